What follows belongs to an exercise in optimizing a design on an open flow for small area, a short achievable clock period and few clock cycles per item; a production flow would make more cautious choices. RTL that was checked went through simulation tests only; none was proved equivalent to the original. Order is by start time. A run may have started before the one above it ended, and the first run may already hold edits. Not every run is shown, and edits may drop behaviour that the tests do not exercise. Only the layout flow was run in runs 3 to 6; the RTL was not checked for function there. Power figures rest on the tool's default switching activity, not on a simulated workload.

==> flow/design.v <==
`default_nettype none
package pss_pkg;
  localparam int DEF_MAX_PROCS = 8;
  localparam int REQ_W   = 2;
  localparam int ARR_W   = 16;
  localparam int BURST_W = 12;
  localparam int PRIO_W  = 8;
  localparam int TIME_W  = 17;
  localparam int STAT_W  = 2;
  localparam int IDX_W   = 3;
  localparam int MODE_W  = 3;
  localparam int QNT_W   = 12;
  localparam int CFG_W   = 1;
  localparam int CFG_D_W = 12;
  localparam logic [TIME_W-1:0] TIME_LIMIT = 17'h1FFFF;
  localparam logic [PRIO_W-1:0] PRIO_MIN   = 8'h80;
  localparam logic [REQ_W-1:0] REQ_LOAD  = 2'd0;
  localparam logic [REQ_W-1:0] REQ_STEP  = 2'd1;
  localparam logic [REQ_W-1:0] REQ_CLEAR = 2'd2;
  localparam logic [STAT_W-1:0] ST_SLICE = 2'd0;
  localparam logic [STAT_W-1:0] ST_OK    = 2'd1;
  localparam logic [STAT_W-1:0] ST_FULL  = 2'd2;
  localparam logic [STAT_W-1:0] ST_DONE  = 2'd3;
  localparam logic [MODE_W-1:0] MODE_FCFS  = 3'd0;
  localparam logic [MODE_W-1:0] MODE_SJF   = 3'd1;
  localparam logic [MODE_W-1:0] MODE_SRTF  = 3'd2;
  localparam logic [MODE_W-1:0] MODE_RR    = 3'd3;
  localparam logic [MODE_W-1:0] MODE_SPRIO = 3'd4;
  localparam logic [MODE_W-1:0] MODE_DPRIO = 3'd5;
  localparam logic [CFG_W-1:0] REG_MODE    = 1'd0;
  localparam logic [CFG_W-1:0] REG_QUANTUM = 1'd1;
  typedef struct packed {
    logic accept;
    logic load;
    logic clear;
    logic none_left;
    logic scan_start;
    logic scan1;
    logic decide;
    logic scan2;
    logic update;
  } pss_cmd_t;
  typedef struct packed {
    logic [REQ_W-1:0] req_type;
    logic             empty;
    logic             last;
    logic             any_left;
  } pss_stat_t;
endpackage
`default_nettype wire
`default_nettype none
module pss_ctrl (
  input  wire logic                clk,
  input  wire logic                rst,
  input  wire pss_pkg::pss_stat_t  stat,
  output pss_pkg::pss_cmd_t        cmd,
  input  wire logic                in_valid,
  output logic                     in_ready,
  output logic                     out_valid,
  input  wire logic                out_ready
);
  typedef enum logic [2:0] {
    S_IDLE, S_DISPATCH, S_SCAN1, S_DECIDE, S_SCAN2, S_UPDATE, S_OUT
  } state_t;
  state_t state;
  assign in_ready  = (state == S_IDLE);
  assign out_valid = (state == S_OUT);
  always_comb begin
    cmd = '0;
    case (state)
      S_IDLE: cmd.accept = in_valid;
      S_DISPATCH: begin
        case (stat.req_type)
          pss_pkg::REQ_LOAD:  cmd.load = 1'b1;
          pss_pkg::REQ_CLEAR: cmd.clear = 1'b1;
          pss_pkg::REQ_STEP: begin
            cmd.scan_start = !stat.empty;
            cmd.none_left  = stat.empty;
          end
          default: ;
        endcase
      end
      S_SCAN1:  cmd.scan1 = 1'b1;
      S_DECIDE: begin
        cmd.decide    = stat.any_left;
        cmd.none_left = !stat.any_left;
      end
      S_SCAN2:  cmd.scan2 = 1'b1;
      S_UPDATE: cmd.update = 1'b1;
      default: ;
    endcase
  end
  always_ff @(posedge clk) begin
    if (rst) begin
      state <= S_IDLE;
    end else begin
      case (state)
        S_IDLE: if (in_valid) state <= S_DISPATCH;
        S_DISPATCH: begin
          case (stat.req_type)
            pss_pkg::REQ_LOAD, pss_pkg::REQ_CLEAR: state <= S_OUT;
            pss_pkg::REQ_STEP: state <= stat.empty ? S_OUT : S_SCAN1;
            default: state <= S_IDLE;  
          endcase
        end
        S_SCAN1:  if (stat.last) state <= S_DECIDE;
        S_DECIDE: state <= stat.any_left ? S_SCAN2 : S_OUT;
        S_SCAN2:  if (stat.last) state <= S_UPDATE;
        S_UPDATE: state <= S_OUT;
        S_OUT:    if (out_ready) state <= S_IDLE;
        default:  state <= S_IDLE;
      endcase
    end
  end
endmodule
`default_nettype wire
`default_nettype none
module pss_datapath #(
  parameter int MAX_PROCS = pss_pkg::DEF_MAX_PROCS
) (
  input  wire logic                   clk,
  input  wire logic                   rst,
  input  wire pss_pkg::pss_cmd_t      cmd,
  output pss_pkg::pss_stat_t          stat,
  input  wire logic [pss_pkg::REQ_W-1:0]   req_type,
  input  wire logic [pss_pkg::ARR_W-1:0]   req_arrival,
  input  wire logic [pss_pkg::BURST_W-1:0] req_burst,
  input  wire logic [pss_pkg::PRIO_W-1:0]  req_priority,
  output logic [pss_pkg::STAT_W-1:0]       res_status,
  output logic [pss_pkg::IDX_W-1:0]        res_proc_index,
  output logic [pss_pkg::TIME_W-1:0]       res_start_time,
  output logic [pss_pkg::TIME_W-1:0]       res_end_time,
  output logic                             res_completed,
  output logic [pss_pkg::TIME_W-1:0]       res_turnaround,
  output logic [pss_pkg::TIME_W-1:0]       res_waiting,
  input  wire logic                        cfg_valid,
  output logic                             cfg_ready,
  input  wire logic [pss_pkg::CFG_W-1:0]   cfg_index,
  input  wire logic [pss_pkg::CFG_D_W-1:0] cfg_data
);
  localparam int IW = (MAX_PROCS > 1) ? $clog2(MAX_PROCS) : 1;
  localparam int CW = $clog2(MAX_PROCS + 1);
  localparam int TW = pss_pkg::TIME_W;
  logic [pss_pkg::ARR_W-1:0]   arr_mem   [MAX_PROCS];
  logic [pss_pkg::BURST_W-1:0] burst_mem [MAX_PROCS];
  logic [pss_pkg::BURST_W-1:0] rem_mem   [MAX_PROCS];
  logic [pss_pkg::PRIO_W-1:0]  prio_mem  [MAX_PROCS];
  logic [TW-1:0]               rq_mem    [MAX_PROCS];
  logic [MAX_PROCS-1:0]        done;
  logic [CW-1:0]               count;
  logic [TW-1:0]               now;
  logic                        running;
  logic [pss_pkg::MODE_W-1:0]  mode;
  logic [pss_pkg::QNT_W-1:0]   quantum;
  logic [pss_pkg::REQ_W-1:0]   rq_type;
  logic [pss_pkg::ARR_W-1:0]   rq_arr;
  logic [pss_pkg::BURST_W-1:0] rq_burst;
  logic [pss_pkg::PRIO_W-1:0]  rq_prio;
  logic [IW-1:0]               idx;
  logic                        any_left;
  logic                        any_arr;
  logic [pss_pkg::ARR_W-1:0]   earliest;
  logic                        pick_vld;
  logic [IW-1:0]               pick;
  logic [TW-1:0]               best_key;
  logic [pss_pkg::STAT_W-1:0]  o_status;
  logic [pss_pkg::IDX_W-1:0]   o_index;
  logic [TW-1:0]               o_start;
  logic [TW-1:0]               o_end;
  logic                        o_done;
  logic [TW-1:0]               o_ta;
  logic [TW-1:0]               o_wait;
  logic [pss_pkg::MODE_W-1:0]  m;
  logic                        preempt;
  logic [pss_pkg::ARR_W-1:0]   e_arr;
  logic [pss_pkg::BURST_W-1:0] e_burst;
  logic [pss_pkg::BURST_W-1:0] e_rem;
  logic [pss_pkg::PRIO_W-1:0]  e_prio;
  logic [TW-1:0]               e_key;
  logic                        e_cand;
  logic [pss_pkg::QNT_W-1:0]   q;
  logic [pss_pkg::BURST_W-1:0] run;
  logic [TW:0]                 sum;
  logic [TW-1:0]               end_t;
  logic [pss_pkg::BURST_W-1:0] rem_next;
  logic [TW-1:0]               ta;
  logic [TW-1:0]               wait_t;
  assign cfg_ready = 1'b1;
  assign stat.req_type = rq_type;
  assign stat.empty    = (count == '0);
  assign stat.last     = ({{(CW > IW ? CW - IW : 1){1'b0}}, idx} == CW'(count - 1'b1)) ||
                         (count == '0);
  assign stat.any_left = any_left;
  always_comb begin
    m = (mode > pss_pkg::MODE_DPRIO) ? pss_pkg::MODE_FCFS : mode;
    preempt = (m == pss_pkg::MODE_SRTF) || (m == pss_pkg::MODE_RR) || (m == pss_pkg::MODE_DPRIO);
    e_arr   = arr_mem[idx];
    e_burst = burst_mem[idx];
    e_rem   = rem_mem[idx];
    e_prio  = prio_mem[idx];
    case (m)
      pss_pkg::MODE_SJF, pss_pkg::MODE_SRTF: e_key = TW'(e_rem);
      pss_pkg::MODE_RR: e_key = rq_mem[idx];
      pss_pkg::MODE_SPRIO, pss_pkg::MODE_DPRIO: e_key = TW'(~(e_prio ^ pss_pkg::PRIO_MIN));
      default: e_key = TW'(e_arr);
    endcase
    e_cand = !done[idx] && (TW'(e_arr) <= now);
    q   = (quantum == '0) ? pss_pkg::QNT_W'(1) : quantum;
    run = (preempt && e_rem > q) ? q : e_rem;
    sum = {1'b0, now} + (TW + 1)'(run);
    end_t = sum[TW] ? pss_pkg::TIME_LIMIT : sum[TW-1:0];
    rem_next = e_rem - run;
    ta = end_t - TW'(e_arr);
    wait_t = (ta > TW'(e_burst)) ? ta - TW'(e_burst) : '0;
  end
  always_ff @(posedge clk) begin
    if (rst) begin
      done     <= '0;
      count    <= '0;
      now      <= '0;
      running  <= 1'b0;
      mode     <= pss_pkg::MODE_FCFS;
      quantum  <= pss_pkg::QNT_W'(1);
      idx      <= '0;
      any_left <= 1'b0;
      any_arr  <= 1'b0;
      pick_vld <= 1'b0;
    end else begin
      if (cfg_valid) begin
        case (cfg_index)
          pss_pkg::REG_MODE:    mode <= cfg_data[pss_pkg::MODE_W-1:0];
          pss_pkg::REG_QUANTUM: quantum <= cfg_data;
          default: ;
        endcase
      end
      if (cmd.accept) begin
        rq_type  <= req_type;
        rq_arr   <= req_arrival;
        rq_burst <= req_burst;
        rq_prio  <= req_priority;
      end
      if (cmd.load) begin
        o_status <= (count >= CW'(MAX_PROCS)) ? pss_pkg::ST_FULL : pss_pkg::ST_OK;
        if (count < CW'(MAX_PROCS)) begin
          arr_mem[count[IW-1:0]]   <= rq_arr;
          burst_mem[count[IW-1:0]] <= rq_burst;
          rem_mem[count[IW-1:0]]   <= rq_burst;
          prio_mem[count[IW-1:0]]  <= rq_prio;
          rq_mem[count[IW-1:0]]    <= TW'(rq_arr);
          done[count[IW-1:0]]      <= 1'b0;
          count <= count + 1'b1;
        end
      end
      if (cmd.clear) begin
        done     <= '0;
        count    <= '0;
        now      <= '0;
        running  <= 1'b0;
        o_status <= pss_pkg::ST_OK;
      end
      if (cmd.none_left) begin
        o_status <= pss_pkg::ST_DONE;
      end
      if (cmd.load || cmd.clear || cmd.none_left) begin
        o_index <= '0;
        o_start <= '0;
        o_end   <= '0;
        o_done  <= 1'b0;
        o_ta    <= '0;
        o_wait  <= '0;
      end
      if (cmd.scan_start) begin
        idx      <= '0;
        any_left <= 1'b0;
        any_arr  <= 1'b0;
      end
      if (cmd.scan1) begin
        if (!done[idx]) begin
          if (!any_left || e_arr < earliest) begin
            earliest <= e_arr;
          end
          any_left <= 1'b1;
          if (TW'(e_arr) <= now) begin
            any_arr <= 1'b1;
          end
        end
        idx <= idx + 1'b1;
      end
      if (cmd.decide) begin
        if (!running || !any_arr) begin
          now <= TW'(earliest);
        end
        running  <= 1'b1;
        idx      <= '0;
        pick_vld <= 1'b0;
      end
      if (cmd.scan2) begin
        if (e_cand && (!pick_vld || e_key < best_key)) begin
          pick_vld <= 1'b1;
          pick     <= idx;
          best_key <= e_key;
        end
        if (stat.last) begin
          idx <= (e_cand && (!pick_vld || e_key < best_key)) ? idx : pick;
        end else begin
          idx <= idx + 1'b1;
        end
      end
      if (cmd.update) begin
        now <= end_t;
        rem_mem[idx] <= rem_next;
        o_status <= pss_pkg::ST_SLICE;
        o_index  <= pss_pkg::IDX_W'(idx);
        o_start  <= now;
        o_end    <= end_t;
        if (rem_next == '0) begin
          done[idx] <= 1'b1;
          o_done <= 1'b1;
          o_ta   <= ta;
          o_wait <= wait_t;
        end else begin
          o_done <= 1'b0;
          o_ta   <= '0;
          o_wait <= '0;
          if (m == pss_pkg::MODE_RR) begin
            rq_mem[idx] <= end_t;
          end
          if (m == pss_pkg::MODE_DPRIO && e_prio != pss_pkg::PRIO_MIN) begin
            prio_mem[idx] <= e_prio - 1'b1;
          end
        end
      end
    end
  end
  assign res_status     = o_status;
  assign res_proc_index = o_index;
  assign res_start_time = o_start;
  assign res_end_time   = o_end;
  assign res_completed  = o_done;
  assign res_turnaround = o_ta;
  assign res_waiting    = o_wait;
endmodule
`default_nettype wire
`default_nettype none
module process_slice_scheduler #(
  parameter int MAX_PROCS = pss_pkg::DEF_MAX_PROCS
) (
  input  wire logic                        clk,
  input  wire logic                        rst,
  input  wire logic                        req_valid,
  output logic                             req_ready,
  input  wire logic [pss_pkg::REQ_W-1:0]   req_type,
  input  wire logic [pss_pkg::ARR_W-1:0]   req_arrival,
  input  wire logic [pss_pkg::BURST_W-1:0] req_burst,
  input  wire logic [pss_pkg::PRIO_W-1:0]  req_priority,
  output logic                             res_valid,
  input  wire logic                        res_ready,
  output logic [pss_pkg::STAT_W-1:0]       res_status,
  output logic [pss_pkg::IDX_W-1:0]        res_proc_index,
  output logic [pss_pkg::TIME_W-1:0]       res_start_time,
  output logic [pss_pkg::TIME_W-1:0]       res_end_time,
  output logic                             res_completed,
  output logic [pss_pkg::TIME_W-1:0]       res_turnaround,
  output logic [pss_pkg::TIME_W-1:0]       res_waiting,
  input  wire logic                        cfg_valid,
  output logic                             cfg_ready,
  input  wire logic [pss_pkg::CFG_W-1:0]   cfg_index,
  input  wire logic [pss_pkg::CFG_D_W-1:0] cfg_data
);
  pss_pkg::pss_cmd_t  cmd;
  pss_pkg::pss_stat_t stat;
  pss_ctrl u_ctrl (
    .clk       (clk),
    .rst       (rst),
    .stat      (stat),
    .cmd       (cmd),
    .in_valid  (req_valid),
    .in_ready  (req_ready),
    .out_valid (res_valid),
    .out_ready (res_ready)
  );
  pss_datapath #(.MAX_PROCS(MAX_PROCS)) u_dp (
    .clk            (clk),
    .rst            (rst),
    .cmd            (cmd),
    .stat           (stat),
    .req_type       (req_type),
    .req_arrival    (req_arrival),
    .req_burst      (req_burst),
    .req_priority   (req_priority),
    .res_status     (res_status),
    .res_proc_index (res_proc_index),
    .res_start_time (res_start_time),
    .res_end_time   (res_end_time),
    .res_completed  (res_completed),
    .res_turnaround (res_turnaround),
    .res_waiting    (res_waiting),
    .cfg_valid      (cfg_valid),
    .cfg_ready      (cfg_ready),
    .cfg_index      (cfg_index),
    .cfg_data       (cfg_data)
  );
endmodule
`default_nettype wire
==> flow/run.sh <==
#!/bin/bash
# synth_recipe.tcl (not shown) runs the flow's synth.tcl, then flattens the netlist and writes it again
# the make line also repeats each setting of config.mk as NAME=value (left out here)
make -C /OpenROAD-flow-scripts/flow DESIGN_CONFIG=/design/flow/config.mk WORK_HOME=/design/flow/orfs CLKGATE_MAP_FILE= SYNTH_SCRIPT=/design/flow/synth_recipe.tcl finish
==> flow/config.mk <==
export PLATFORM = sky130hd
export DESIGN_NAME = process_slice_scheduler
export DESIGN_NICKNAME = process_slice_scheduler
export VERILOG_FILES = /design/flow/design.v
export SDC_FILE = /design/flow/constraint.sdc
export NUM_CORES = 4
export LEC_CHECK = 0
export CAP_MARGIN = 20
export CORE_MARGIN = 2
export CORE_UTILIZATION = 40
export SLEW_MARGIN = 20
==> flow/constraint.sdc <==
create_clock -name core_clock -period 11.0 [get_ports {clk}]
set_input_delay 2.2000 -clock core_clock [delete_from_list [all_inputs] [get_ports {clk}]]
set_output_delay 2.2000 -clock core_clock [all_outputs]
set_load 0.01 [all_outputs]
==> results of run 1 <==
sequential cells by signal, indices dropped and copies added (netlist names), 4 cells and up, named ones only:
signal and flops:
u_dp.best_key 17, u_dp.rq_mem 136, u_dp.rem_mem 96, u_dp.rq_prio 8
u_dp.done 8, u_dp.now 17, u_dp.quantum 12, u_dp.burst_mem 96
u_dp.prio_mem 64, u_dp.o_end 17, u_dp.o_start 17, u_dp.earliest 16
u_dp.rq_arr 16, u_dp.arr_mem 128, u_dp.rq_burst 12, u_dp.o_ta 17
u_dp.count 4, u_dp.o_wait 17
area by class of cell:
| cell class | instances | area (sq um) | share of cell area, % |
|---|---|---|---|
| Sequential cell | 725 | 21200 | 55.9 |
| Multi-Input combinational cell | 1233 | 10900 | 28.7 |
| Clock inverter | 43 | 424 | 1.12 |
| Clock buffer | 100 | 2080 | 5.47 |
| Timing Repair Buffer | 164 | 1560 | 4.11 |
| Tap cell | 1070 | 1340 | 3.53 |
| Inverter | 115 | 432 | 1.14 |
| Antenna cell | 1 | 2.50 | 0.00659 |
critical path: cells and delay by family (launching register included):
kind                     cells  cell delay, ns
buffers and inverters        1            0.27
adder cells (fa/ha/maj)      5            1.90
multiplexers                 3            1.32
AND/OR/NAND/NOR              6            1.26
AO/OA/AOI/OAI               16            3.86
flip-flops                   1            0.87
placed cells by master (no fill, tap or decap), types with 18 or more instances in the layout:
| cell | synthesis | final |
|---|---|---|
| a21o_1 | 32 | 32 |
| a21oi_1 | 103 | 101 |
| and2_1 | 23 | 23 |
| buf_4 | 3 | 32 |
| clkbuf_1 | 45 | 20 |
| clkbuf_16 | 0 | 80 |
| clkdlybuf4s50_1 | 0 | 130 |
| dfxtp_1 | 57 | 53 |
| edfxtp_1 | 668 | 668 |
| ha_1 | 119 | 119 |
| inv_1 | 113 | 105 |
| mux2_2 | 62 | 62 |
| mux2i_1 | 62 | 61 |
| mux4_2 | 132 | 132 |
| nand2_1 | 137 | 137 |
| nand3_1 | 32 | 32 |
| nand4_1 | 18 | 18 |
| nor2_1 | 116 | 116 |
| nor2b_1 | 19 | 19 |
| nor3_1 | 44 | 43 |
| o21ai_0 | 68 | 51 |
| xnor2_1 | 32 | 32 |
| xor2_1 | 27 | 27 |
logic make-up (layout without fill, tap and decap cells):
kind of cell             count (synthesis)  in the layout  share of synthesized area [%]
flip-flops                             725            725                           64.6
AND/OR/NAND/NOR                        445            445                           6.43
AO/OA/AOI/OAI                          346            346                           6.92
multiplexers                           256            256                           13.1
buffers and inverters                  204            422                           2.53
adder cells (fa/ha/maj)                125            125                           4.84
XOR/XNOR                                60             60                           1.62
other                                    1              2                         0.0114
synth_stat cells (7+ instances only):
cell type	instances	area, sq um
edfxtp_1	668	20100
nand2_1	137	514
mux4_2	132	2970
ha_1	119	1490
nor2_1	116	435
inv_1	113	424
a21oi_1	103	515
o21ai_0	68	340
mux2_2	62	698
mux2i_1	62	621
dfxtp_1	57	1140
clkbuf_1	45	169
nor3_1	44	220
a21o_1	32	240
nand3_1	32	160
xnor2_1	32	280
buf_2	31	155
xor2_1	27	236
and2_1	23	144
nor2b_1	19	119
nand4_1	18	113
a211oi_1	17	128
o211ai_1	16	120
a221oi_1	15	131
o21a_1	11	82.6
o31ai_1	10	75.1
a31oi_1	8	50.1
and3_1	8	50.1
buf_1	8	30.0
or3_1	8	50.1
a2111oi_0	7	61.3
worst min path at each step:
stage	start	endpoint	slack [ns]	cells past startpoint
floorplan	u_dp.running$_SDFFE_PP0P_	u_dp.running$_SDFFE_PP0P_	0.44	2
global placement	u_dp.done[3]$_SDFF_PP0_	u_dp.done[3]$_SDFF_PP0_	0.46	2
detailed placement	u_dp.running$_SDFFE_PP0P_	u_dp.running$_SDFFE_PP0P_	0.47	2
CTS	u_dp.running$_SDFFE_PP0P_	u_dp.running$_SDFFE_PP0P_	0.48	2
global route	u_dp.running$_SDFFE_PP0P_	u_dp.running$_SDFFE_PP0P_	0.51	2
finish	u_dp.running$_SDFFE_PP0P_	u_dp.running$_SDFFE_PP0P_	0.47	2
per-layer routing:
metal / vias up / GRT usage (%) / part of all wire (%) / wire, um
met2: 747 / 33.2 / 46 / 41200
met5: - / 0 / 0.015 / 13
met1: 10000 / 29.5 / 43 / 38700
met3: 157 / 3.69 / 7.2 / 6410
li1: 8711 / - / - / -
met4: 2 / 7.44 / 3.2 / 2890
report_power, final:
group	internal (W)	total, W	switching [W]	leakage [nW]
logic	0.000753	0.00179	0.00104	4.99
registers	0.00311	0.00321	0.0000997	6.49
clock network	0.00147	0.00256	0.00109	1.20
total	0.00533	0.00756	0.00223	12.7
through the flow:
step                      setup slack, ns  power, W  hold WS (ns)  cells
after CTS                            1.27   0.00760         0.476   3450
final                                1.19   0.00756         0.474   3451
after floorplan                      1.83   0.00451         0.436   2162
after global routing                0.560   0.00788         0.510   3450
after detailed placement             1.30   0.00504         0.467   3307
after global placement               1.56   0.00502         0.458   3306
==> key figures, run 1 <==
Status
  • Status: complete, no violations

CTS
  • Clock slew seen by the registers of the worst setup and hold paths: 0.06 ns
  • PostCTS Resize Cnt: 0
  • Clock Tree Root: clkbuf_16
  • Num CTS Buffers: 79
  • Post-CTS Setup Inserts: 0
  • Clock Sinks: 725
  • Clock Latency Late Sink: 0.64 ns
  • CTS tree: done
  • Count of hold-fix buffers inserted at cts: 0
  • Clock tree buffer depth: 3
  • Depth of the CTS H-tree: 3

Detailed routing
  • Vias per cell: 5.69
  • Final wirelength: 89,300 um
  • Wire per inst: 25.9 um
  • DR pass1 iterations: 5
  • Iter 0 DRT Violations: 1,861
  • Antenna-violating nets left: 0
  • Vias: 19,600
  • # DRC: 0

Floorplanning
  • Number of I/O pins: 133
  • Core area: 81,700 sq um
  • Rows: 105
  • Die area: 84,400 sq um
  • Die width: 291 um
  • Die Y: 291 um
  • Starting Density: 40.2%

Place
  • Placed inst area: 35,400 sq um
  • PortBufs: 131
  • GP Congestion: 0.904
  • DP HPWL: 61,100 um

Synth
  • Synth Area per Inst: 15.2 sq um
  • Top FF cell, synth: edfxtp_1
  • Seq/Total Area, Yosys: 64.6%
  • Gate count of the mapped netlist: 2,162
  • Post-synth EDFFs: 668
  • FF+latch count, synth: 725
  • Distinct cells, synth: 84
  • Ys async rst share: 0%
  • Synth Cell Area: 32,800 sq um
  • Ys Warns: 2

Critical path
  • CP max stage cell: dfxtp_4
  • Critical path type: flop to flop
  • Critical Path Max Stage Delay: 0.87 ns
  • Most common cell on crit path: ha_1
  • FF-to-FF setup slack: 1.19 ns
  • Largest fanout on the critical path: 41
  • Endpoint type of the worst setup path: flop
  • CP required: 11.37 ns
  • FF-to-FF path depth: 31
  • Startpoint class of the critical path: flop
  • WP data arrival: 10.18 ns
  • Reg2reg end: u_dp.o_wait[16]$_SDFFCE_PP0P_
  • Crit path to: u_dp.o_wait[16]$_SDFFCE_PP0P_

Timing
  • Layout Skew: 0.0399 ns
  • Unrepaired setup endpoints after global routing: no
  • Slew Limit Headroom: 24.7%
  • Fin. Hold Viols: 0
  • Fin crit share: 89.2%
  • Sum of negative setup slack: 0 ns
  • Max Freq: 102 MHz
  • Fin crit period: 9.81 ns
  • Setup violators final: 0
  • Fin. max-slew vios: 0
  • Worst-margin pin slew: 1.12 ns

Cells and area
  • Number of fill cells: 7,063
  • Synthesis-to-finish area growth: 15.6%
  • Finished Core Util: 46.4%
  • Layout cell share with drive strength beyond 1: 16.6%
  • Fin nets: 2,497
  • Final design instance area without fill: 37,900 sq um

Run
  • MaxCap Viol Count: 0

Power
  • Peak supply drop: 0.000113 V
  • Pwr dens: 199 nW/um^2
  • Leak: 12.7 nW

Global route
  • GRT Overall Usage: 21.1%
  • First-pass GRT wire length: 131,000 um
  • Total grt overflow: 0
  • Initial antenna violation count: 2
  • Vias in the first global route: 19,600
  • Pin count of the biggest net entering global routing: 73

Worst hold path
  • Worst hold path class: flop to flop
Testbench counts, summed over its fixed seeds: cycles 106,289, requests 8,496.
==> inputs of run 2 (changes only) <==
==> flow/design.v (replaced) <==
`default_nettype none
package pss_pkg;
  localparam int DEF_MAX_PROCS = 8;
  localparam int REQ_W   = 2;
  localparam int ARR_W   = 16;
  localparam int BURST_W = 12;
  localparam int PRIO_W  = 8;
  localparam int TIME_W  = 17;
  localparam int STAT_W  = 2;
  localparam int IDX_W   = 3;
  localparam int MODE_W  = 3;
  localparam int QNT_W   = 12;
  localparam int CFG_W   = 1;
  localparam int CFG_D_W = 12;
  localparam logic [TIME_W-1:0] TIME_LIMIT = 17'h1FFFF;
  localparam logic [PRIO_W-1:0] PRIO_MIN   = 8'h80;
  localparam logic [REQ_W-1:0] REQ_LOAD  = 2'd0;
  localparam logic [REQ_W-1:0] REQ_STEP  = 2'd1;
  localparam logic [REQ_W-1:0] REQ_CLEAR = 2'd2;
  localparam logic [STAT_W-1:0] ST_SLICE = 2'd0;
  localparam logic [STAT_W-1:0] ST_OK    = 2'd1;
  localparam logic [STAT_W-1:0] ST_FULL  = 2'd2;
  localparam logic [STAT_W-1:0] ST_DONE  = 2'd3;
  localparam logic [MODE_W-1:0] MODE_FCFS  = 3'd0;
  localparam logic [MODE_W-1:0] MODE_SJF   = 3'd1;
  localparam logic [MODE_W-1:0] MODE_SRTF  = 3'd2;
  localparam logic [MODE_W-1:0] MODE_RR    = 3'd3;
  localparam logic [MODE_W-1:0] MODE_SPRIO = 3'd4;
  localparam logic [MODE_W-1:0] MODE_DPRIO = 3'd5;
  localparam logic [CFG_W-1:0] REG_MODE    = 1'd0;
  localparam logic [CFG_W-1:0] REG_QUANTUM = 1'd1;
  typedef struct packed {
    logic accept;
    logic load;
    logic clear;
    logic none_left;
    logic scan_start;
    logic scan1;
    logic decide;
    logic scan2;
    logic update;
  } pss_cmd_t;
  typedef struct packed {
    logic [REQ_W-1:0] req_type;
    logic             empty;
    logic             last;
    logic             any_left;
  } pss_stat_t;
endpackage
`default_nettype wire
`default_nettype none
module process_slice_scheduler #(
  parameter int MAX_PROCS = pss_pkg::DEF_MAX_PROCS
) (
  input  wire logic                        clk,
  input  wire logic                        rst,
  input  wire logic                        req_valid,
  output logic                             req_ready,
  input  wire logic [pss_pkg::REQ_W-1:0]   req_type,
  input  wire logic [pss_pkg::ARR_W-1:0]   req_arrival,
  input  wire logic [pss_pkg::BURST_W-1:0] req_burst,
  input  wire logic [pss_pkg::PRIO_W-1:0]  req_priority,
  output logic                             res_valid,
  input  wire logic                        res_ready,
  output logic [pss_pkg::STAT_W-1:0]       res_status,
  output logic [pss_pkg::IDX_W-1:0]        res_proc_index,
  output logic [pss_pkg::TIME_W-1:0]       res_start_time,
  output logic [pss_pkg::TIME_W-1:0]       res_end_time,
  output logic                             res_completed,
  output logic [pss_pkg::TIME_W-1:0]       res_turnaround,
  output logic [pss_pkg::TIME_W-1:0]       res_waiting,
  input  wire logic                        cfg_valid,
  output logic                             cfg_ready,
  input  wire logic [pss_pkg::CFG_W-1:0]   cfg_index,
  input  wire logic [pss_pkg::CFG_D_W-1:0] cfg_data
);
  localparam int N  = 8;
  localparam int TW = 17;
  logic [15:0] arr  [N];
  logic [11:0] bur  [N];
  logic [11:0] rem  [N];
  logic [7:0]  prio [N];
  logic [16:0] rq   [N];
  logic [N-1:0] live;           
  logic [N*N-1:0] a_le;         
  logic [N*N-1:0] a_ge;         
  logic [3:0]  count;
  logic [16:0] now;
  logic        k_rem, k_rr, k_prio, preempt, dprio;
  logic [11:0] q;               
  logic        o_valid;
  logic [1:0]  o_status;
  logic [2:0]  o_idx;
  logic [16:0] o_start;
  logic        o_comp;
  logic fire;
  assign req_ready = !o_valid || res_ready;
  assign fire      = req_valid && req_ready && !rst;
  assign cfg_ready = 1'b1;
  wire is_load  = (req_type == pss_pkg::REQ_LOAD);
  wire is_step  = (req_type == pss_pkg::REQ_STEP);
  wire is_clear = (req_type == pss_pkg::REQ_CLEAR);
  logic [N-1:0] le_now, is_e, cand, wf, wg, w;
  logic [16:0]  key [N];
  logic         anyle, anylive, generic;
  logic [15:0]  earliest;
  logic [16:0]  now_eff;
  logic [11:0]  rem_w;
  logic [7:0]   prio_w;
  logic [2:0]   idx_w;
  logic         gt, pre;
  logic [11:0]  run;
  logic [17:0]  sum;
  logic [16:0]  end_t;
  logic [15:0]  arr_m  [N];
  logic [11:0]  rem_m  [N];
  logic [7:0]   prio_m [N];
  logic [2:0]   idx_m  [N];
  logic [N-1:0] a_lt_new, a_eq_new;
  wire do_load = fire && is_load && !count[3];
  wire do_step = fire && is_step && anylive;
  genvar i, j;
  for (i = 0; i < N; i++) begin : g_ent
    logic [N-1:0] e_ok, g_ok;
    assign le_now[i] = ({1'b0, arr[i]} <= now);
    assign key[i] = k_rr   ? rq[i] :
                    k_rem  ? {5'd0, rem[i]} :
                    k_prio ? {9'd0, prio[i] ^ 8'h7F} : 17'd0;
    assign a_lt_new[i] = arr[i] < req_arrival;
    assign a_eq_new[i] = arr[i] == req_arrival;
    for (j = 0; j < N; j++) begin : g_pair
      if (j < i) begin : g_lo
        assign e_ok[j] = !live[j] | a_ge[j*N+i];
        assign g_ok[j] = !cand[j] | (key[i] < key[j]);
      end else if (j > i) begin : g_hi
        assign e_ok[j] = !live[j] | a_le[i*N+j];
        assign g_ok[j] = !cand[j] | (key[i] <= key[j]);
        always_ff @(posedge clk) begin
          if (do_load && count[2:0] == 3'(j)) begin
            a_le[i*N+j] <= a_lt_new[i] | a_eq_new[i];
            a_ge[i*N+j] <= !a_lt_new[i];
          end
        end
      end else begin : g_eq
        assign e_ok[j] = 1'b1;
        assign g_ok[j] = 1'b1;
      end
    end
    assign is_e[i] = live[i] & (&e_ok);
    assign cand[i] = live[i] & (le_now[i] | is_e[i]);
    assign wg[i]   = cand[i] & (&g_ok);
    if (i == 0) begin : g_f0
      assign wf[i] = is_e[i];
    end else begin : g_fn
      assign wf[i] = is_e[i] & ~(|is_e[i-1:0]);
    end
    assign w[i] = generic ? wg[i] : wf[i];
    assign arr_m[i]  = is_e[i] ? arr[i] : 16'd0;
    assign rem_m[i]  = w[i] ? rem[i]  : 12'd0;
    assign prio_m[i] = w[i] ? prio[i] : 8'd0;
    assign idx_m[i]  = w[i] ? 3'(i)   : 3'd0;
  end
  assign generic = k_rr | k_rem | k_prio;
  assign anylive = |live;
  assign anyle   = |(live & le_now);
  assign earliest = arr_m[0] | arr_m[1] | arr_m[2] | arr_m[3] | arr_m[4] | arr_m[5] | arr_m[6] | arr_m[7];
  assign rem_w    = rem_m[0] | rem_m[1] | rem_m[2] | rem_m[3] | rem_m[4] | rem_m[5] | rem_m[6] | rem_m[7];
  assign prio_w   = prio_m[0] | prio_m[1] | prio_m[2] | prio_m[3] | prio_m[4] | prio_m[5] | prio_m[6] | prio_m[7];
  assign idx_w    = idx_m[0] | idx_m[1] | idx_m[2] | idx_m[3] | idx_m[4] | idx_m[5] | idx_m[6] | idx_m[7];
  assign now_eff  = anyle ? now : {1'b0, earliest};
  assign gt    = rem_w > q;
  assign pre   = preempt & gt;
  assign run   = pre ? q : rem_w;
  assign sum   = {1'b0, now_eff} + {6'd0, run};
  assign end_t = sum[17] ? 17'h1FFFF : sum[16:0];
  always_ff @(posedge clk) begin
    for (int k = 0; k < N; k++) begin
      if (do_load && count[2:0] == 3'(k)) begin
        arr[k]  <= req_arrival;
        bur[k]  <= req_burst;
        rem[k]  <= req_burst;
        prio[k] <= req_priority;
        rq[k]   <= {1'b0, req_arrival};
      end
      if (do_step && w[k]) begin
        rem[k] <= rem_w - q;
        if (pre && k_rr) rq[k] <= end_t;
        if (pre && dprio && prio_w != 8'h80) prio[k] <= prio_w - 8'd1;
      end
    end
  end
  always_ff @(posedge clk) begin
    if (rst) begin
      live    <= '0;
      count   <= '0;
      now     <= '0;
      k_rem   <= 1'b0;
      k_rr    <= 1'b0;
      k_prio  <= 1'b0;
      preempt <= 1'b0;
      dprio   <= 1'b0;
      q       <= 12'd1;
      o_valid <= 1'b0;
    end else begin
      if (cfg_valid) begin
        if (cfg_index == pss_pkg::REG_MODE) begin
          k_rem   <= cfg_data[2:0] == 3'd1 || cfg_data[2:0] == 3'd2;
          k_rr    <= cfg_data[2:0] == 3'd3;
          k_prio  <= cfg_data[2:0] == 3'd4 || cfg_data[2:0] == 3'd5;
          preempt <= cfg_data[2:0] == 3'd2 || cfg_data[2:0] == 3'd3 || cfg_data[2:0] == 3'd5;
          dprio   <= cfg_data[2:0] == 3'd5;
        end else begin
          q <= (cfg_data == '0) ? 12'd1 : cfg_data;
        end
      end
      if (res_ready) o_valid <= 1'b0;
      if (fire && req_type != 2'd3) begin
        o_valid  <= 1'b1;
        o_idx    <= '0;
        o_start  <= '0;
        o_comp   <= 1'b0;
        if (is_load) begin
          o_status <= count[3] ? pss_pkg::ST_FULL : pss_pkg::ST_OK;
          if (!count[3]) begin
            live[count[2:0]] <= 1'b1;
            count <= count + 4'd1;
          end
        end else if (is_clear) begin
          o_status <= pss_pkg::ST_OK;
          live  <= '0;
          count <= '0;
          now   <= '0;
        end else if (!anylive) begin
          o_status <= pss_pkg::ST_DONE;
        end else begin
          o_status <= pss_pkg::ST_SLICE;
          o_idx    <= idx_w;
          o_start  <= now_eff;
          o_comp   <= !pre;
          now      <= end_t;
          if (!pre) live <= live & ~w;
        end
      end
    end
  end
  logic [15:0] arr_o;
  logic [11:0] bur_o;
  logic [16:0] ta;
  always_comb begin
    arr_o = arr[o_idx];
    bur_o = bur[o_idx];
    ta    = now - {1'b0, arr_o};
  end
  assign res_valid      = o_valid;
  assign res_status     = o_status;
  assign res_proc_index = o_idx;
  assign res_start_time = o_start;
  assign res_end_time   = (o_status == pss_pkg::ST_SLICE) ? now : '0;
  assign res_completed  = o_comp;
  assign res_turnaround = o_comp ? ta : '0;
  assign res_waiting    = (o_comp && ta > {5'd0, bur_o}) ? ta - {5'd0, bur_o} : '0;
endmodule
`default_nettype wire
==> run 2 against run 1 <==
Fmax shrank 6.4%. Worst hold slack got worse by 0.020 ns. Combinational power shrank 42%. First-iteration DRC count rose to 3.3 times the previous value. Cell count up 110%. Synthesized cell count up 140%. Final area is 49% higher. Routed wire length grew to 2.6 times the previous value. Global-route usage grew 15 points. Die area grew 48%. Count of clock-buffer cells in the layout shrank 7. Critical path depth up 19. Critical path type unchanged. Critical endpoint is now rq[2][11]$_DFF_P_.
==> key figures, run 2 <==
Place
  • Placed cell count: 6,933 (+110%)
  • Place WS: 0.245 ns (-1.06 ns)
  • PortBufs: 131 (unchanged)
  • GP Congestion: 1.04 (+15%)
  • DP HPWL: 177,000 um (+190%)
  • Placed inst area: 53,600 sq um (+51%)

Cells and area
  • Commonest non-fill, non-tap cell in the layout: ha_1
  • Synthesis-to-finish area growth: 15.3%
  • Number of flip-flops under the largest register name: 136 (unchanged)
  • Top reg by flops: rq
  • Most frequent cells in the layout: 767 x ha_1, 407 x a21oi_1, 399 x edfxtp_1
  • Final design instance area without fill: 56,400 sq um (+49%)
  • Finished Core Util: 46.4% (about the same)
  • Fin nets: 6,219 (+150%)
  • Final Non-Filler Cells: 7,083 (+110%)
  • Layout cell share with drive strength beyond 1: 11.1% (-5.5 points)

CTS
  • Clock Latency Late Sink: 0.67 ns (+0.03 ns)
  • Clock Sinks: 646 (-11%)
  • Clock slew seen by the registers of the worst setup and hold paths: 0.06 ns (about the same)
  • Clock tree buffer depth: 3 (unchanged)
  • Num CTS Buffers: 73 (-7.6%)
  • CTS tree: done
  • Clock Tree Root: clkbuf_16
  • Depth of the CTS H-tree: 3 (unchanged)

Synth
  • Area contributors post-synth: edfxtp_1 24%, ha_1 20%, dfxtp_1 10%
  • Synth Cell Area: 48,900 sq um (+49%)
  • Ys async rst share: 0% (unchanged)
  • Distinct cells, synth: 102 (+21%)
  • Top-count cell post-synth: ha_1
  • Post-synth EDFFs: 399 (-40%)
  • Ys Warns: 11 (+9)
  • Synth top cells by count: 767 x ha_1, 413 x a21oi_1, 399 x edfxtp_1, 395 x nand2_1, 347 x nor2_1
  • Leading area contributor after synthesis: edfxtp_1
  • Seq/Total Area, Yosys: 34.6% (-30 points)
  • Post-synth top area share: 24.5% (-37 points)
  • Gate count of the mapped netlist: 5,146 (+140%)
  • FF+latch count, synth: 646 (-11%)
  • Synth Area per Inst: 9.51 sq um (-37%)
  • Top FF cell, synth: edfxtp_1

Global route
  • Vias in the first global route: 42,100 (+110%)
  • Total grt overflow: 0 (unchanged)
  • First-pass GRT wire length: 322,000 um (+150%)
  • Pin count of the biggest net entering global routing: 97 (+33%)
  • GRT Overall Usage: 35.8% (+15 points)
  • Initial antenna violation count: 9 (+7)

Detailed routing
  • Vias: 45,600 (+130%)
  • DR pass1 iterations: 8 (+3)
  • Antenna-violating nets left: 0 (unchanged)
  • Iter 0 DRT Violations: 6,138 (+230%)
  • # DRC: 0 (unchanged)
  • Final wirelength: 231,000 um (+160%)
  • Vias per cell: 6.44 (+13%)
  • Wire per inst: 32.6 um (+26%)

Floorplanning
  • Die area: 125,000 sq um (+48%)
  • Starting Density: 40.3% (+0.074 points)
  • Die width: 354 um (+22%)
  • Rows: 128 (+22%)
  • Die Y: 354 um (+22%)
  • Number of I/O pins: 133 (unchanged)
  • Core area: 122,000 sq um (+49%)

Timing
  • Fin crit share: 95.2% (+6.1 points)
  • Worst-margin pin slew: 1.15 ns (+0.0282 ns)
  • Setup violators final: 0 (unchanged)
  • Slew Limit Headroom: 23.3% (-1.4 points)
  • Setup ws final: 0.523 ns (-0.671 ns)
  • Fin. max-slew vios: 0 (unchanged)
  • Max Freq: 95.4 MHz (-6.4%)
  • Fin crit period: 10.48 ns (+0.671 ns)
  • Fin. Hold Viols: 0 (unchanged)
  • Layout Skew: 0.0409 ns (+0.00101 ns)

Power
  • Peak supply drop: 0.000120 V (+5.8%)
  • Total power: 0.00633 W (-16%)
  • Leak: 23.5 nW (+85%)
  • Pwr dens: 112 nW/um^2 (-44%)

Critical path
  • WP data arrival: 11.04 ns (+0.86 ns)
  • Critical path type: flop to flop
  • Largest fanout on the critical path: 25 (-39%)
  • Largest delay share family, worst path: compound AO/OA/AOI/OAI gates
  • Worst path bufs/invs: 9 (+8)
  • CP required: 11.57 ns (+0.20 ns)
  • CP max stage cell: nor2_1
  • Most common cell on crit path: o21ai_0
  • Endpoint type of the worst setup path: flop
  • Startpoint class of the critical path: flop
  • Critical Path Max Stage Delay: 0.60 ns (-0.27 ns)

Worst hold path
  • Worst hold path class: flop to flop

Run
  • MaxCap Viol Count: 0 (unchanged)

Status
  • Status: complete, no violations
-- run 2: cell types whose count changed after synthesis, sizes merged, moves of 112 or more --
cell / before / now
o21ai: 73 / 296
edfxtp: 668 / 399
a22oi: 2 / 114
dfxtp: 57 / 247
ha: 119 / 767
a21oi: 104 / 417
nand2: 138 / 395
mux2i: 62 / 182
clkbuf: 45 / 178
inv: 113 / 253
nor2: 116 / 352
-- run 2: area by class of cell --
| type | instances | area [sq um] |
|---|---|---|
| inverter | 253 | 951 |
| clock buffer | 93 | 2020 |
| timing repair buffer | 398 | 3450 |
| sequential | 646 | 16900 |
| clock inverter | 42 | 548 |
| antenna | 6 | 15.0 |
| fill | 11500 | 65100 |
| tap | 1625 | 2030 |
| multi-input combinational | 4020 | 30500 |
-- run 2: report_power, final --
part / internal (W) / total (W) / switching (W)
logic: 0.000387 / 0.00104 / 0.000653
clock network: 0.00149 / 0.00263 / 0.00114
registers: 0.00261 / 0.00266 / 0.0000499
-- run 2: metal layers --
layer  track usage, %  vias up  wire (um)
met1             48.6    22200      95000
met5                0        -         52
met4             16.4        6      12800
met3             8.54      623      25000
met2             53.6     2716      98300
li1                 -    20100          -
-- run 2: cells by family after synthesis --
| group | after synthesis | synth area share (%) |
|---|---|---|
| flip-flops | 646 | 34.6 |
| other | 1 | 0.00766 |
| buffers and inverters | 480 | 3.78 |
| AND/OR/NAND/NOR | 1414 | 14.1 |
| XOR/XNOR | 52 | 0.931 |
| AO/OA/AOI/OAI | 1486 | 20.0 |
| adder cells (fa/ha/maj) | 774 | 19.8 |
| multiplexers | 293 | 6.76 |
-- run 2: repair_timing --
| action | CTS | global route |
|---|---|---|
| setup buffers | 0 | 8 |
| gates resized for setup | 0 | 38 |
| setup endpoints to repair | 0 | 153 |
| hold buffers | 0 | 0 |
-- run 2: tightest hold or removal path, stage by stage (launching register included) --
cell	delay [ns]
dfxtp_1	0.31
nand2_1	0.05
a21oi_1	0.05
-- run 2: final timing paths --
| kind | to | from | slack [ns] | cells past startpoint |
|---|---|---|---|---|
| max reg2reg | rq[2][11]$_DFF_P_ | k_rem$_SDFFE_PP0P_ | 0.52 | 50 |
| max | rq[2][11]$_DFF_P_ | k_rem$_SDFFE_PP0P_ | 0.52 | 50 |
| min | q[8]$_SDFFE_PP0P_ | q[8]$_SDFFE_PP0P_ | 0.45 | 2 |
| min reg2reg | q[8]$_SDFFE_PP0P_ | q[8]$_SDFFE_PP0P_ | 0.45 | 2 |
-- run 2: stage by stage --
| stage | setup TNS, ns | hold WS (ns) |
|---|---|---|
| 3_5_place_dp | 0 | 0.450 |
| 4_1_cts | 0 | 0.458 |
| 6_report | 0 | 0.454 |
| 5_1_grt | -1.38 | 0.474 |
| 3_3_place_gp | 0 | 0.445 |
| 2_1_floorplan | 0 | 0.430 |
Testbench counts for the RTL of run 2, summed over its fixed seeds: cycles 8,560, requests 8,496.
==> inputs of run 3 (changes only) <==
--- a/flow/design.v
+++ b/flow/design.v
@@ -75,6 +75,50 @@
   input  wire logic [pss_pkg::CFG_D_W-1:0] cfg_data
 );
-  localparam int N  = 8;
-  localparam int TW = 17;
+  localparam int N = 8;
+  function automatic logic [1:0] cmp(input logic [16:0] a, input logic [16:0] b);
+    logic [31:0] l, g;
+    l = '0;
+    g = '0;
+    l[16:0] = ~a & b;
+    g[16:0] = a & ~b;
+    for (int s = 1; s < 32; s = s * 2) begin
+      for (int k = 0; k + s < 32; k = k + 2 * s) begin
+        l[k] = l[k + s] | (~g[k + s] & l[k]);
+        g[k] = g[k + s] | (~l[k + s] & g[k]);
+      end
+    end
+    cmp = {g[0], l[0]};
+  endfunction
+  function automatic logic lt(input logic [16:0] a, input logic [16:0] b);
+    logic [1:0] r;
+    r = cmp(a, b);
+    lt = r[0];
+  endfunction
+  function automatic logic gt(input logic [16:0] a, input logic [16:0] b);
+    logic [1:0] r;
+    r = cmp(a, b);
+    gt = r[1];
+  endfunction
+  function automatic logic [18:0] add(input logic [17:0] a, input logic [17:0] b,
+                                      input logic cin);
+    logic [17:0] p, g, gg, pp;
+    logic [18:0] c;
+    p  = a ^ b;
+    g  = a & b;
+    gg = g;
+    pp = p;
+    gg[0] = g[0] | (p[0] & cin);
+    for (int s = 1; s < 18; s = s * 2) begin
+      for (int k = 0; k < 18; k++) begin
+        if ((k / s) % 2 == 1) begin
+          gg[k] = gg[k] | (pp[k] & gg[(k / s) * s - 1]);
+          pp[k] = pp[k] & pp[(k / s) * s - 1];
+        end
+      end
+    end
+    c[0] = cin;
+    for (int k = 0; k < 18; k++) c[k + 1] = gg[k];
+    add = {c[18], p ^ c[17:0]};
+  endfunction
   logic [15:0] arr  [N];
   logic [11:0] bur  [N];
@@ -82,11 +126,11 @@
   logic [7:0]  prio [N];
   logic [16:0] rq   [N];
-  logic [N-1:0] live;           
-  logic [N*N-1:0] a_le;         
-  logic [N*N-1:0] a_ge;         
+  logic [N-1:0] live;             
+  logic [N*N-1:0] a_le;           
+  logic [N*N-1:0] a_ge;           
   logic [3:0]  count;
   logic [16:0] now;
   logic        k_rem, k_rr, k_prio, preempt, dprio;
-  logic [11:0] q;               
+  logic [11:0] q;                 
   logic        o_valid;
   logic [1:0]  o_status;
@@ -109,6 +153,6 @@
   logic [7:0]   prio_w;
   logic [2:0]   idx_w;
-  logic         gt, pre;
-  logic [11:0]  run;
+  logic         gtq, pre;
+  logic [18:0]  sum_r, sum_q, rem_d;
   logic [17:0]  sum;
   logic [16:0]  end_t;
@@ -117,5 +161,5 @@
   logic [7:0]   prio_m [N];
   logic [2:0]   idx_m  [N];
-  logic [N-1:0] a_lt_new, a_eq_new;
+  logic [1:0]   a_cmp_new [N];
   wire do_load = fire && is_load && !count[3];
   wire do_step = fire && is_step && anylive;
@@ -123,21 +167,20 @@
   for (i = 0; i < N; i++) begin : g_ent
     logic [N-1:0] e_ok, g_ok;
-    assign le_now[i] = ({1'b0, arr[i]} <= now);
+    assign le_now[i] = !gt({1'b0, arr[i]}, now);
     assign key[i] = k_rr   ? rq[i] :
                     k_rem  ? {5'd0, rem[i]} :
                     k_prio ? {9'd0, prio[i] ^ 8'h7F} : 17'd0;
-    assign a_lt_new[i] = arr[i] < req_arrival;
-    assign a_eq_new[i] = arr[i] == req_arrival;
+    assign a_cmp_new[i] = cmp({1'b0, arr[i]}, {1'b0, req_arrival});
     for (j = 0; j < N; j++) begin : g_pair
       if (j < i) begin : g_lo
         assign e_ok[j] = !live[j] | a_ge[j*N+i];
-        assign g_ok[j] = !cand[j] | (key[i] < key[j]);
+        assign g_ok[j] = !cand[j] | lt(key[i], key[j]);
       end else if (j > i) begin : g_hi
         assign e_ok[j] = !live[j] | a_le[i*N+j];
-        assign g_ok[j] = !cand[j] | (key[i] <= key[j]);
+        assign g_ok[j] = !cand[j] | !gt(key[i], key[j]);
         always_ff @(posedge clk) begin
           if (do_load && count[2:0] == 3'(j)) begin
-            a_le[i*N+j] <= a_lt_new[i] | a_eq_new[i];
-            a_ge[i*N+j] <= !a_lt_new[i];
+            a_le[i*N+j] <= !a_cmp_new[i][1];
+            a_ge[i*N+j] <= !a_cmp_new[i][0];
           end
         end
@@ -161,7 +204,7 @@
     assign idx_m[i]  = w[i] ? 3'(i)   : 3'd0;
   end
-  assign generic = k_rr | k_rem | k_prio;
-  assign anylive = |live;
-  assign anyle   = |(live & le_now);
+  assign generic  = k_rr | k_rem | k_prio;
+  assign anylive  = |live;
+  assign anyle    = |(live & le_now);
   assign earliest = arr_m[0] | arr_m[1] | arr_m[2] | arr_m[3] | arr_m[4] | arr_m[5] | arr_m[6] | arr_m[7];
   assign rem_w    = rem_m[0] | rem_m[1] | rem_m[2] | rem_m[3] | rem_m[4] | rem_m[5] | rem_m[6] | rem_m[7];
@@ -169,9 +212,11 @@
   assign idx_w    = idx_m[0] | idx_m[1] | idx_m[2] | idx_m[3] | idx_m[4] | idx_m[5] | idx_m[6] | idx_m[7];
   assign now_eff  = anyle ? now : {1'b0, earliest};
-  assign gt    = rem_w > q;
-  assign pre   = preempt & gt;
-  assign run   = pre ? q : rem_w;
-  assign sum   = {1'b0, now_eff} + {6'd0, run};
+  assign gtq   = gt({5'd0, rem_w}, {5'd0, q});
+  assign pre   = preempt & gtq;
+  assign sum_r = add({1'b0, now_eff}, {6'd0, rem_w}, 1'b0);
+  assign sum_q = add({1'b0, now_eff}, {6'd0, q}, 1'b0);
+  assign sum   = pre ? sum_q[17:0] : sum_r[17:0];
   assign end_t = sum[17] ? 17'h1FFFF : sum[16:0];
+  assign rem_d = add({6'd0, rem_w}, {6'd0, ~q}, 1'b1);
   always_ff @(posedge clk) begin
     for (int k = 0; k < N; k++) begin
@@ -184,5 +229,5 @@
       end
       if (do_step && w[k]) begin
-        rem[k] <= rem_w - q;
+        rem[k] <= rem_d[11:0];
         if (pre && k_rr) rq[k] <= end_t;
         if (pre && dprio && prio_w != 8'h80) prio[k] <= prio_w - 8'd1;
@@ -244,11 +289,16 @@
     end
   end
-  logic [15:0] arr_o;
-  logic [11:0] bur_o;
-  logic [16:0] ta;
+  logic [17:0] arr_o, bur_o, now_o, cs_s, cs_c;
+  logic [18:0] ta_s, wt_s;
+  logic        wt_positive;
   always_comb begin
-    arr_o = arr[o_idx];
-    bur_o = bur[o_idx];
-    ta    = now - {1'b0, arr_o};
+    now_o = {1'b0, now};
+    arr_o = {2'd0, arr[o_idx]};
+    bur_o = {6'd0, bur[o_idx]};
+    ta_s  = add(now_o, ~arr_o, 1'b1);
+    cs_s  = now_o ^ ~arr_o ^ ~bur_o;
+    cs_c  = (now_o & ~arr_o) | (now_o & ~bur_o) | (~arr_o & ~bur_o);
+    wt_s  = add(cs_s, {cs_c[16:0], 1'b1}, 1'b1);
+    wt_positive = !wt_s[17];
   end
   assign res_valid      = o_valid;
@@ -258,6 +308,6 @@
   assign res_end_time   = (o_status == pss_pkg::ST_SLICE) ? now : '0;
   assign res_completed  = o_comp;
-  assign res_turnaround = o_comp ? ta : '0;
-  assign res_waiting    = (o_comp && ta > {5'd0, bur_o}) ? ta - {5'd0, bur_o} : '0;
+  assign res_turnaround = o_comp ? ta_s[16:0] : '0;
+  assign res_waiting    = (o_comp && wt_positive) ? wt_s[16:0] : '0;
 endmodule
 `default_nettype wire
==> run 3 against run 2 <==
Still clean. Non-clock buffer count is 71 lower. Synthesized cell count is 10% higher. Final area shrank 2.4%. Sequential cell count unchanged. Critical path depth is 24 lower. Power shrank 0.43%. Combinational power about the same. Die area grew 1.0%. Sequential power barely moved. Sequential share of layout area grew 0.73 points. Critical path type is now flop to output pin. Largest cell class unchanged. Highest routed layer unchanged.
==> key figures, run 3 <==
CTS
  • Clock Sinks: 646 (unchanged)
  • Clock slew seen by the registers of the worst setup and hold paths: 0.06 ns (about the same)
  • Num CTS Buffers: 74 (+1.4%)
  • CTS tree: done
  • Clock Tree Root: clkbuf_16
  • Clock tree buffer depth: 3 (unchanged)
  • Depth of the CTS H-tree: 3 (unchanged)
  • Clock Latency Late Sink: 0.69 ns (+0.02 ns)

Critical path
  • Endpoint type of the worst setup path: output pin
  • Startpoint class of the critical path: flop
  • Critical Path Max Stage Delay: 0.56 ns (-0.04 ns)
  • Most common cell on crit path: o21ai_0
  • CP max stage cell: fa_1
  • Critical path type: flop to output pin
  • WP data arrival: 8.09 ns (-2.95 ns)
  • CP required: 8.80 ns (-2.77 ns)
  • Largest fanout on the critical path: 13 (-48%)

Synth
  • Post-synth top area share: 24.2% (-0.25 points)
  • Seq/Total Area, Yosys: 34.2% (-0.35 points)
  • Leading area contributor after synthesis: edfxtp_1
  • Synth top cells by count: 498 x nand2_1, 409 x o21ai_0, 407 x a21oi_1, 399 x edfxtp_1, 324 x nor2_1
  • Distinct cells, synth: 108 (+5.9%)
  • Area contributors post-synth: edfxtp_1 24%, dfxtp_1 10%, mux2i_1 4.5%
  • Top-count cell post-synth: nand2_1
  • Synth Area per Inst: 8.71 sq um (-8.4%)
  • Top FF cell, synth: edfxtp_1
  • Synth Cell Area: 49,400 sq um (+1.0%)
  • FF+latch count, synth: 646 (unchanged)
  • Ys async rst share: 0% (unchanged)
  • Ys Warns: 12 (+1)
  • Post-synth EDFFs: 399 (unchanged)
  • Gate count of the mapped netlist: 5,674 (+10%)

Floorplanning
  • Core area: 122,000 sq um (+0.53%)
  • Die area: 126,000 sq um (+1.0%)
  • Starting Density: 40.5% (+0.20 points)
  • Number of I/O pins: 133 (unchanged)
  • Die Y: 356 um (+0.51%)
  • Rows: 128 (unchanged)
  • Die width: 356 um (+0.51%)

Cells and area
  • Synthesis-to-finish area growth: 11.5%
  • Fin nets: 5,832 (-6.2%)
  • Most frequent cells in the layout: 493 x nand2_1, 408 x o21ai_0, 405 x a21oi_1
  • Diode count: 0 (-6)
  • Top reg by flops: rq
  • Commonest non-fill, non-tap cell in the layout: nand2_1
  • Layout cell share with drive strength beyond 1: 9.38% (-1.7 points)
  • Number of flip-flops under the largest register name: 136 (unchanged)
  • Finished Core Util: 45.1% (-1.3 points)

Timing
  • Layout Skew: 0.0639 ns (+0.0230 ns)
  • Worst-margin pin slew: 1.26 ns (+0.105 ns)
  • Fin crit share: 93.5% (-1.7 points)
  • Fin. max-slew vios: 0 (unchanged)
  • Sum of negative setup slack: 0 ns (unchanged)
  • Setup violators final: 0 (unchanged)
  • Unrepaired setup endpoints after global routing: no
  • Fin. Hold Viols: 0 (unchanged)
  • Fin crit period: 10.29 ns (-0.189 ns)
  • Max Freq: 97.2 MHz (+1.8%)
  • Slew Limit Headroom: 15.8% (-7.4 points)

Global route
  • GRT Overall Usage: 37.2% (+1.5 points)
  • Pin count of the biggest net entering global routing: 71 (-27%)
  • Initial antenna violation count: 10 (+1)
  • Vias in the first global route: 45,200 (+7.4%)
  • First-pass GRT wire length: 343,000 um (+6.6%)
  • Total grt overflow: 0 (unchanged)

Detailed routing
  • Final wirelength: 244,000 um (+5.6%)
  • Vias per cell: 6.81 (+5.8%)
  • # DRC: 0 (unchanged)
  • Vias: 50,000 (+9.6%)
  • Antenna-violating nets left: 0 (unchanged)
  • DR pass1 iterations: 7 (-1)
  • Iter 0 DRT Violations: 8,198 (+34%)
  • Wire per inst: 33.3 um (+1.9%)

Status
  • Status: complete, no violations

Run
  • MaxCap Viol Count: 0 (unchanged)

Power
  • Pwr dens: 114 nW/um^2 (+2.0%)
  • Peak supply drop: 0.000108 V (-10%)
  • Leak: 21.1 nW (-10%)
  • Total power: 0.00631 W (-0.43%)

Place
  • GP Congestion: 1.06 (+2.2%)
  • DP HPWL: 185,000 um (+4.7%)
  • PortBufs: 131 (unchanged)

Worst hold path
  • Worst hold path class: flop to flop
[run 3: worst max-delay path: cells and delay by family (launching register included)]
kind	cells	cell delay, ns
mux	3	0.93
fa+ha+maj	3	1.38
buf+inv	3	0.87
compound gates	13	3.03
flops	1	0.47
simple gates	4	0.74
[run 3: kinds of logic after synthesis]
logic type	Yosys count	synth area share (%)
simple gates	1592	16.3
fa+ha+maj	331	7.82
xor+xnor	37	0.656
mux	327	7.34
other cells	1	0.00759
compound gates	2039	27.7
buf+inv	701	5.92
flops	646	34.2
[run 3: power by group]
part           internal (W)  total [W]  switching [W]
combinational      0.000350    0.00102       0.000665
sequential          0.00261    0.00269      0.0000756
clock               0.00149    0.00260        0.00111
[run 3: routing by layer]
layer / track usage, % / wire length, um / vias to the layer above
met5: 0 / 23 / -
met3: 9.92 / 31000 / 573
met2: 54.0 / 101000 / 3506
met4: 14.8 / 11900 / 4
met1: 52.3 / 100000 / 24400
li1: - / - / 21500
[run 3: layout make-up]
class | instances | area (sq um)
fill | 11900 | 67100
multi-input combinational | 4327 | 29800
sequential | 646 | 16900
timing repair buffer | 327 | 2820
clock buffer | 107 | 2110
tap | 1625 | 2030
inverter | 277 | 1040
clock inverter | 29 | 429
[run 3: worst paths after layout]
path / start / end / slack, ns / cells past startpoint
setup / recovery: o_idx[0]$_SDFFCE_PP0P_ / res_waiting[15] / 0.71 / 26
hold / removal: rq[2][7]$_DFF_P_ / rq[2][7]$_DFF_P_ / 0.48 / 2
setup reg to reg: k_prio$_SDFFE_PP0P_ / now[7]$_SDFFE_PP0P_ / 0.77 / 32
hold reg to reg: rq[2][7]$_DFF_P_ / rq[2][7]$_DFF_P_ / 0.48 / 2
[run 3: timing repair]
action | in CTS | in global routing
setup buffers | 0 | 0
endpoints found under the hold margin | 0 | 0
gates resized for setup | 0 | 2
hold buffers | 0 | 0
setup endpoints to repair | 0 | 12
[run 3: per-stage QoR]
step / hold slack [ns] / instance area [sq um] / setup slack (ns) / std cells
after global placement: 0.459 / 52500 / 1.26 / 7200
final: 0.483 / 55100 / 0.712 / 7338
after floorplan: 0.452 / 49400 / 2.49 / 5674
after CTS: 0.478 / 55100 / 0.601 / 7336
after detailed placement: 0.464 / 52600 / 1.31 / 7200
after global routing: 0.504 / 55100 / 0.00283 / 7338
==> inputs of run 4 (changes only) <==
--- a/flow/design.v
+++ b/flow/design.v
@@ -165,6 +165,27 @@
   wire do_step = fire && is_step && anylive;
   genvar i, j;
+  logic        t1_v [4];
+  logic [16:0] t1_k [4];
+  logic [0:0]  t1_i [4];
+  logic        t2_v [2];
+  logic [16:0] t2_k [2];
+  logic [1:0]  t2_i [2];
+  logic [2:0]  t3_i;
+  for (i = 0; i < 4; i++) begin : g_t1
+    wire s = cand[2*i+1] & (!cand[2*i] | lt(key[2*i+1], key[2*i]));
+    assign t1_v[i] = cand[2*i] | cand[2*i+1];
+    assign t1_k[i] = s ? key[2*i+1] : key[2*i];
+    assign t1_i[i] = s;
+  end
+  for (i = 0; i < 2; i++) begin : g_t2
+    wire s = t1_v[2*i+1] & (!t1_v[2*i] | lt(t1_k[2*i+1], t1_k[2*i]));
+    assign t2_v[i] = t1_v[2*i] | t1_v[2*i+1];
+    assign t2_k[i] = s ? t1_k[2*i+1] : t1_k[2*i];
+    assign t2_i[i] = s ? {1'b1, t1_i[2*i+1]} : {1'b0, t1_i[2*i]};
+  end
+  wire t3_s = t2_v[1] & (!t2_v[0] | lt(t2_k[1], t2_k[0]));
+  assign t3_i = t3_s ? {1'b1, t2_i[1]} : {1'b0, t2_i[0]};
   for (i = 0; i < N; i++) begin : g_ent
-    logic [N-1:0] e_ok, g_ok;
+    logic [N-1:0] e_ok;
     assign le_now[i] = !gt({1'b0, arr[i]}, now);
     assign key[i] = k_rr   ? rq[i] :
@@ -175,8 +196,6 @@
       if (j < i) begin : g_lo
         assign e_ok[j] = !live[j] | a_ge[j*N+i];
-        assign g_ok[j] = !cand[j] | lt(key[i], key[j]);
       end else if (j > i) begin : g_hi
         assign e_ok[j] = !live[j] | a_le[i*N+j];
-        assign g_ok[j] = !cand[j] | !gt(key[i], key[j]);
         always_ff @(posedge clk) begin
           if (do_load && count[2:0] == 3'(j)) begin
@@ -187,10 +206,9 @@
       end else begin : g_eq
         assign e_ok[j] = 1'b1;
-        assign g_ok[j] = 1'b1;
       end
     end
     assign is_e[i] = live[i] & (&e_ok);
     assign cand[i] = live[i] & (le_now[i] | is_e[i]);
-    assign wg[i]   = cand[i] & (&g_ok);
+    assign wg[i]   = (t3_i == 3'(i));
     if (i == 0) begin : g_f0
       assign wf[i] = is_e[i];
==> run 4 against run 3 <==
Final area is 2.6% lower. Still clean. Synthesized cell count fell by 20%. Core utilization is 6.6 points higher. Power down 1.5%. Sequential power barely moved. Count of clock-buffer cells in the layout shrank 1. Fmax fell by 2.8%.
==> key figures, run 4 <==
Global route
  • Pin count of the biggest net entering global routing: 71 (unchanged)
  • M1 GR Usage: 48.9% (-3.4 points)
  • Initial antenna violation count: 11 (+1)
  • Most Crowded Layer GR: met2
  • Met2 Use GR: 49.2% (-4.8 points)
  • Vias in the first global route: 37,800 (-16%)
  • Total grt overflow: 0 (unchanged)
  • GRT met3 Usage: 8.91% (-1.0 points)
  • GRT Overall Usage: 34.0% (-3.2 points)
  • First-pass GRT wire length: 268,000 um (-22%)

Critical path
  • Most common cell on crit path: buf_4
  • Endpoint type of the worst setup path: flop
  • Critical Path Max Stage Delay: 0.46 ns (-0.10 ns)
  • Startpoint class of the critical path: flop
  • Largest fanout on the critical path: 27 (+14)
  • Critical path type: flop to flop
  • FF-to-FF path depth: 52 (+63%)
  • CP required: 11.53 ns (+2.73 ns)
  • WP data arrival: 11.12 ns (+3.03 ns)
  • CP max stage cell: nor3b_1

Timing
  • Setup violators final: 0 (unchanged)
  • Layout Skew: 0.0299 ns (-0.0340 ns)
  • Slew Limit Headroom: 23.5% (+7.7 points)
  • Worst-margin pin slew: 1.14 ns (-0.111 ns)
  • Fin crit share: 96.2% (+2.7 points)
  • Fin. max-slew vios: 0 (unchanged)
  • Fin. Hold Viols: 0 (unchanged)
  • Fin crit period: 10.59 ns (+0.299 ns)
  • Max Freq: 94.5 MHz (-2.8%)

Cells and area
  • Sequential cell area: 16,900 sq um (about the same)
  • Layout cell share with drive strength beyond 1: 23.3% (+14 points)
  • Final Non-Filler Cells: 6,584 (-10%)
  • Number of flip-flops under the largest register name: 136 (unchanged)
  • Fin nets: 5,318 (-8.8%)
  • Top reg by flops: rq
  • Final design instance area without fill: 53,700 sq um (-2.6%)
  • Commonest non-fill, non-tap cell in the layout: buf_4
  • Synthesis-to-finish area growth: 27.7%
  • Finished Core Util: 51.7% (+6.6 points)
  • Area of the multi-input gates: 24,200 sq um (-19%)
  • Most frequent cells in the layout: 627 x buf_4, 403 x nand2_1, 399 x edfxtp_1
  • Number of fill cells: 9,653 (-19%)

Place
  • GP Congestion: 1.04 (-1.8%)
  • Placed inst area: 49,400 sq um (-6.0%)
  • PortBufs: 131 (unchanged)
  • Placed cell count: 6,391 (-11%)
  • DP HPWL: 143,000 um (-23%)

Status
  • Status: complete, no violations

Synth
  • Simple-Gate Fraction of Synth Area: 15.6% (-0.72 points)
  • Top FF cell, synth: edfxtp_1
  • Gate count of the mapped netlist: 4,514 (-20%)
  • XOR/XNOR Fraction of Synth Area: 0.937% (+0.28 points)
  • Synth Area per Inst: 9.32 sq um (+6.9%)
  • Synth Cell Area: 42,100 sq um (-15%)
  • Largest family of logic cells by synthesized area: compound AO/OA/AOI/OAI gates
  • Leading area contributor after synthesis: edfxtp_1
  • Post-synth top area share: 28.5% (+4.3 points)
  • Area contributors post-synth: edfxtp_1 28%, dfxtp_1 12%, mux2i_1 5.0%
  • Distinct cells, synth: 98 (-9.3%)
  • Top-count cell post-synth: nand2_1
  • Ys Warns: 18 (+6)
  • Fraction of the mapped netlist area in compound gates: 22.0% (-5.7 points)
  • Synth top cells by count: 404 x nand2_1, 399 x edfxtp_1, 352 x a21oi_1, 275 x nor2_1, 251 x o21ai_0
  • Post-synth EDFFs: 399 (unchanged)
  • Mux cell area share after synthesis: 9.21% (+1.9 points)
  • FF+latch count, synth: 646 (unchanged)
  • Adder-cell share of the synthesized area: 7.00% (-0.81 points)
  • Seq/Total Area, Yosys: 40.3% (+6.0 points)
  • Ys async rst share: 0% (unchanged)

Detailed routing
  • DR pass1 iterations: 10 (+3)
  • Vias per cell: 6.25 (-8.2%)
  • Final wirelength: 189,000 um (-23%)
  • Wire per inst: 28.7 um (-14%)
  • Vias: 41,200 (-18%)
  • # DRC: 0 (unchanged)
  • Antenna-violating nets left: 0 (unchanged)
  • Iter 0 DRT Violations: 6,157 (-25%)

Power
  • Pwr dens: 116 nW/um^2 (+1.1%)
  • Leak: 21.3 nW (+0.97%)
  • Peak supply drop: 0.000120 V (+12%)

Worst hold path
  • Worst hold path class: flop to flop
  • Hold depth: 2 (unchanged)

Run
  • MaxCap Viol Count: 0 (unchanged)

CTS
  • Count of hold-fix buffers inserted at cts: 0 (unchanged)
  • Clock slew seen by the registers of the worst setup and hold paths: 0.06 ns (about the same)
  • Depth of the CTS H-tree: 3 (unchanged)
  • Clock Latency Late Sink: 0.68 ns (about the same)
  • CTS tree: done
  • Num CTS Buffers: 76 (+2.7%)
  • Clock Sinks: 646 (unchanged)
  • Clock Tree Root: clkbuf_16
  • Clock tree buffer depth: 3 (unchanged)

Floorplanning
  • Die width: 328 um (-7.7%)
  • Number of I/O pins: 133 (unchanged)
  • Rows: 118 (-7.8%)
  • Starting Density: 40.5% (about the same)
  • Core area: 104,000 sq um (-15%)
  • Die area: 108,000 sq um (-15%)
  • Die Y: 328 um (-7.7%)
run 4: changes by cell type in the layout (fill, tap and decap cells not counted), moves of 53 or more:
cell / change
nand2_1: -90
maj3_1: -98
a21oi_1: -66
nor2_1: -53
o22ai_1: -112
o21ai_0: -177
buf_4: +435
a22oi_1: -62
run 4: area by class of cell:
class | count | share of cell area [%]
timing repair buffer | 831 | 13.7
inverter | 242 | 1.69
clock buffer | 106 | 3.98
sequential | 646 | 31.5
multi-input combinational | 3342 | 45.0
tap | 1380 | 3.22
antenna | 3 | 0.0140
clock inverter | 34 | 0.892
run 4: per-stage QoR:
step                power (W)  setup slack, ns  setup TNS, ns  hold WS, ns
CTS                   0.00616           0.0178              0        0.480
global placement      0.00350           -0.577         -64.16        0.458
detailed placement    0.00351           -0.709         -82.76        0.471
floorplan             0.00313            0.581              0        0.445
finish                0.00621            0.413              0        0.481
global route          0.00637          -0.0875          -1.61        0.495
run 4: routing by layer:
layer | share of wire (%) | vias up
met5 | 0.048 | -
met4 | 4.2 | 14
met3 | 12 | 409
met2 | 41 | 2559
met1 | 43 | 20100
li1 | - | 18100
run 4: path summary, 6_finish.rpt:
| path | from | end | slack, ns |
|---|---|---|---|
| setup / recovery | k_rem$_SDFFE_PP0P_ | now[10]$_SDFFE_PP0P_ | 0.41 |
| hold / removal | rq[5][16]$_DFF_P_ | rq[5][16]$_DFF_P_ | 0.48 |
| setup reg to reg | k_rem$_SDFFE_PP0P_ | now[10]$_SDFFE_PP0P_ | 0.41 |
| hold reg to reg | rq[5][16]$_DFF_P_ | rq[5][16]$_DFF_P_ | 0.48 |
run 4: what timing repair did:
action	4_1_cts	5_1_grt
setup endpoints to repair	199	252
setup buffers	2	45
resized for setup	35	223
cloned	0	6
hold endpoints to repair	0	0
pin swaps	6	67
run 4: power by group:
group | internal (W) | leakage, nW | switching [W]
Combinational | 0.000369 | 14.4 | 0.000513
Clock | 0.00154 | 1.26 | 0.00113
Sequential | 0.00261 | 5.61 | 0.0000482
run 4: logic make-up (layout without fill, tap and decap cells):
kind of cell	count (synthesis)	in the layout
AO/OA/AOI/OAI	1395	1395
AND/OR/NAND/NOR	1321	1321
flip-flops	646	646
buffers and inverters	526	1213
multiplexers	341	341
adder cells (fa/ha/maj)	239	239
XOR/XNOR	45	45
other	1	4
run 4: worst max-delay path, delay by kind of cell (launching register included):
| kind | cells | cell delay [ns] |
|---|---|---|
| AO/OA/AOI/OAI | 22 | 4.39 |
| AND/OR/NAND/NOR | 19 | 3.23 |
| buffers and inverters | 8 | 1.35 |
| adder cells (fa/ha/maj) | 2 | 0.71 |
| flip-flops | 1 | 0.41 |
| multiplexers | 1 | 0.29 |
==> inputs of run 5 (changes only) <==
--- a/flow/design.v
+++ b/flow/design.v
@@ -50,4 +50,76 @@
 `default_nettype wire
 `default_nettype none
+module pss_add #(
+  parameter int WA = 17,
+  parameter int WB = 17
+) (
+  input  wire logic [WA-1:0] a,
+  input  wire logic [WB-1:0] b,
+  input  wire logic          cin,
+  output logic [WA:0]        s
+);
+  logic [WA-1:0] bb, p, g, gg, pp;
+  logic [WA:0]   c;
+  always_comb begin
+    bb = '0;
+    bb[WB-1:0] = b;
+    p  = a ^ bb;
+    g  = a & bb;
+    gg = g;
+    pp = p;
+    gg[0] = g[0] | (p[0] & cin);
+    for (int st = 1; st < WA; st = st * 2) begin
+      for (int k = 0; k < WA; k++) begin
+        if ((k / st) % 2 == 1) begin
+          gg[k] = gg[k] | (pp[k] & gg[(k / st) * st - 1]);
+          pp[k] = pp[k] & pp[(k / st) * st - 1];
+        end
+      end
+    end
+    c[0] = cin;
+    for (int k = 0; k < WA; k++) c[k + 1] = gg[k];
+    s = {c[WA], p ^ c[WA-1:0]};
+  end
+endmodule
+module pss_cmp #(
+  parameter int W = 17
+) (
+  input  wire logic [W-1:0] a,
+  input  wire logic [W-1:0] b,
+  output logic              lt,
+  output logic              gt
+);
+  logic [31:0] l, g;
+  always_comb begin
+    l = '0;
+    g = '0;
+    l[W-1:0] = ~a & b;
+    g[W-1:0] = a & ~b;
+    for (int st = 1; st < 32; st = st * 2) begin
+      for (int k = 0; k + st < 32; k = k + 2 * st) begin
+        l[k] = l[k + st] | (~g[k + st] & l[k]);
+        g[k] = g[k + st] | (~l[k + st] & g[k]);
+      end
+    end
+    lt = l[0];
+    gt = g[0];
+  end
+endmodule
+module pss_result (
+  input  wire logic [16:0] now,
+  input  wire logic [15:0] arr_o,
+  input  wire logic [11:0] bur_o,
+  input  wire logic        comp,
+  output logic [16:0]      ta,
+  output logic [16:0]      wt
+);
+  logic [17:0] ta_s, wt_s;
+  pss_add #(.WA(17), .WB(17)) u_ta (.a(now), .b(~{1'b0, arr_o}), .cin(1'b1), .s(ta_s));
+  pss_add #(.WA(17), .WB(17)) u_wt (.a(ta_s[16:0]), .b(~{5'd0, bur_o}), .cin(1'b1), .s(wt_s));
+  assign ta = comp ? ta_s[16:0] : '0;
+  assign wt = (comp && wt_s[17]) ? wt_s[16:0] : '0;
+endmodule
+`default_nettype wire
+`default_nettype none
 module process_slice_scheduler #(
   parameter int MAX_PROCS = pss_pkg::DEF_MAX_PROCS
@@ -165,27 +237,6 @@
   wire do_step = fire && is_step && anylive;
   genvar i, j;
-  logic        t1_v [4];
-  logic [16:0] t1_k [4];
-  logic [0:0]  t1_i [4];
-  logic        t2_v [2];
-  logic [16:0] t2_k [2];
-  logic [1:0]  t2_i [2];
-  logic [2:0]  t3_i;
-  for (i = 0; i < 4; i++) begin : g_t1
-    wire s = cand[2*i+1] & (!cand[2*i] | lt(key[2*i+1], key[2*i]));
-    assign t1_v[i] = cand[2*i] | cand[2*i+1];
-    assign t1_k[i] = s ? key[2*i+1] : key[2*i];
-    assign t1_i[i] = s;
-  end
-  for (i = 0; i < 2; i++) begin : g_t2
-    wire s = t1_v[2*i+1] & (!t1_v[2*i] | lt(t1_k[2*i+1], t1_k[2*i]));
-    assign t2_v[i] = t1_v[2*i] | t1_v[2*i+1];
-    assign t2_k[i] = s ? t1_k[2*i+1] : t1_k[2*i];
-    assign t2_i[i] = s ? {1'b1, t1_i[2*i+1]} : {1'b0, t1_i[2*i]};
-  end
-  wire t3_s = t2_v[1] & (!t2_v[0] | lt(t2_k[1], t2_k[0]));
-  assign t3_i = t3_s ? {1'b1, t2_i[1]} : {1'b0, t2_i[0]};
   for (i = 0; i < N; i++) begin : g_ent
-    logic [N-1:0] e_ok;
+    logic [N-1:0] e_ok, g_ok;
     assign le_now[i] = !gt({1'b0, arr[i]}, now);
     assign key[i] = k_rr   ? rq[i] :
@@ -196,6 +247,8 @@
       if (j < i) begin : g_lo
         assign e_ok[j] = !live[j] | a_ge[j*N+i];
+        assign g_ok[j] = !cand[j] | lt(key[i], key[j]);
       end else if (j > i) begin : g_hi
         assign e_ok[j] = !live[j] | a_le[i*N+j];
+        assign g_ok[j] = !cand[j] | !gt(key[i], key[j]);
         always_ff @(posedge clk) begin
           if (do_load && count[2:0] == 3'(j)) begin
@@ -206,9 +259,10 @@
       end else begin : g_eq
         assign e_ok[j] = 1'b1;
+        assign g_ok[j] = 1'b1;
       end
     end
     assign is_e[i] = live[i] & (&e_ok);
     assign cand[i] = live[i] & (le_now[i] | is_e[i]);
-    assign wg[i]   = (t3_i == 3'(i));
+    assign wg[i]   = cand[i] & (&g_ok);
     if (i == 0) begin : g_f0
       assign wf[i] = is_e[i];
@@ -307,17 +361,13 @@
     end
   end
-  logic [17:0] arr_o, bur_o, now_o, cs_s, cs_c;
-  logic [18:0] ta_s, wt_s;
-  logic        wt_positive;
-  always_comb begin
-    now_o = {1'b0, now};
-    arr_o = {2'd0, arr[o_idx]};
-    bur_o = {6'd0, bur[o_idx]};
-    ta_s  = add(now_o, ~arr_o, 1'b1);
-    cs_s  = now_o ^ ~arr_o ^ ~bur_o;
-    cs_c  = (now_o & ~arr_o) | (now_o & ~bur_o) | (~arr_o & ~bur_o);
-    wt_s  = add(cs_s, {cs_c[16:0], 1'b1}, 1'b1);
-    wt_positive = !wt_s[17];
-  end
+  logic [16:0] res_ta, res_wt;
+  pss_result u_res (
+    .now   (now),
+    .arr_o (arr[o_idx]),
+    .bur_o (bur[o_idx]),
+    .comp  (o_comp),
+    .ta    (res_ta),
+    .wt    (res_wt)
+  );
   assign res_valid      = o_valid;
   assign res_status     = o_status;
@@ -326,6 +376,6 @@
   assign res_end_time   = (o_status == pss_pkg::ST_SLICE) ? now : '0;
   assign res_completed  = o_comp;
-  assign res_turnaround = o_comp ? ta_s[16:0] : '0;
-  assign res_waiting    = (o_comp && wt_positive) ? wt_s[16:0] : '0;
+  assign res_turnaround = res_ta;
+  assign res_waiting    = res_wt;
 endmodule
 `default_nettype wire
--- a/flow/config.mk
+++ b/flow/config.mk
@@ -10,2 +10,3 @@
 export CORE_UTILIZATION = 40
 export SLEW_MARGIN = 20
+export SYNTH_HIERARCHICAL = 1
==> run 5 against run 4 <==
Critical path type is now flop to output pin. Still clean on timing, DRC and antenna. Count of clock-buffer cells in the layout is 5 lower. Sequential share of layout area shrank 0.77 points. Non-clock buffer count fell by 524.
==> key figures, run 5 <==
Global route
  • Total grt overflow: 0 (unchanged)
  • Met2 Use GR: 53.5% (+4.3 points)
  • M1 GR Usage: 52.8% (+3.9 points)
  • Pin count of the biggest net entering global routing: 84 (+18%)
  • GRT met3 Usage: 10.1% (+1.2 points)
  • Vias in the first global route: 45,300 (+20%)
  • First-pass GRT wire length: 345,000 um (+29%)
  • Initial antenna violation count: 10 (-1)
  • Most Crowded Layer GR: met2
  • GRT Overall Usage: 37.6% (+3.6 points)

Timing
  • Slew Limit Headroom: 10.9% (-13 points)
  • Layout Skew: 0.0421 ns (+0.0122 ns)
  • Fin. Hold Viols: 0 (unchanged)
  • Unrepaired setup endpoints after global routing: no
  • Worst-margin pin slew: 1.30 ns (+0.158 ns)
  • Sum of negative setup slack: 0 ns (unchanged)
  • Max Freq: 97.9 MHz (+3.6%)
  • Setup ws final: 0.782 ns (+0.369 ns)
  • Fin. max-slew vios: 0 (unchanged)
  • Setup violators final: 0 (unchanged)
  • Fin crit share: 92.9% (-3.4 points)
  • Fin crit period: 10.22 ns (-0.369 ns)

Critical path
  • Largest delay share family, worst path: compound AO/OA/AOI/OAI gates
  • CP max stage cell: clkdlybuf4s50_1
  • Endpoint type of the worst setup path: output pin
  • Critical Path Max Stage Delay: 0.54 ns (+0.08 ns)
  • Worst path bufs/invs: 9 (+1)
  • Startpoint class of the critical path: flop
  • Critical path type: flop to output pin
  • Most common cell on crit path: inv_1
  • Largest fanout on the critical path: 23 (-15%)
  • WP data arrival: 8.02 ns (-3.10 ns)
  • CP required: 8.80 ns (-2.73 ns)

Power
  • Leak: 20.4 nW (-3.9%)
  • Pwr dens: 114 nW/um^2 (-1.8%)
  • Peak supply drop: 0.000124 V (+3.4%)

Floorplanning
  • Core area: 123,000 sq um (+19%)
  • Die width: 356 um (+8.4%)
  • Number of I/O pins: 133 (unchanged)
  • Die Y: 356 um (+8.4%)
  • Rows: 129 (+9.3%)
  • Die area: 127,000 sq um (+18%)
  • Starting Density: 40.1% (-0.31 points)

Cells and area
  • Most frequent cells in the layout: 445 x a21oi_1, 425 x nand2_1, 399 x edfxtp_1
  • Synthesis-to-finish area growth: 11.1%
  • Commonest non-fill, non-tap cell in the layout: a21oi_1
  • Number of flip-flops under the largest register name: 136 (unchanged)
  • Layout cell share with drive strength beyond 1: 10.4% (-13 points)
  • Fin nets: 5,796 (+9.0%)
  • Top reg by flops: rq

CTS
  • Num CTS Buffers: 75 (-1.3%)
  • CTS tree: done
  • Clock slew seen by the registers of the worst setup and hold paths: 0.06 ns (about the same)
  • Depth of the CTS H-tree: 3 (unchanged)
  • Post-CTS Setup Inserts: 0 (-2)
  • Count of hold-fix buffers inserted at cts: 0 (unchanged)
  • Clock tree buffer depth: 3 (unchanged)
  • PostCTS Resize Cnt: 0 (-100%)
  • Clock Tree Root: clkbuf_16
  • Clock Latency Late Sink: 0.72 ns (+0.04 ns)
  • Clock Sinks: 646 (unchanged)

Synth
  • Synth Area per Inst: 8.74 sq um (-6.2%)
  • Ys Warns: 30 (+12)
  • Synth Cell Area: 49,500 sq um (+18%)
  • Gate count of the mapped netlist: 5,663 (+25%)

Detailed routing
  • Vias: 50,400 (+23%)
  • Vias per cell: 6.88 (+10%)
  • Iter 0 DRT Violations: 8,779 (+43%)
  • # DRC: 0 (unchanged)
  • Antenna-violating nets left: 0 (unchanged)
  • Final wirelength: 247,000 um (+30%)
  • Wire per inst: 33.7 um (+17%)
  • DR pass1 iterations: 8 (-2)

Status
  • Status: complete, no violations

Run
  • MaxCap Viol Count: 0 (unchanged)

Place
  • DP HPWL: 183,000 um (+29%)
  • PortBufs: 131 (unchanged)
  • Place WS: 1.71 ns (+2.42 ns)
  • GP Congestion: 1.08 (+3.1%)

Worst hold path
  • Worst hold path class: flop to flop
==> run 5: changes by cell type in the layout (fill, tap and decap cells not counted), sizes merged, moves of 34 or more <==
cell	change
o221ai	+43
nor2b	+64
nor2	+39
nand2b	+34
and2	-39
a22oi	+37
maj3	+77
buf	-520
o21ai	+164
o22ai	+118
a211oi	-44
a21oi	+111
a221oi	+42
==> run 5: worst paths after layout <==
| kind | startpoint | end | slack, ns | cells after the start |
|---|---|---|---|---|
| setup / recovery | o_idx[1]$_SDFFCE_PP0P_ | res_waiting[1] | 0.78 | 29 |
| hold / removal | q[7]$_SDFFE_PP0P_ | q[7]$_SDFFE_PP0P_ | 0.51 | 2 |
| setup reg to reg | rq[7][15]$_DFF_P_ | rq[3][5]$_DFF_P_ | 1.26 | 30 |
| hold reg to reg | q[7]$_SDFFE_PP0P_ | q[7]$_SDFFE_PP0P_ | 0.51 | 2 |
==> run 5: routing by layer <==
metal,wire (um),vias up
met3,31500,656
met1,101000,24400
met4,12500,14
li1,-,21600
met5,80,-
met2,102000,3760
==> run 5: through the flow <==
stage	std cells	total power (W)	util [%]	hold slack, ns	area [sq um]
global route	7327	0.00640	44.6	0.544	55000
finish	7328	0.00625	44.6	0.512	55000
detailed placement	7190	0.00368	42.6	0.498	52500
floorplan	5670	0.00329	-	0.470	49500
CTS	7326	0.00621	44.6	0.508	55000
global placement	7189	0.00367	42.6	0.498	52500
==> run 5: power breakdown <==
group	internal, W	switching [W]
Clock	0.00144	0.00113
Combinational	0.000343	0.000654
Sequential	0.00261	0.0000739
Total	0.00439	0.00186
==> run 5: area by class of cell <==
cell class	instances	area [sq um]
antenna	1	2.50
clock buffer	101	2070
clock inverter	35	393
fill	12100	68300
inverter	271	1020
multi-input combinational	4330	29900
sequential	646	16900
tap	1637	2050
timing repair buffer	307	2680
==> run 5: worst reg2reg max path: cells and delay by family, from the launching register on <==
kind | cells | cell delay (ns)
buffers and inverters | 3 | 1.01
AOI/OAI and AO/OA | 17 | 5.13
DFF | 1 | 0.76
and+or+nand+nor | 7 | 1.72
adders and majority gates | 2 | 0.69
muxes | 1 | 0.29
==> inputs of run 6 (changes only) <==
--- a/flow/config.mk
+++ b/flow/config.mk
@@ -9,4 +9,5 @@
 export CORE_MARGIN = 2
 export CORE_UTILIZATION = 40
+export SETUP_SLACK_MARGIN = 2
 export SLEW_MARGIN = 20
 export SYNTH_HIERARCHICAL = 1
==> run 6 against run 5 <==
Via count increased by 1.3%. Routed wire length grew 2.0%. Register-to-register slack improved by 0.79 ns. Sequential cell count did not move. Worst hold slack got worse by 0.0034 ns. Sequential power about the same. Clock power is essentially flat. Core utilization is 1.1 points higher. Setup slack gained 1.3 ns. Cell count increased by 0.83%. Fmax up 14%. Highest routed layer unchanged.
==> key figures, run 6 <==
Cells and area
  • Number of flip-flops under the largest register name: 136 (unchanged)
  • Fin nets: 5,855 (+1.0%)
  • Layout cell share with drive strength beyond 1: 12.6% (+2.2 points)
  • Synthesis-to-finish area growth: 13.8%
  • Final Non-Filler Cells: 7,389 (+0.83%)
  • Area of the multi-input gates: 30,300 sq um (+1.4%)
  • Most frequent cells in the layout: 441 x a21oi_1, 420 x nand2_1, 399 x edfxtp_1
  • Commonest non-fill, non-tap cell in the layout: a21oi_1
  • Number of fill cells: 12,000 (-0.93%)
  • Sequential cell area: 16,900 sq um (about the same)
  • Top reg by flops: rq

Power
  • Net load switching power: 0.00188 W (+1.1%)
  • Clock power share: 40.8% (-0.3 points)
  • Sequential share of power: 42.6% (-0.3 points)
  • Pwr dens: 112 nW/um^2 (-1.7%)
  • Power Internal: 0.00441 W (+0.58%)
  • Leak: 21.2 nW (+3.7%)
  • Sw frac: 29.9% (+0.10 points)
  • Combinational share of power: 16.6% (+0.6 points)
  • Peak supply drop: 0.000124 V (-0.19%)
  • Total power: 0.00630 W (+0.72%)

Detailed routing
  • Vias per cell: 6.92 (+0.50%)
  • Final wirelength: 252,000 um (+2.0%)
  • Wire per inst: 34.1 um (+1.2%)
  • Iter 0 DRT Violations: 9,029 (+2.8%)
  • Vias: 51,100 (+1.3%)
  • # DRC: 0 (unchanged)
  • Antenna-violating nets left: 0 (unchanged)
  • DR pass1 iterations: 14 (+6)

Critical path
  • CP max stage cell: a22oi_1
  • Critical Path Max Stage Delay: 0.63 ns (+0.09 ns)
  • WP data arrival: 9.45 ns (+1.43 ns)
  • Crit path depth: 32 (+10%)
  • Worst setup startpoint: k_rr$_SDFFE_PP0P_
  • Reg2reg start: k_rr$_SDFFE_PP0P_
  • Largest delay share family, worst path: compound AO/OA/AOI/OAI gates
  • Worst path bufs/invs: 4 (-5)
  • Startpoint class of the critical path: flop
  • Largest fanout on the critical path: 38 (+65%)
  • Critical path type: flop to flop
  • FF-to-FF path depth: 32 (+6.7%)
  • Endpoint type of the worst setup path: flop
  • CP required: 11.51 ns (+2.71 ns)

Worst hold path
  • Worst hold path class: flop to flop
  • Worst hold path startpoint: q[7]$_SDFFE_PP0P_
  • Hold depth: 2 (unchanged)

Run
  • MaxCap Viol Count: 0 (unchanged)

Synth
  • Gate count of the mapped netlist: 5,663 (unchanged)
  • Ys Warns: 30 (unchanged)
  • Synth Area per Inst: 8.74 sq um (unchanged)
  • Synth Cell Area: 49,500 sq um (unchanged)

Timing
  • Slew Limit Headroom: 14.5% (+3.6 points)
  • Unrepaired setup endpoints after global routing: yes
  • Fin. max-slew vios: 0 (unchanged)
  • Sum of negative setup slack: 0 ns (unchanged)
  • Fin crit share: 81.3% (-12 points)
  • Worst-margin pin slew: 1.27 ns (-0.0298 ns)
  • Fin. Hold Viols: 0 (unchanged)
  • Max Freq: 112 MHz (+14%)
  • Fin crit period: 8.95 ns (-1.27 ns)
  • Setup violators final: 0 (unchanged)
  • Layout Skew: 0.0434 ns (+0.00127 ns)

Floorplanning
  • Rows: 129 (unchanged)
  • Die width: 356 um (unchanged)
  • Core area: 123,000 sq um (unchanged)
  • Starting Density: 40.1% (unchanged)
  • Die area: 127,000 sq um (unchanged)
  • Die Y: 356 um (unchanged)
  • Number of I/O pins: 133 (unchanged)

Global route
  • Initial antenna violation count: 13 (+3)
  • GRT Overall Usage: 38.0% (+0.44 points)
  • Pin count of the biggest net entering global routing: 84 (unchanged)
  • First-pass GRT wire length: 348,000 um (+1.0%)
  • Total grt overflow: 0 (unchanged)
  • Vias in the first global route: 45,600 (+0.54%)

CTS
  • Clock Tree Root: clkbuf_16
  • CTS tree: done
  • Clock slew seen by the registers of the worst setup and hold paths: 0.06 ns (about the same)
  • Clock Latency Late Sink: 0.72 ns (about the same)
  • Count of hold-fix buffers inserted at cts: 0 (unchanged)
  • Clock Sinks: 646 (unchanged)
  • Depth of the CTS H-tree: 3 (unchanged)
  • Num CTS Buffers: 75 (unchanged)
  • Clock tree buffer depth: 3 (unchanged)

Place
  • GP Congestion: 1.08 (unchanged)
  • Placed cell count: 7,190 (unchanged)
  • DP HPWL: 183,000 um (unchanged)
  • PortBufs: 131 (unchanged)

Status
  • Status: complete, no violations
-- run 6: cell count changes in the layout (fill, tap and decap cells not counted), sizes merged --
cell | before | now
clkinvlp | 5 | 10
diode | 1 | 3
dlymetal6s2s | 0 | 12
dlygate4sd2 | 0 | 5
buf | 178 | 226
clkdlybuf4s50 | 129 | 112
bufbuf | 0 | 6
inv | 260 | 258
clkinv | 37 | 36
clkbuf | 101 | 104
-- run 6: per-layer routing --
metal / vias to the layer above / routed length, um / share of wire, % / global-route usage [%]
met1: 24600 / 102000 / 40 / 53.3
li1: 21700 / - / - / -
met3: 774 / 33800 / 13 / 10.6
met2: 4043 / 101000 / 40 / 53.7
met4: 16 / 14600 / 5.8 / 17.7
met5: - / 94 / 0.037 / 0
-- run 6: per-stage QoR --
step           hold WS [ns]  utilization (%)  setup slack [ns]  area [sq um]
2_1_floorplan         0.470                -              3.15         49500
3_3_place_gp          0.498             42.6              1.70         52500
3_5_place_dp          0.498             42.6              1.71         52500
4_1_cts               0.508             45.1              1.98         55600
5_1_grt               0.544             45.7              1.94         56400
6_report              0.508             45.7              2.05         56400
-- run 6: worst min-delay path: stages (launching register included) --
cell	delay, ns
dfxtp_1	0.34
nand2_1	0.07
a21oi_1	0.05
-- run 6: power groups by stage --
stage	Clock [W]	Combinational, W	Sequential (W)
finish	0.00257	0.00105	0.00268
global route	0.00267	0.00109	0.00268
CTS	0.00258	0.000976	0.00267
detailed placement	0	0.000950	0.00273
global placement	0	0.000946	0.00273
floorplan	0	0.000607	0.00268
-- run 6: path summary, 6_finish.rpt --
path / endpoint / slack, ns
worst min register to register: q[7]$_SDFFE_PP0P_ / 0.51
worst max-delay path: rq[4][11]$_DFF_P_ / 2.05
worst max register to register: rq[4][11]$_DFF_P_ / 2.05
worst min-delay path: q[7]$_SDFFE_PP0P_ / 0.51
-- run 6: repair_timing --
action / CTS / global route
pin swaps: 5 / 16
resized for setup: 61 / 90
gates cloned: 8 / 2
endpoints found under the setup margin: 106 / 165
hold endpoints to repair: 0 / 0
setup buffers: 17 / 33
-- run 6: final cells by class --
cell class,count,share of cell area [%]
Clock inverter,35,0.697
Inverter,271,1.83
Multi-Input combinational cell,4330,53.7
Timing Repair inverter,2,0.0266
Clock buffer,101,3.68
Timing Repair Buffer,364,6.30
Tap cell,1637,3.63
Sequential cell,646,30.1
Antenna cell,3,0.0133
==> inputs of run 7 (changes only) <==
--- a/flow/design.v
+++ b/flow/design.v
@@ -291,18 +291,21 @@
   assign end_t = sum[17] ? 17'h1FFFF : sum[16:0];
   assign rem_d = add({6'd0, rem_w}, {6'd0, ~q}, 1'b1);
+  logic [11:0] wd_rem;
+  logic [16:0] wd_rq;
+  logic [7:0]  wd_prio;
+  assign wd_rem  = is_load ? req_burst : rem_d[11:0];
+  assign wd_rq   = is_load ? {1'b0, req_arrival} : end_t;
+  assign wd_prio = is_load ? req_priority : prio_w - 8'd1;
+  wire step_rq   = pre && k_rr;
+  wire step_prio = pre && dprio && prio_w != 8'h80;
   always_ff @(posedge clk) begin
     for (int k = 0; k < N; k++) begin
       if (do_load && count[2:0] == 3'(k)) begin
-        arr[k]  <= req_arrival;
-        bur[k]  <= req_burst;
-        rem[k]  <= req_burst;
-        prio[k] <= req_priority;
-        rq[k]   <= {1'b0, req_arrival};
-      end
-      if (do_step && w[k]) begin
-        rem[k] <= rem_d[11:0];
-        if (pre && k_rr) rq[k] <= end_t;
-        if (pre && dprio && prio_w != 8'h80) prio[k] <= prio_w - 8'd1;
+        arr[k] <= req_arrival;
+        bur[k] <= req_burst;
       end
+      if ((do_load && count[2:0] == 3'(k)) || (do_step && w[k])) rem[k] <= wd_rem;
+      if ((do_load && count[2:0] == 3'(k)) || (do_step && w[k] && step_rq)) rq[k] <= wd_rq;
+      if ((do_load && count[2:0] == 3'(k)) || (do_step && w[k] && step_prio)) prio[k] <= wd_prio;
     end
   end
--- a/flow/config.mk
+++ b/flow/config.mk
@@ -9,5 +9,5 @@
 export CORE_MARGIN = 2
 export CORE_UTILIZATION = 40
-export SETUP_SLACK_MARGIN = 2
+export SETUP_SLACK_MARGIN = 3.5
 export SLEW_MARGIN = 20
 export SYNTH_HIERARCHICAL = 1
==> run 7 against run 6 <==
Still clean. Sequential power is 2% higher. Final area is 0.97% lower. Critical path depth is 8 lower. Clock power hardly changed. Setup slack better by 0.63 ns. Power is 0.62% lower. Largest cell class unchanged.
==> key figures, run 7 <==
Status
  • Status: complete, no violations

Cells and area
  • Layout cell share with drive strength beyond 1: 17.0% (+4.4 points)
  • Area of the multi-input gates: 26,900 sq um (-11%)
  • Top reg by flops: rq
  • Commonest non-fill, non-tap cell in the layout: edfxtp_1
  • Finished Core Util: 48.0% (+2.3 points)
  • Number of fill cells: 11,000 (-8.5%)
  • Number of flip-flops under the largest register name: 136 (unchanged)
  • Most frequent cells in the layout: 599 x edfxtp_1, 382 x a21oi_1, 353 x nand2_1
  • Sequential cell area: 18,900 sq um (+12%)
  • Synthesis-to-finish area growth: 19.1%
  • Fin nets: 5,395 (-7.9%)

Power
  • Sw frac: 27.7% (-2.2 points)
  • Sequential share of power: 43.6% (+1.0 points)
  • Pwr dens: 112 nW/um^2 (+0.36%)
  • Net load switching power: 0.00173 W (-7.9%)
  • Leak: 19.5 nW (-7.9%)
  • Total power: 0.00626 W (-0.62%)
  • Peak supply drop: 0.000114 V (-8.4%)
  • Clock power share: 41.0% (+0.2 points)
  • Combinational share of power: 15.4% (-1.2 points)
  • Power Internal: 0.00452 W (+2.5%)

CTS
  • CTS tree: done
  • Clock slew seen by the registers of the worst setup and hold paths: 0.06 ns (about the same)
  • Depth of the CTS H-tree: 3 (unchanged)
  • Clock Sinks: 646 (unchanged)
  • Clock tree buffer depth: 3 (unchanged)
  • Clock Latency Late Sink: 0.68 ns (-0.04 ns)
  • Count of hold-fix buffers inserted at cts: 0 (unchanged)
  • Num CTS Buffers: 75 (unchanged)
  • Clock Tree Root: clkbuf_16

Synth
  • Synth Cell Area: 46,900 sq um (-5.3%)
  • Ys Warns: 30 (unchanged)
  • Synth Area per Inst: 9.33 sq um (+6.7%)
  • Gate count of the mapped netlist: 5,025 (-11%)

Global route
  • Total grt overflow: 0 (unchanged)
  • GRT Overall Usage: 37.9% (-0.16 points)
  • Vias in the first global route: 43,800 (-3.8%)
  • Pin count of the biggest net entering global routing: 66 (-21%)
  • Initial antenna violation count: 8 (-5)
  • First-pass GRT wire length: 329,000 um (-5.6%)

Critical path
  • FF-to-FF path depth: 32 (unchanged)
  • Critical path type: flop to output pin
  • Reg2reg end: rq[1][9]$_DFFE_PP_
  • Reg2reg start: k_rem$_SDFFE_PP0P_
  • CP required: 8.80 ns (-2.71 ns)
  • WP data arrival: 6.12 ns (-3.33 ns)
  • Largest fanout on the critical path: 11 (-71%)
  • Startpoint class of the critical path: flop
  • Endpoint type of the worst setup path: output pin
  • FF-to-FF setup slack: 3.50 ns (+1.45 ns)

Run
  • MaxCap Viol Count: 0 (unchanged)

Worst hold path
  • Worst hold path startpoint: q[5]$_SDFFE_PP0P_
  • Hold depth: 2 (unchanged)
  • Hold Path End: q[5]$_SDFFE_PP0P_
  • Worst hold path class: flop to flop

Floorplanning
  • Number of I/O pins: 133 (unchanged)
  • Core area: 116,000 sq um (-5.8%)
  • Die Y: 346 um (-2.7%)
  • Starting Density: 40.3% (+0.19 points)
  • Die area: 120,000 sq um (-5.3%)
  • Die width: 346 um (-2.7%)
  • Rows: 125 (-3.1%)

Detailed routing
  • Wire per inst: 34.9 um (+2.6%)
  • DR pass1 iterations: 9 (-5)
  • Final wirelength: 238,000 um (-5.4%)
  • Vias per cell: 6.96 (+0.65%)
  • Vias: 47,400 (-7.2%)
  • Iter 0 DRT Violations: 7,695 (-15%)
  • Antenna-violating nets left: 0 (unchanged)
  • # DRC: 0 (unchanged)

Timing
  • Worst-margin pin slew: 1.31 ns (+0.0411 ns)
  • Fin. Hold Viols: 0 (unchanged)
  • Setup violators final: 0 (unchanged)
  • Final hold slack: 0.518 ns (+0.0100 ns)
  • Sum of negative setup slack: 0 ns (unchanged)
  • Layout Skew: 0.0413 ns (-0.00210 ns)
  • Fin crit period: 8.32 ns (-0.630 ns)
  • Unrepaired setup endpoints after global routing: yes
  • Max Freq: 120 MHz (+7.6%)
  • Slew Limit Headroom: 12.1% (-2.4 points)
  • Fin crit share: 75.6% (-5.7 points)
  • Fin. max-slew vios: 0 (unchanged)

Place
  • DP HPWL: 172,000 um (-6.2%)
  • GP Congestion: 1.08 (+0.53%)
  • PortBufs: 131 (unchanged)
run 7: worst max path at each step:
stage / startpoint / endpoint / slack (ns) / cells after the start
floorplan: o_idx[1]$_SDFFCE_PP0P_ / res_waiting[16] / 3.51 / 27
global placement: k_rem$_SDFFE_PP0P_ / rq[4][10]$_DFFE_PP_ / 1.03 / 29
CTS: o_idx[2]$_SDFFCE_PP0P_ / res_waiting[4] / 2.70 / 31
detailed placement: k_rem$_SDFFE_PP0P_ / rq[6][10]$_DFFE_PP_ / 0.89 / 29
finish: o_idx[0]$_SDFFCE_PP0P_ / res_waiting[13] / 2.68 / 24
global route: o_idx[0]$_SDFFCE_PP0P_ / res_waiting[14] / 2.51 / 24
run 7: worst max-delay path, cell delays in order (launching register included):
cell	delay (ns)
edfxtp_1	0.51
buf_12	0.21
mux4_2	0.54
mux2_2	0.31
inv_2	0.14
ha_1	0.32
a21oi_2	0.19
nand2_1	0.14
o21a_1	0.24
buf_4	0.13
buf_4	0.14
a21o_1	0.17
a21oi_1	0.19
xnor2_1	0.15
ha_1	0.37
and4_1	0.20
o21ai_2	0.07
a31oi_2	0.17
a311oi_2	0.14
o21ba_2	0.23
fa_2	0.38
clkinvlp_4	0.11
buf_6	0.11
and3_4	0.18
buf_6	0.10
run 7: stage by stage:
step	worst slack, ns	instance area, sq um	std cells
after detailed placement	0.886	49900	6495
final	2.68	55800	6815
after global routing	2.51	55800	6810
after CTS	2.70	54000	6707
after global placement	1.03	49900	6495
after floorplan	3.51	46900	5032
run 7: cell type report:
cell class | count | area share (%)
well taps | 1524 | 3.42
diodes | 5 | 0.0224
clock buffers | 94 | 3.66
repair buffers | 465 | 7.94
flip-flops and latches | 646 | 34.0
clock inverters | 39 | 0.742
repair inverters | 3 | 0.0381
inverters | 292 | 2.08
multi-input cells | 3747 | 48.1
run 7: repair_timing:
action                     4_1_cts  5_1_grt
setup buffers                   72       98
pin swaps                       46       75
gates resized for setup        295      222
setup endpoints to repair      503      363
cloned                           7        4
run 7: power by group through the flow:
stage          Combinational, W  Sequential, W  Clock, W
3_5_place_dp           0.000815        0.00279         0
6_report               0.000962        0.00273   0.00257
3_3_place_gp           0.000816        0.00279         0
5_1_grt                0.000994        0.00273   0.00267
4_1_cts                0.000883        0.00273   0.00258
2_1_floorplan          0.000476        0.00278         0
run 7: layer usage:
layer	global-route usage (%)	part of all wire, %	up-vias
li1	-	-	19800
met1	47.2	36	22900
met2	58.2	43	3764
met3	8.95	12	947
met4	25.7	8.9	10
met5	0	0.050	-
Testbench counts for the RTL of run 7, summed over its fixed seeds: cycles 8,560, requests 8,496.
==> inputs of run 8 (changes only) <==
--- a/flow/design.v
+++ b/flow/design.v
@@ -114,9 +114,16 @@
   output logic [16:0]      wt
 );
-  logic [17:0] ta_s, wt_s;
+  logic [17:0] ta_s;
+  logic [17:0] x, y, z, cs_s, cs_c;
+  logic [18:0] wt_s;
   pss_add #(.WA(17), .WB(17)) u_ta (.a(now), .b(~{1'b0, arr_o}), .cin(1'b1), .s(ta_s));
-  pss_add #(.WA(17), .WB(17)) u_wt (.a(ta_s[16:0]), .b(~{5'd0, bur_o}), .cin(1'b1), .s(wt_s));
+  assign x    = {1'b0, now};
+  assign y    = ~{2'd0, arr_o};
+  assign z    = ~{6'd0, bur_o};
+  assign cs_s = x ^ y ^ z;
+  assign cs_c = (x & y) | (x & z) | (y & z);
+  pss_add #(.WA(18), .WB(18)) u_wt (.a(cs_s), .b({cs_c[16:0], 1'b1}), .cin(1'b1), .s(wt_s));
   assign ta = comp ? ta_s[16:0] : '0;
-  assign wt = (comp && wt_s[17]) ? wt_s[16:0] : '0;
+  assign wt = (comp && !wt_s[17]) ? wt_s[16:0] : '0;
 endmodule
 `default_nettype wire
==> run 8 against run 7 <==
Still clean on timing, DRC and antenna. Routed wire length up 5.0%. Critical path depth grew 10. Combinational power increased by 15%. Final area rose by 5.2%. Clock skew is 0.041 ns higher. Power increased by 4.6%. Sequential cell count did not move. Sequential power hardly changed. Worst hold slack worse by 0.011 ns. Non-clock buffer count rose by 112. Via count grew 2.6%. Setup slack improved by 0.64 ns. Critical endpoint is now rq[4][12]$_DFFE_PP_. Largest cell class unchanged. Highest routed layer unchanged.
==> key figures, run 8 <==
CTS
  • Count of hold-fix buffers inserted at cts: 0 (unchanged)
  • Clock Latency Late Sink: 0.71 ns (+0.03 ns)
  • Clock Sinks: 646 (unchanged)
  • Clock Tree Root: clkbuf_16
  • Clock slew seen by the registers of the worst setup and hold paths: 0.06 ns (about the same)
  • Clock tree buffer depth: 3 (unchanged)
  • Num CTS Buffers: 78 (+4.0%)
  • Depth of the CTS H-tree: 3 (unchanged)
  • CTS tree: done

Global route
  • Vias in the first global route: 44,800 (+2.2%)
  • First-pass GRT wire length: 340,000 um (+3.5%)
  • Pin count of the biggest net entering global routing: 58 (-12%)
  • GRT Overall Usage: 39.2% (+1.3 points)
  • Initial antenna violation count: 6 (-2)
  • Total grt overflow: 0 (unchanged)

Floorplanning
  • Starting Density: 40.2% (-0.16 points)
  • Rows: 126 (+0.80%)
  • Die width: 348 um (+0.47%)
  • Core area: 118,000 sq um (+1.3%)
  • Die Y: 348 um (+0.47%)
  • Die area: 121,000 sq um (+0.93%)
  • Number of I/O pins: 133 (unchanged)

Critical path
  • WP data arrival: 8.10 ns (+1.98 ns)
  • Most common cell on crit path: buf_12
  • Worst path bufs/invs: 8 (+1)
  • Critical path type: flop to flop
  • Largest fanout on the critical path: 22 (+11)
  • Critical Path Max Stage Delay: 0.79 ns (+0.25 ns)
  • Startpoint class of the critical path: flop
  • CP required: 11.42 ns (+2.62 ns)
  • Endpoint type of the worst setup path: flop
  • CP max stage cell: a311oi_1
  • Largest delay share family, worst path: compound AO/OA/AOI/OAI gates

Timing
  • Sum of negative setup slack: 0 ns (unchanged)
  • Max Freq: 130 MHz (+8.3%)
  • Slew Limit Headroom: 19.2% (+7.1 points)
  • Unrepaired setup endpoints after global routing: yes
  • Fin. Hold Viols: 0 (unchanged)
  • Fin crit period: 7.68 ns (-0.641 ns)
  • Fin crit share: 69.8% (-5.8 points)
  • Setup violators final: 0 (unchanged)
  • Fin. max-slew vios: 0 (unchanged)
  • Final hold slack: 0.507 ns (-0.0114 ns)
  • Worst-margin pin slew: 1.20 ns (-0.111 ns)
  • Setup ws final: 3.32 ns (+0.641 ns)
  • Layout Skew: 0.0825 ns (+0.0412 ns)

Place
  • PortBufs: 131 (unchanged)
  • GP Congestion: 1.09 (+0.47%)
  • DP HPWL: 175,000 um (+1.7%)
  • Place WS: 0.951 ns (+0.0649 ns)

Detailed routing
  • Vias per cell: 6.97 (+0.17%)
  • Final wirelength: 250,000 um (+5.0%)
  • DR pass1 iterations: 10 (+1)
  • Antenna-violating nets left: 0 (unchanged)
  • Vias: 48,700 (+2.6%)
  • Iter 0 DRT Violations: 7,776 (+1.1%)
  • Wire per inst: 35.8 um (+2.4%)
  • # DRC: 0 (unchanged)

Power
  • Sequential share of power: 41.7% (-1.9 points)
  • Peak supply drop: 0.000106 V (-6.5%)
  • Power Internal: 0.00466 W (+3.1%)
  • Leak: 21.0 nW (+7.4%)
  • Net load switching power: 0.00188 W (+8.5%)
  • Sw frac: 28.7% (+1.0 points)
  • Pwr dens: 111 nW/um^2 (-0.58%)
  • Clock power share: 41.2% (+0.2 points)
  • Total power: 0.00655 W (+4.6%)
  • Combinational share of power: 17.0% (+1.6 points)

Cells and area
  • Layout cell share with drive strength beyond 1: 20.9% (+3.8 points)
  • Number of fill cells: 10,800 (-1.1%)
  • Commonest non-fill, non-tap cell in the layout: edfxtp_1
  • Synthesis-to-finish area growth: 24.1%
  • Number of flip-flops under the largest register name: 136 (unchanged)
  • Fin nets: 5,559 (+3.0%)
  • Top reg by flops: rq
  • Most frequent cells in the layout: 599 x edfxtp_1, 376 x a21oi_1, 358 x nand2_1
  • Finished Core Util: 49.9% (+1.8 points)

Worst hold path
  • Worst hold path class: flop to flop

Run
  • MaxCap Viol Count: 0 (unchanged)

Status
  • Status: complete, no violations

Synth
  • Ys Warns: 31 (+3.3%)
  • Synth Area per Inst: 9.34 sq um (+0.13%)
  • Synth Cell Area: 47,300 sq um (+0.94%)
  • Gate count of the mapped netlist: 5,066 (+0.82%)
## run 8: timing repair
action | CTS | global route
pin swaps | 50 | 124
setup buffers | 111 | 147
gates resized for setup | 426 | 314
setup endpoints to repair | 463 | 409
cloned | 15 | 16
## run 8: area by class of cell
cell class	count	area (sq um)	area share [%]
multi-input cells	3791	28200	48.0
inverters	283	1110	1.88
flip-flops and latches	646	19000	32.3
diodes	7	17.5	0.0298
repair buffers	577	5860	9.99
clock inverters	51	617	1.05
well taps	1536	1920	3.27
clock buffers	92	2030	3.46
## run 8: per-layer routing
metal	GRT usage [%]	up-vias	wire length [um]
met3	8.94	943	28700
met4	27.8	4	23100
li1	-	20300	-
met1	48.7	23700	90000
met2	60.2	3783	108000
met5	0	-	29
## run 8: final timing paths
path                     start                   to  slack [ns]  cells after the start
min          q[5]$_SDFFE_PP0P_    q[5]$_SDFFE_PP0P_        0.51                      2
min reg2reg  q[5]$_SDFFE_PP0P_    q[5]$_SDFFE_PP0P_        0.51                      2
max reg2reg  k_rr$_SDFFE_PP0P_  rq[4][12]$_DFFE_PP_        3.32                     34
max          k_rr$_SDFFE_PP0P_  rq[4][12]$_DFFE_PP_        3.32                     34
## run 8: stage by stage
step / cell area [sq um] / std cells
floorplan: 47300 / 5070
global placement: 50200 / 6543
detailed placement: 50200 / 6543
CTS: 56000 / 6812
global route: 58700 / 6976
finish: 58700 / 6983
## run 8: power by group through the flow
| stage | combinational (W) | clock, W | sequential [W] |
|---|---|---|---|
| after detailed placement | 0.000879 | 0 | 0.00279 |
| final | 0.00111 | 0.00270 | 0.00273 |
| after global placement | 0.000881 | 0 | 0.00279 |
| after CTS | 0.000987 | 0.00271 | 0.00273 |
| after global routing | 0.00115 | 0.00280 | 0.00273 |
| after floorplan | 0.000511 | 0 | 0.00278 |
## run 8: worst register-to-register path: cells and delay by family, from the launching register on
kind,cells,cell delay [ns]
buffers and inverters,8,1.43
muxes,1,0.23
adders and majority gates,3,1.08
AOI/OAI and AO/OA,13,2.56
and+or+nand+nor,9,1.75
DFF,1,0.38
Testbench counts for the RTL of run 8, summed over its fixed seeds: cycles 8,560, requests 8,496.
==> inputs of run 9 (changes only) <==
--- a/flow/config.mk
+++ b/flow/config.mk
@@ -9,5 +9,6 @@
 export CORE_MARGIN = 2
 export CORE_UTILIZATION = 40
-export SETUP_SLACK_MARGIN = 3.5
+export CTS_BUF_LIST = sky130_fd_sc_hd__clkbuf_4 sky130_fd_sc_hd__clkbuf_8
+export SETUP_SLACK_MARGIN = 4.5
 export SLEW_MARGIN = 20
 export SYNTH_HIERARCHICAL = 1
==> run 9 against run 8 <==
Still clean on timing, DRC and antenna. Sequential share of layout area is 1.1 points lower. Sequential power hardly changed. Final area is 3.4% higher. Area after synthesis stayed put. Register-to-register slack worse by 0.03 ns. Setup slack worse by 0.027 ns. Fmax is 0.36% lower. Clock skew is 0.0021 ns lower. Via count is 3.4% higher. Critical path type unchanged. Critical endpoint is now rq[5][15]$_DFFE_PP_. Largest cell class unchanged.
==> key figures, run 9 <==
Detailed routing
  • DR pass1 iterations: 14 (+4)
  • Final wirelength: 259,000 um (+3.8%)
  • Vias: 50,300 (+3.4%)
  • Antenna-violating nets left: 0 (unchanged)
  • # DRC: 0 (unchanged)
  • Iter 0 DRT Violations: 8,297 (+6.7%)
  • Wire per inst: 36.3 um (+1.4%)
  • Vias per cell: 7.05 (+1.1%)

Critical path
  • Critical Path Max Stage Delay: 0.62 ns (-0.17 ns)
  • Endpoint type of the worst setup path: flop
  • Worst setup startpoint: k_rem$_SDFFE_PP0P_
  • FF-to-FF setup slack: 3.30 ns (-0.03 ns)
  • Reg2reg end: rq[5][15]$_DFFE_PP_
  • WP data arrival: 8.23 ns (+0.13 ns)
  • CP required: 11.53 ns (+0.11 ns)
  • Reg2reg start: k_rem$_SDFFE_PP0P_
  • Largest fanout on the critical path: 33 (+50%)
  • Crit path to: rq[5][15]$_DFFE_PP_
  • Startpoint class of the critical path: flop
  • Most common cell on crit path: a21oi_2
  • CP max stage cell: a222oi_1
  • Critical path type: flop to flop
  • FF-to-FF path depth: 34 (unchanged)

Global route
  • First-pass GRT wire length: 355,000 um (+4.2%)
  • Total grt overflow: 0 (unchanged)
  • GRT Overall Usage: 40.9% (+1.8 points)
  • Initial antenna violation count: 13 (+7)
  • Pin count of the biggest net entering global routing: 49 (-16%)
  • Vias in the first global route: 46,200 (+3.0%)

CTS
  • Clock Sinks: 646 (unchanged)
  • Num CTS Buffers: 113 (+45%)
  • Clock tree buffer depth: 3 (unchanged)
  • Depth of the CTS H-tree: 3 (unchanged)
  • Clock slew seen by the registers of the worst setup and hold paths: 0.07 ns (about the same)
  • Clock Latency Late Sink: 0.85 ns (+0.14 ns)
  • Clock Tree Root: clkbuf_8
  • CTS tree: done

Cells and area
  • Finished Core Util: 51.6% (+1.7 points)
  • Most frequent cells in the layout: 599 x edfxtp_1, 376 x a21oi_1, 366 x buf_4
  • Commonest non-fill, non-tap cell in the layout: edfxtp_1
  • Number of flip-flops under the largest register name: 136 (unchanged)
  • Synthesis-to-finish area growth: 28.3%
  • Top reg by flops: rq
  • Layout cell share with drive strength beyond 1: 25.4% (+4.5 points)
  • Fin nets: 5,678 (+2.1%)

Synth
  • Synth Cell Area: 47,300 sq um (unchanged)
  • Ys Warns: 31 (unchanged)
  • Synth Area per Inst: 9.34 sq um (unchanged)
  • Gate count of the mapped netlist: 5,066 (unchanged)

Power
  • Leak: 21.8 nW (+4.0%)
  • Pwr dens: 106 nW/um^2 (-4.9%)
  • Peak supply drop: 0.000118 V (+11%)

Floorplanning
  • Starting Density: 40.2% (unchanged)
  • Die Y: 348 um (unchanged)
  • Rows: 126 (unchanged)
  • Core area: 118,000 sq um (unchanged)
  • Die area: 121,000 sq um (unchanged)
  • Die width: 348 um (unchanged)
  • Number of I/O pins: 133 (unchanged)

Place
  • GP Congestion: 1.04 (-4.3%)
  • PortBufs: 131 (unchanged)
  • DP HPWL: 179,000 um (+2.5%)

Worst hold path
  • Worst hold path class: flop to flop

Timing
  • Final hold slack: 0.518 ns (+0.0108 ns)
  • Max Freq: 130 MHz (-0.36%)
  • Fin. Hold Viols: 0 (unchanged)
  • Fin crit period: 7.70 ns (+0.0275 ns)
  • Layout Skew: 0.0803 ns (-0.00214 ns)
  • Fin crit share: 70.0% (+0.25 points)
  • Slew Limit Headroom: 11.5% (-7.8 points)
  • Sum of negative setup slack: 0 ns (unchanged)
  • Unrepaired setup endpoints after global routing: yes
  • Setup violators final: 0 (unchanged)
  • Worst-margin pin slew: 1.33 ns (+0.124 ns)
  • Fin. max-slew vios: 0 (unchanged)

Status
  • Status: complete, no violations

Run
  • MaxCap Viol Count: 0 (unchanged)
==> run 9: stage by stage <==
stage / setup WS, ns / instances / total power, W / instance area [sq um]
2_1_floorplan: 4.28 / 5070 / 0.00330 / 47700
3_3_place_gp: 1.41 / 6533 / 0.00367 / 50500
3_5_place_dp: 1.46 / 6533 / 0.00367 / 50500
4_1_cts: 3.36 / 7052 / 0.00635 / 59000
5_1_grt: 3.21 / 7134 / 0.00659 / 60700
6_report: 3.30 / 7142 / 0.00644 / 60700
==> run 9: worst max-delay path: cells and delay by family, from the launching register on <==
family | cells | cell delay, ns
multiplexers | 3 | 0.81
buffers and inverters | 6 | 0.91
AND/OR/NAND/NOR | 5 | 0.69
flip-flops | 1 | 0.42
adder cells (fa/ha/maj) | 2 | 0.62
AO/OA/AOI/OAI | 18 | 3.89
==> run 9: how the worst min path moves through the flow <==
| stage | endpoint | slack, ns | from | depth (start not counted) |
|---|---|---|---|---|
| finish | q[11]$_SDFFE_PP0P_ | 0.52 | q[11]$_SDFFE_PP0P_ | 2 |
| global route | q[11]$_SDFFE_PP0P_ | 0.53 | q[11]$_SDFFE_PP0P_ | 2 |
| detailed placement | q[11]$_SDFFE_PP0P_ | 0.50 | q[11]$_SDFFE_PP0P_ | 2 |
| floorplan | dprio$_SDFFE_PP0P_ | 0.45 | dprio$_SDFFE_PP0P_ | 2 |
| global placement | q[11]$_SDFFE_PP0P_ | 0.49 | q[11]$_SDFFE_PP0P_ | 2 |
| CTS | q[11]$_SDFFE_PP0P_ | 0.51 | q[11]$_SDFFE_PP0P_ | 2 |
==> run 9: area by class of cell <==
type,count,area (sq um)
clock inverter,70,716
sequential,646,19000
antenna,11,27.5
multi-input combinational,3791,29200
clock buffer,144,1820
fill,10600,57000
timing repair buffer,659,6910
inverter,283,1130
tap,1536,1920
timing repair inverter,2,25.0
==> run 9: per-layer routing <==
metal  part of all wire (%)  GRT usage, %  wire length (um)  up-vias
met4                    9.6          29.8             24800        6
met3                     12          10.8             32100     1118
li1                       -             -                 -    20600
met5                  0.012             0                30        -
met1                     35          50.2             92000    24300
met2                     43          62.1            110000     4307
==> run 9: what timing repair did <==
| action | 4_1_cts | 5_1_grt |
|---|---|---|
| resized for setup | 815 | 225 |
| pin swaps | 200 | 125 |
| gates cloned | 29 | 7 |
| setup buffers | 276 | 72 |
| setup endpoints to repair | 549 | 470 |
| hold buffers | 0 | 0 |
==> run 9: where the power goes <==
part / switching, W / internal [W]
combinational: 0.000718 / 0.000438
clock: 0.00114 / 0.00141
sequential: 0.0000160 / 0.00272
==> inputs of run 10 (changes only) <==
--- a/flow/config.mk
+++ b/flow/config.mk
@@ -8,7 +8,6 @@
 export CAP_MARGIN = 20
 export CORE_MARGIN = 2
-export CORE_UTILIZATION = 40
-export CTS_BUF_LIST = sky130_fd_sc_hd__clkbuf_4 sky130_fd_sc_hd__clkbuf_8
-export SETUP_SLACK_MARGIN = 4.5
+export CORE_UTILIZATION = 33
+export SETUP_SLACK_MARGIN = 3.5
 export SLEW_MARGIN = 20
 export SYNTH_HIERARCHICAL = 1
==> run 10 against run 9 <==
Non-clock buffer count decreased by 40. Final area fell by 2.0%. Combinational power down 5%. Clock power rose by 3%.
==> key figures, run 10 <==
Critical path
  • CP required: 11.34 ns (-0.19 ns)
  • Largest fanout on the critical path: 12 (-64%)
  • Endpoint type of the worst setup path: flop
  • Critical Path Max Stage Delay: 0.71 ns (+0.09 ns)
  • WP data arrival: 8.10 ns (-0.13 ns)
  • Startpoint class of the critical path: flop
  • Critical path type: flop to flop
  • CP max stage cell: a2111oi_1

Timing
  • Fin crit share: 70.6% (+0.54 points)
  • Final hold slack: 0.500 ns (-0.0181 ns)
  • Slew Limit Headroom: 18.0% (+6.5 points)
  • Unrepaired setup endpoints after global routing: yes
  • Layout Skew: 0.0406 ns (-0.0397 ns)
  • Fin. max-slew vios: 0 (unchanged)
  • Sum of negative setup slack: 0 ns (unchanged)
  • Max Freq: 129 MHz (-0.77%)
  • Setup violators final: 0 (unchanged)
  • Fin. Hold Viols: 0 (unchanged)
  • Worst-margin pin slew: 1.22 ns (-0.111 ns)
  • Fin crit period: 7.76 ns (+0.0596 ns)

Place
  • GP Congestion: 1.08 (+3.7%)
  • PortBufs: 131 (unchanged)
  • DP HPWL: 174,000 um (-3.0%)
  • Placed inst area: 50,800 sq um (+0.73%)

Power
  • Power Internal: 0.00461 W (+0.94%)
  • Leak: 21.2 nW (-2.9%)
  • Clock power share: 40.5% (+0.9 points)
  • Combinational share of power: 17.1% (-0.8 points)
  • Sw frac: 28.6% (-0.50 points)
  • Net load switching power: 0.00185 W (-1.5%)
  • Pwr dens: 108 nW/um^2 (+2.3%)
  • Total power: 0.00645 W (+0.23%)
  • Sequential share of power: 42.3% (-0.2 points)
  • Peak supply drop: 0.000118 V (about the same)

Synth
  • Synth Cell Area: 47,300 sq um (unchanged)
  • Synth Area per Inst: 9.34 sq um (unchanged)
  • Ys Warns: 31 (unchanged)
  • Gate count of the mapped netlist: 5,066 (unchanged)

Cells and area
  • Top reg by flops: rq
  • Synthesis-to-finish area growth: 25.7%
  • Final design instance area without fill: 59,500 sq um (-2.0%)
  • Number of fill cells: 13,700 (+29%)
  • Number of flip-flops under the largest register name: 136 (unchanged)
  • Fin nets: 5,596 (-1.4%)
  • Layout cell share with drive strength beyond 1: 21.9% (-3.4 points)
  • Finished Core Util: 41.9% (-9.7 points)
  • Most frequent cells in the layout: 599 x edfxtp_1, 376 x a21oi_1, 370 x buf_4
  • Commonest non-fill, non-tap cell in the layout: edfxtp_1

CTS
  • Clock Tree Root: clkbuf_16
  • Depth of the CTS H-tree: 3 (unchanged)
  • Clock Latency Late Sink: 0.71 ns (-0.14 ns)
  • Num CTS Buffers: 74 (-35%)
  • Clock slew seen by the registers of the worst setup and hold paths: 0.06 ns (about the same)
  • CTS tree: done
  • Clock tree buffer depth: 3 (unchanged)
  • Clock Sinks: 646 (unchanged)

Global route
  • First-pass GRT wire length: 339,000 um (-4.5%)
  • Met2 Use GR: 48.8% (-13 points)
  • Total grt overflow: 0 (unchanged)
  • Pin count of the biggest net entering global routing: 94 (+92%)
  • Vias in the first global route: 44,700 (-3.2%)
  • M1 GR Usage: 40.5% (-9.7 points)
  • GRT Overall Usage: 31.9% (-9.1 points)
  • GRT met3 Usage: 7.25% (-3.5 points)
  • Initial antenna violation count: 11 (-2)
  • Most Crowded Layer GR: met2

Floorplanning
  • Rows: 138 (+9.5%)
  • Die Y: 383 um (+10%)
  • Core area: 142,000 sq um (+21%)
  • Number of I/O pins: 133 (unchanged)
  • Starting Density: 33.3% (-6.8 points)
  • Die area: 146,000 sq um (+21%)
  • Die width: 383 um (+10%)

Detailed routing
  • DR pass1 iterations: 12 (-2)
  • Vias per cell: 6.63 (-5.9%)
  • Vias: 48,800 (-3.0%)
  • Iter 0 DRT Violations: 8,039 (-3.1%)
  • Antenna-violating nets left: 0 (unchanged)
  • # DRC: 0 (unchanged)
  • Final wirelength: 249,000 um (-4.0%)
  • Wire per inst: 33.8 um (-7.0%)

Worst hold path
  • Worst hold path class: flop to flop

Status
  • Status: complete, no violations

Run
  • MaxCap Viol Count: 0 (unchanged)
[run 10: repair_timing]
| item | in CTS | in global routing |
|---|---|---|
| gates resized for setup | 438 | 357 |
| gates cloned | 15 | 19 |
| pin swaps | 78 | 111 |
| setup endpoints to repair | 464 | 374 |
| setup buffers | 115 | 164 |
| hold endpoints to repair | 0 | 0 |
| hold buffers | 0 | 0 |
[run 10: power groups by stage]
stage          clock network, W  registers (W)  logic, W
2_1_floorplan                 0        0.00278  0.000511
3_3_place_gp                  0        0.00279  0.000871
3_5_place_dp                  0        0.00279  0.000872
4_1_cts                 0.00263        0.00273  0.000980
5_1_grt                 0.00272        0.00273   0.00114
6_report                0.00262        0.00273   0.00110
[run 10: final cells by class]
cell class / instances / area [sq um] / share of cell area [%]
inverter: 283 / 1100 / 1.85
multi-input combinational: 3790 / 28400 / 47.8
clock buffer: 91 / 1950 / 3.27
tap: 1890 / 2360 / 3.98
sequential: 646 / 19000 / 31.9
clock inverter: 45 / 571 / 0.959
timing repair buffer: 619 / 6130 / 10.3
antenna: 1 / 2.50 / 0.00421
[run 10: per-layer routing]
layer / wire [um] / vias up
li1: - / 20400
met1: 90500 / 23700
met2: 107000 / 3768
met3: 30200 / 970
met4: 21100 / 12
met5: 100 / -
[run 10: critical path, delay by kind of cell, from the launching register on]
kind                       cells  cell delay (ns)
DFF                            1             0.62
adders and majority gates      2             0.69
buffers and inverters          5             0.84
AOI/OAI and AO/OA             17             3.60
muxes                          1             0.25
and+or+nand+nor                8             1.37
[run 10: final timing paths]
kind | endpoint | cells after the start | start | slack [ns]
hold reg to reg | now[16]$_SDFFE_PP0P_ | 2 | now[16]$_SDFFE_PP0P_ | 0.50
setup reg to reg | rq[7][0]$_DFFE_PP_ | 33 | rq[3][12]$_DFFE_PP_ | 3.24
hold / removal | now[16]$_SDFFE_PP0P_ | 2 | now[16]$_SDFFE_PP0P_ | 0.50
setup / recovery | rq[7][0]$_DFFE_PP_ | 33 | rq[3][12]$_DFFE_PP_ | 3.24
[run 10: stage by stage]
step	instances	setup WS, ns
after floorplan	5070	3.73
after global placement	6914	1.50
after detailed placement	6915	1.08
after CTS	7181	3.43
after global routing	7364	3.13
final	7365	3.24
==> inputs of run 11 (changes only) <==
--- a/flow/config.mk
+++ b/flow/config.mk
@@ -8,5 +8,7 @@
 export CAP_MARGIN = 20
 export CORE_MARGIN = 2
-export CORE_UTILIZATION = 33
+export CORE_UTILIZATION = 40
+export CTS_CLUSTER_DIAMETER = 80
+export CTS_CLUSTER_SIZE = 30
 export SETUP_SLACK_MARGIN = 3.5
 export SLEW_MARGIN = 20
==> run 11 against run 10 <==
Via count is 1.2% lower. Sequential power hardly changed. Register-to-register slack better by 0.11 ns. Setup slack better by 0.11 ns. Clock power is 21% lower. Critical path type unchanged. Worst hold slack better by 0.019 ns. Sequential cell count stayed put. Die area is 17% lower. Largest cell class unchanged. Area after synthesis stayed put. Synthesized cell count stayed put.
==> key figures, run 11 <==
Critical path
  • Critical path type: flop to flop
  • Critical Path Max Stage Delay: 0.52 ns (-0.19 ns)
  • Most common cell on crit path: buf_12
  • FF-to-FF setup slack: 3.35 ns (+0.11 ns)
  • Crit path to: rq[5][14]$_DFFE_PP_
  • FF-to-FF path depth: 34 (+3.0%)
  • Worst setup startpoint: k_rr$_SDFFE_PP0P_
  • Reg2reg end: rq[5][14]$_DFFE_PP_
  • Startpoint class of the critical path: flop
  • WP data arrival: 8.09 ns (about the same)
  • CP max stage cell: nor4b_4
  • CP required: 11.44 ns (+0.10 ns)
  • Endpoint type of the worst setup path: flop
  • Largest fanout on the critical path: 15 (+3)
  • Reg2reg start: k_rr$_SDFFE_PP0P_

Place
  • Place WS: 0.951 ns (-0.134 ns)
  • GP Congestion: 1.09 (+0.69%)
  • DP HPWL: 175,000 um (+0.61%)
  • PortBufs: 131 (unchanged)
  • Placed inst area: 50,200 sq um (-1.1%)

CTS
  • Clock Sinks: 646 (unchanged)
  • Depth of the CTS H-tree: 2 (-1)
  • Clock slew seen by the registers of the worst setup and hold paths: 0.12 ns (+0.06 ns)
  • Clock tree buffer depth: 3 (unchanged)
  • Clock Latency Late Sink: 0.73 ns (+0.02 ns)
  • Clock Tree Root: clkbuf_16
  • CTS tree: done
  • Count of hold-fix buffers inserted at cts: 0 (unchanged)
  • Num CTS Buffers: 45 (-39%)

Timing
  • Unrepaired setup endpoints after global routing: yes
  • Sum of negative setup slack: 0 ns (unchanged)
  • Fin crit period: 7.65 ns (-0.110 ns)
  • Fin. Hold Viols: 0 (unchanged)
  • Setup ws final: 3.35 ns (+0.110 ns)
  • Fin crit share: 69.6% (-1.0 points)
  • Layout Skew: 0.0803 ns (+0.0397 ns)
  • Worst-margin pin slew: 1.19 ns (-0.0241 ns)
  • Setup violators final: 0 (unchanged)
  • Fin. max-slew vios: 0 (unchanged)
  • Slew Limit Headroom: 19.7% (+1.6 points)
  • Max Freq: 131 MHz (+1.4%)

Synth
  • Gate count of the mapped netlist: 5,066 (unchanged)
  • Ys Warns: 31 (unchanged)
  • Synth Cell Area: 47,300 sq um (unchanged)
  • Synth Area per Inst: 9.34 sq um (unchanged)

Power
  • Peak supply drop: 0.000104 V (-12%)
  • Total power: 0.00587 W (-9.0%)
  • Pwr dens: 103 nW/um^2 (-5.0%)
  • Leak: 20.2 nW (-4.8%)

Floorplanning
  • Starting Density: 40.2% (+6.8 points)
  • Rows: 126 (-8.7%)
  • Core area: 118,000 sq um (-17%)
  • Number of I/O pins: 133 (unchanged)
  • Die width: 348 um (-9.1%)
  • Die area: 121,000 sq um (-17%)
  • Die Y: 348 um (-9.1%)

Detailed routing
  • Vias: 48,300 (-1.2%)
  • Vias per cell: 7.04 (+6.1%)
  • Final wirelength: 247,000 um (-0.85%)
  • Antenna-violating nets left: 0 (unchanged)
  • # DRC: 0 (unchanged)
  • Iter 0 DRT Violations: 7,999 (-0.50%)
  • Wire per inst: 36.0 um (+6.5%)
  • DR pass1 iterations: 9 (-3)

Cells and area
  • Fin nets: 5,466 (-2.3%)
  • Commonest non-fill, non-tap cell in the layout: edfxtp_1
  • Top reg by flops: rq
  • Number of flip-flops under the largest register name: 136 (unchanged)
  • Layout cell share with drive strength beyond 1: 18.6% (-3.3 points)
  • Synthesis-to-finish area growth: 20.4%
  • Most frequent cells in the layout: 599 x edfxtp_1, 388 x a21oi_1, 358 x nand2_1
  • Number of fill cells: 10,900 (-20%)
  • Final design instance area without fill: 57,000 sq um (-4.2%)

Global route
  • Vias in the first global route: 44,800 (+0.27%)
  • First-pass GRT wire length: 340,000 um (+0.43%)
  • Pin count of the biggest net entering global routing: 58 (-38%)
  • Total grt overflow: 0 (unchanged)
  • GRT Overall Usage: 39.1% (+7.3 points)
  • Initial antenna violation count: 6 (-5)

Worst hold path
  • Worst hold path class: flop to flop

Status
  • Status: complete, no violations

Run
  • MaxCap Viol Count: 0 (unchanged)
-- run 11: per-layer routing --
metal / up-vias / wire length, um / track usage, %
li1: 20100 / - / -
met1: 23600 / 89800 / 48.7
met2: 3671 / 107000 / 60.5
met3: 893 / 27300 / 8.19
met4: 8 / 22100 / 27.5
met5: - / 203 / 0.680
-- run 11: how the worst min path moves through the flow --
stage,startpoint,endpoint,slack [ns],cells past startpoint
2_1_floorplan,dprio$_SDFFE_PP0P_,dprio$_SDFFE_PP0P_,0.45,2
3_3_place_gp,q[6]$_SDFFE_PP0P_,q[6]$_SDFFE_PP0P_,0.49,2
3_5_place_dp,q[5]$_SDFFE_PP0P_,q[5]$_SDFFE_PP0P_,0.49,2
4_1_cts,q[5]$_SDFFE_PP0P_,q[5]$_SDFFE_PP0P_,0.51,2
5_1_grt,q[3]$_SDFFE_PP0P_,q[3]$_SDFFE_PP0P_,0.55,2
6_report,q[2]$_SDFFE_PP0P_,q[2]$_SDFFE_PP0P_,0.52,2
-- run 11: repair_timing --
action	in CTS	in global routing
resized for setup	514	163
setup endpoints to repair	463	409
gates cloned	17	9
endpoints found under the hold margin	0	0
pin swaps	80	108
setup buffers	145	58
-- run 11: cell type report --
type / instances / area (sq um) / area share (%)
well taps: 1536 / 1920 / 3.37
repair buffers: 517 / 5240 / 9.20
multi-input cells: 3791 / 27900 / 49.0
clock inverters: 34 / 656 / 1.15
diodes: 3 / 7.51 / 0.0132
clock buffers: 49 / 1160 / 2.04
flip-flops and latches: 646 / 19000 / 33.3
inverters: 283 / 1110 / 1.94
-- run 11: report_power, final --
part / switching, W / internal, W / leakage, nW
clock: 0.00115 / 0.000904 / 0.843
combinational: 0.000690 / 0.000395 / 13.5
sequential: 0.0000150 / 0.00271 / 5.81
total: 0.00186 / 0.00401 / 20.2
-- run 11: critical path: cells and delay by family, from the launching register on --
kind	cells	cell delay [ns]
AO/OA/AOI/OAI	19	3.46
AND/OR/NAND/NOR	5	1.43
multiplexers	1	0.22
flip-flops	1	0.42
adder cells (fa/ha/maj)	2	0.66
buffers and inverters	7	1.14
-- run 11: metrics by stage --
step	util (%)	instances	hold slack, ns
2_1_floorplan	-	5070	0.446
3_3_place_gp	42.7	6543	0.491
3_5_place_dp	42.7	6543	0.494
4_1_cts	47.2	6788	0.509
5_1_grt	48.4	6857	0.546
6_report	48.4	6859	0.518

## static timing again, ports no longer ideal
The results above use ideal ports. As a check the final layouts listed here were re-extracted and re-timed, cells and wires unchanged. Step 1, drivers: a clkbuf_16 drives clk and a buf_2 each remaining input, both assumed. Step 2 moves the port delays by t, midway between the first and last clock arrival at a register: inputs arrive t later, outputs are due t later. That takes back most of the time a late clock gives input paths. Three values: no drivers, after step 1, after step 2; two values: the first two.
| run | t (ns) | setup slack, ns | worst hold slack (ns) | pins driven straight from the clock port |
|---|---|---|---|---|
| run 1 | 0.688 | 1.193 / 1.193 / 1.193 | 0.474 / 0.474 / 0.474 | 1 |
| run 2 | 0.735 | 0.523 / 0.523 / 0.523 | 0.454 / 0.454 / 0.454 | 1 |
| run 3 | 0.724 | 0.712 / 0.645 / 0.765 | 0.483 / 0.483 / 0.483 | 1 |
| run 4 | 0.735 | 0.413 / 0.413 / 0.413 | 0.481 / 0.481 / 0.481 | 1 |
| run 5 | 0.766 | 0.782 / 0.715 / 1.263 | 0.512 / 0.512 / 0.512 | 1 |
| run 6 | 0.762 | 2.055 / 2.055 / 2.055 | 0.508 / 0.508 / 0.508 | 1 |
| run 7 | 0.739 | 2.684 / 2.606 / 3.345 | 0.518 / 0.518 / 0.518 | 1 |
| run 8 | 0.757 | 3.325 / 3.240 / 3.325 | 0.507 / 0.507 / 0.507 | 1 |
| run 9 | 0.883 | 3.297 / 3.297 / 3.297 | 0.518 / 0.518 / 0.518 | 1 |
| run 10 | 0.779 | 3.238 / 3.238 / 3.238 | 0.500 / 0.500 / 0.500 | 1 |
| run 11 | 0.761 | 3.348 / 3.348 / 3.348 | 0.518 / 0.518 / 0.518 | 1 |
After both steps every run listed still meets setup and hold.
